What follows belongs to an exercise in optimizing a design on an open flow for small area, a short achievable clock period and few clock cycles; a production flow would make more cautious choices.
The RTL was checked by simulation tests, not by an equivalence proof against the original design.
The runs stand in the order in which they began. Some may have run side by side, so a run need not build on the results above it, and the first need not be the original design.
Not every run is shown, and edits may drop behaviour that the tests do not exercise.
No activity file was given, so power comes from the tool's default toggle rates.

==> design.v <==
module dcache_sa #(
    parameter int LINE_ADDR_LEN = 3,
    parameter int SET_ADDR_LEN  = 2,
    parameter int TAG_ADDR_LEN  = 10,
    parameter int WAY_CNT       = 2,
    parameter int REPLACE       = 1
) (
    input  logic        clk,
    input  logic        rst,
    input  logic [31:0] addr,
    input  logic        rd_req,
    input  logic        wr_req,
    input  logic [31:0] wr_data,
    output logic [31:0] rd_data,
    output logic        miss,
    output logic        mem_req,
    output logic        mem_we,
    output logic [31:0] mem_addr,
    output logic [31:0] mem_wdata,
    input  logic [31:0] mem_rdata,
    input  logic        mem_ack,
    output logic [31:0] hit_count,
    output logic [31:0] miss_count
);
    localparam int N    = 1 << LINE_ADDR_LEN;
    localparam int SETS = 1 << SET_ADDR_LEN;
    localparam int WAYW = WAY_CNT > 1 ? $clog2(WAY_CNT) : 1;
    typedef enum logic [1:0] {IDLE, SWAP_OUT, SWAP_IN, SWAP_IN_OK} stateT;
    logic [31:0]             dataMem  [WAY_CNT][SETS][N];
    logic [TAG_ADDR_LEN-1:0] tagMem   [WAY_CNT][SETS];
    logic                    validBits[WAY_CNT][SETS];
    logic                    dirtyBits[WAY_CNT][SETS];
    logic [WAYW-1:0]         ages     [WAY_CNT][SETS];
    logic [WAYW-1:0]         fifoPtr  [SETS];
    stateT                    state;
    logic [LINE_ADDR_LEN-1:0] cnt;
    logic [WAYW-1:0]          victimWay;
    logic [TAG_ADDR_LEN-1:0]  victimTag;
    logic [31:0]              hitCount, missCount;
    logic [LINE_ADDR_LEN-1:0] wordOff;
    logic [SET_ADDR_LEN-1:0]  setIdx;
    logic [TAG_ADDR_LEN-1:0]  reqTag;
    logic                     req, hit, anyInv, lruUpd;
    logic [WAYW-1:0]          hitWay, invWay, oldWay, oldAge, victim, lruWay;
    assign wordOff = addr[LINE_ADDR_LEN+1:2];
    assign setIdx  = addr[LINE_ADDR_LEN+SET_ADDR_LEN+1:LINE_ADDR_LEN+2];
    assign reqTag  = addr[LINE_ADDR_LEN+SET_ADDR_LEN+TAG_ADDR_LEN+1:LINE_ADDR_LEN+SET_ADDR_LEN+2];
    assign req     = rd_req | wr_req;
    always_comb begin
        hit    = 1'b0;
        hitWay = '0;
        anyInv = 1'b0;
        invWay = '0;
        oldWay = '0;
        oldAge = '0;
        for (int w = WAY_CNT - 1; w >= 0; w--)
            if (!validBits[w][setIdx]) begin
                anyInv = 1'b1;
                invWay = WAYW'(w);
            end
        for (int w = 0; w < WAY_CNT; w++) begin
            if (validBits[w][setIdx] && tagMem[w][setIdx] == reqTag) begin
                hit    = 1'b1;
                hitWay = WAYW'(w);
            end
            if (ages[w][setIdx] > oldAge) begin
                oldAge = ages[w][setIdx];
                oldWay = WAYW'(w);
            end
        end
    end
    assign victim = anyInv ? invWay : (REPLACE != 0 ? oldWay : fifoPtr[setIdx]);
    assign lruUpd = (state == IDLE && req && hit) || state == SWAP_IN_OK;
    assign lruWay = state == IDLE ? hitWay : victimWay;
    assign rd_data    = hit ? dataMem[hitWay][setIdx][wordOff] : '0;
    assign miss       = state != IDLE || (req && !hit);
    assign mem_req    = state == SWAP_OUT || state == SWAP_IN;
    assign mem_we     = state == SWAP_OUT;
    assign mem_addr   = state == SWAP_OUT ? 32'({victimTag, setIdx, cnt, 2'b00}) :
                            state == SWAP_IN  ? 32'({reqTag, setIdx, cnt, 2'b00}) : '0;
    assign mem_wdata  = state == SWAP_OUT ? dataMem[victimWay][setIdx][cnt] : '0;
    assign hit_count  = hitCount;
    assign miss_count = missCount;
    always_ff @(posedge clk) begin
        if (rst) begin
            state     <= IDLE;
            cnt       <= '0;
            victimWay <= '0;
            victimTag <= '0;
            hitCount  <= '0;
            missCount <= '0;
            for (int s = 0; s < SETS; s++)
                fifoPtr[s] <= '0;
            for (int w = 0; w < WAY_CNT; w++)
                for (int s = 0; s < SETS; s++) begin
                    validBits[w][s] <= 1'b0;
                    dirtyBits[w][s] <= 1'b0;
                    ages[w][s]      <= '0;
                end
        end else begin
            case (state)
                IDLE:
                    if (req && !hit) begin
                        victimWay <= victim;
                        victimTag <= tagMem[victim][setIdx];
                        missCount <= missCount + 1;
                        state     <= validBits[victim][setIdx] && dirtyBits[victim][setIdx] ? SWAP_OUT : SWAP_IN;
                    end else if (req) begin
                        hitCount <= hitCount + 1;
                        if (wr_req)
                            dirtyBits[hitWay][setIdx] <= 1'b1;
                    end
                SWAP_OUT:
                    if (mem_ack) begin
                        cnt <= cnt + 1'b1;
                        if (&cnt)
                            state <= SWAP_IN;
                    end
                SWAP_IN:
                    if (mem_ack) begin
                        cnt <= cnt + 1'b1;
                        if (&cnt)
                            state <= SWAP_IN_OK;
                    end
                SWAP_IN_OK: begin
                    tagMem[victimWay][setIdx]    <= reqTag;
                    validBits[victimWay][setIdx] <= 1'b1;
                    dirtyBits[victimWay][setIdx] <= 1'b0;
                    fifoPtr[setIdx]              <= WAY_CNT > 1 ? fifoPtr[setIdx] + 1'b1 : '0;
                    state                        <= IDLE;
                end
                default: state <= IDLE;
            endcase
            if (REPLACE != 0 && lruUpd)
                for (int w = 0; w < WAY_CNT; w++)
                    if (WAYW'(w) == lruWay)
                        ages[w][setIdx] <= '0;
                    else if (ages[w][setIdx] <= ages[lruWay][setIdx] && ages[w][setIdx] != WAYW'(WAY_CNT - 1))
                        ages[w][setIdx] <= ages[w][setIdx] + 1'b1;
        end
    end
    always_ff @(posedge clk) begin
        if (state == SWAP_IN && mem_ack)
            dataMem[victimWay][setIdx][cnt] <= mem_rdata;
        else if (state == IDLE && wr_req && hit)
            dataMem[hitWay][setIdx][wordOff] <= wr_data;
    end
endmodule
==> run.sh <==
#!/bin/bash
# synth_recipe.tcl (not shown) runs the flow's synth.tcl, then flattens the netlist and writes it again
# the make line also repeats each setting of config.mk as NAME=value (left out here)
make -C /OpenROAD-flow-scripts/flow DESIGN_CONFIG=/design/flow/config.mk WORK_HOME=/design/flow/orfs CLKGATE_MAP_FILE= SYNTH_SCRIPT=/design/flow/synth_recipe.tcl finish
==> config.mk <==
export PLATFORM = sky130hd
export DESIGN_NAME = dcache_sa
export DESIGN_NICKNAME = dcache_sa
export VERILOG_FILES = /design/flow/design.v
export SDC_FILE = /design/flow/constraint.sdc
export NUM_CORES = 4
export LEC_CHECK = 0
export CAP_MARGIN = 20
export CORE_MARGIN = 2
export CORE_UTILIZATION = 40
export SLEW_MARGIN = 20
==> constraint.sdc <==
create_clock -name core_clock -period 8.0 [get_ports {clk}]
set_input_delay 1.6000 -clock core_clock [delete_from_list [all_inputs] [get_ports {clk}]]
set_output_delay 1.6000 -clock core_clock [all_outputs]
set_load 0.01 [all_outputs]
==> results of run 1 <==
metrics by stage:
step / area (sq um) / hold slack, ps / instances
after CTS: 120000 / 454 / 9287
final: 120000 / 452 / 9290
after global placement: 112000 / 429 / 8868
after global routing: 120000 / 480 / 9288
after floorplan: 104000 / 421 / 5414
after detailed placement: 112000 / 440 / 8868
cells by family after synthesis:
kind of cell / count (synthesis) / synth area share (%)
buf+inv: 485 / 1.91
fa+ha+maj: 9 / 0.108
flops: 2232 / 63.4
mux: 1642 / 28.3
xor+xnor: 23 / 0.193
simple gates: 486 / 2.58
compound gates: 520 / 3.54
other cells: 1 / 0.00359
worst max-delay path by stage:
stage	from	to	slack [ps]	depth (start not counted)
after CTS	addr[5]	rd_data[6]	600	11
final	addr[5]	rd_data[6]	610	11
after detailed placement	addr[5]	rd_data[6]	630	11
after global placement	addr[5]	rd_data[6]	640	11
after floorplan	addr[5]	dataMem[39][0]	1450	11
after global routing	addr[5]	rd_data[6]	310	11
sequential cells by signal, summed over array words and instances (netlist names):
| name | cells |
|---|---|
| hitCount | 32 |
| cnt | 3 |
| missCount | 32 |
| state | 2 |
| ages | 8 |
| victimTag | 10 |
| dirtyBits | 8 |
| victimWay | 1 |
| tagMem | 80 |
| dataMem | 2048 |
| validBits | 8 |
Yosys cell counts, types with 14 or more instances:
cell type,instances
edfxtp_1,2144
mux4_2,1039
mux2i_1,547
clkbuf_1,270
buf_1,149
o22ai_1,139
a22oi_1,125
dfxtp_1,88
nand2_1,77
nor2_1,65
nand4_1,52
mux2_2,49
o21ai_0,49
a21oi_1,44
nor3_1,44
or3_1,43
nand3_1,36
nor3b_1,32
o311a_1,32
nor2b_1,28
or2_2,26
buf_2,24
o41ai_1,24
nor4_1,22
buf_4,21
or4_1,21
o311ai_0,19
o31ai_1,18
xor2_1,17
a211oi_1,14
power groups by stage:
| stage | sequential [mW] | combinational (mW) | clock (mW) |
|---|---|---|---|
| after floorplan | 13.2 | 3.33 | 0 |
| after global placement | 13.2 | 4.72 | 0 |
| after detailed placement | 13.2 | 4.76 | 0 |
| after CTS | 13.0 | 4.77 | 10.8 |
| after global routing | 13.0 | 5.00 | 11.2 |
| final | 13.0 | 4.71 | 10.7 |
worst register-to-register path, stage by stage (launching register included):
cell,delay (ps)
edfxtp_1,370
mux4_2,490
xnor2_1,200
and4_1,260
o21a_1,180
o2111ai_4,460
buf_12,380
o22ai_4,570
buf_4,410
nor3b_2,660
buf_4,490
final cells by class:
type                    instances  share of cell area [%]
repair buffers                524                    4.27
clock inverters               147                    1.25
diodes                          3                 0.00627
well taps                    3402                    3.55
multi-input cells            2697                    30.8
clock buffers                 272                    4.90
inverters                      13                  0.0407
flip-flops and latches       2232                    55.2
metal layers:
metal	part of all wire, %	wire length (um)	track usage, %	vias up
met3	9.1	29500	4.36	462
met5	0	0	0	-
met1	40	129000	33.4	32400
li1	-	-	-	24000
met4	3.6	11500	8.24	0
met2	48	154000	38.5	3044
==> out/qor.txt, run 1 <==
Count of cell types in the netlist: 67
First-pass GRT wire length: 455000 um
Pwr Density: 237 mW/mm^2
Worst Hold Launch: validBits[4]
Part of the cycle the worst path needs: 92.4%
HP Class: reg2reg
Routed vias: 59800
P_leak: 36.7 nW
Die area: 0.265 sq mm
R2R setup slack: 3100 ps
Vias per cell: 6.44
Multi-input logic area: 0.0368 sq mm
Syn Area/Cell: 19.3 sq um
Combinational share of power: 16.6%
Core ar.: 0.259 sq mm
Slew @ Worst Pin: 1190 ps
Post-CTS Setup Bufs: 0
Sw Ratio: 25.5%
Vias in the first global route: 60500
Die Y: 515 um
Clock power share: 37.6%
Clk buf depth: 3
CP Cell Sequence: buf_4 -> buf_4 -> mux4_1 -> xnor2_1 -> and3_1 -> and3_2 -> buf_12 -> nand4_1 -> o21ai_0 -> buf_4 -> clkdlybuf4s50_1
Hold EP: validBits[4]
Synth async-reset ratio: 0%
Slew Limit Fails: 0
Drt drc: 0
Worst slack, placed: 626 ps
Post-synth EDFFs: 2144
Ports: 264
Pint: 21.2 mW
Clk root buf: clkbuf_16
# hold bufs at CTS: 0
Slew margin rel.: 20.5%
Synth Cell Area: 0.104 sq mm
Sequential fraction of design power: 45.8%
Most frequent cells in the layout: edfxtp_1 (2144), mux4_2 (1039), mux2i_1 (547), buf_4 (249), clkbuf_16 (228)
Layout cell share with drive strength beyond 1: 31.2%
Total gr overflow: 0
Area share of the largest cell type after synthesis: 61.7%
Area leader, netlist: edfxtp_1
TritonRoute pass-1 iters: 8
FF+latch count, synth: 2232
Ys Warns: 1
Syn Inst Count: 5398
Min Clock Period, post-route: 7390 ps
Clock Latency Late Sink: 880 ps
Maximum fanout along the worst path: 31
HPWL after detailed placement: 191000 um
Starting Density: 40.2%
Post-synth top flop: edfxtp_1
Most common cell on crit path: buf_4
Largest net degree at the start of global routing: 106
Reg-to-Reg End: dataMem[62][30]
Slowest stage delay, CP: 630 ps
Seq/Total Area, Yosys: 63.4%
Achievable Freq: 135 MHz
VDD IR-drop max: 0.242 mV
Drt wl/cell: 34.8 um
Post-CTS Resized: 0
Register Area: 0.0662 sq mm
Clock skew: 54.0 ps
# rows: 187
Power, Total: 28.4 mW
Global Route Usage Sum: 24.1%
GPL Wtd Cong: 0.833
Outcome: no timing/DRC/antenna violations
CTS tree: built
Setup_tns: 0 ps
Num CTS Buffers: 226
Final-stage net count: 5804
Most common cell after layout, fill and taps aside: edfxtp_1
Setup CP Type: in2out
Post-route setup slack: 611 ps
Reg2reg start: tagMem[4][7]
Final Hold Viols: 0
Count of port buffers added during placement: 229
CP Capture Type: primary output
CP delay by family, top: buffers and inverters
Post-route core utilization: 46.2%
CP arrival: 5790 ps
CP Launch Type: input port
Final setup violation count: 0
Top post-synthesis cells by area: edfxtp_1 (62%), mux4_2 (22%), mux2i_1 (5.2%)
DIE WIDTH: 515 um
Hold-critical path depth: 1
Number of antenna-violating nets in the routed design: 0
Initial antenna violation count: 7
WP buf/inv: 5
Slowest cell on the critical path: mux4_1
Drt first-iter violations: 7635
Net Switching: 7.23 mW
Reg2Reg Depth: 10
Fill cells: 21600
Crit path required time: 6400 ps
Area delta synth->final: 14.7%
Max-cap violation count: 0
H-tree Lvls: 4
Worst-path clk slew: 60 ps
Final wirelength: 324000 um
RSZ-0062 raised after global routing: false
CTS Sinks: 2232
Testbench counts, summed over its fixed seeds: cycles 195,662.
==> run 2, diff against run 1 <==
==> design.v (replaced) <==
module dcache_sa (
    input  logic        clk,
    input  logic        rst,
    input  logic [31:0] addr,
    input  logic        rd_req,
    input  logic        wr_req,
    input  logic [31:0] wr_data,
    output logic [31:0] rd_data,
    output logic        miss,
    output logic        mem_req,
    output logic        mem_we,
    output logic [31:0] mem_addr,
    output logic [31:0] mem_wdata,
    input  logic [31:0] mem_rdata,
    input  logic        mem_ack,
    output logic [31:0] hit_count,
    output logic [31:0] miss_count
);
    logic [7:0][3:0][31:0] dmA, dmB;
    logic [7:0]            ph;
    logic [1:0][3:0][9:0]  tagMem;
    logic [1:0][3:0]       valid, dirty;
    logic [3:0]            mru;         
    logic sIdle, sHit, sXfer, sDone;
    logic cmpl;                         
    logic reqR;                         
    logic [2:0] cnt;
    logic       we_r;                   
    logic [9:0] xferTag;
    logic       vicWay, hitWay;
    logic [1:0] wbSel;                  
    logic [1:0] set_r;
    logic [2:0] word_r;
    logic [9:0] tag_r;
    logic       isWr;
    logic       missInc;
    logic [31:0] rdReg, wdReg;
    logic [2:0]  nxtW;                  
    logic [31:0] hitCount, missCount;
    logic        pend, pendHit;
    logic        pendWay;
    logic [2:0]  pendWord;
    logic [31:0] pendData;
    logic [9:0] tagIn;
    logic [1:0] setIn;
    logic [2:0] wordIn;
    logic       req;
    assign tagIn  = addr[16:7];
    assign setIn  = addr[6:5];
    assign wordIn = addr[4:2];
    assign req    = rd_req | wr_req;
    logic [1:0] hitw;
    logic       hit;
    always_comb begin
        for (int w = 0; w < 2; w++) begin
            hitw[w] = 1'b0;
            for (int s = 0; s < 4; s++)
                if (setIn == 2'(s) && valid[w][s] && tagMem[w][s] == tagIn)
                    hitw[w] = 1'b1;
        end
    end
    assign hit = |hitw;
    logic hazard, start;
    assign hazard = pendHit && setIn == set_r && (wordIn == pendWord || pendWord == 3'd0);
    assign start  = sIdle && req && !hazard;
    logic [3:0] vicOf, vicDirtyOf;
    logic [9:0] vicTagOf [4];
    always_comb
        for (int s = 0; s < 4; s++) begin
            vicOf[s]      = !valid[0][s] ? 1'b0 : !valid[1][s] ? 1'b1 : !mru[s];
            vicDirtyOf[s] = vicOf[s] ? (valid[1][s] && dirty[1][s]) : (valid[0][s] && dirty[0][s]);
            vicTagOf[s]   = vicOf[s] ? tagMem[1][s] : tagMem[0][s];
        end
    logic [1:0]  psel;
    logic [2:0]  pword;
    logic [31:0] pwA [2], pwB [2], pw [2];
    logic [1:0]  pph;
    logic [31:0] portOut;
    assign psel  = hitw | wbSel;
    assign pword = sXfer ? nxtW : wordIn;
    always_comb
        for (int w = 0; w < 2; w++) begin
            pwA[w] = '0;
            pwB[w] = '0;
            pph[w] = 1'b0;
            for (int s = 0; s < 4; s++) begin
                if (setIn == 2'(s))
                    pph[w] = ph[w*4 + s];
                for (int j = 0; j < 4; j++)
                    if (setIn == 2'(s) && pword[2:1] == 2'(j)) begin
                        pwA[w] = pwA[w] | dmA[w*4 + s][j];
                        pwB[w] = pwB[w] | dmB[w*4 + s][j];
                    end
            end
            pw[w] = pword[0] == pph[w] ? pwA[w] : pwB[w];
        end
    assign portOut = (pw[0] & {32{psel[0]}}) | (pw[1] & {32{psel[1]}});
    logic [31:0] wb0;
    always_comb begin
        wb0 = '0;
        for (int s = 0; s < 4; s++)
            if (setIn == 2'(s))
                for (int w = 0; w < 2; w++)
                    if (vicOf[s] == 1'(w))
                        wb0 = wb0 | (ph[w*4 + s] ? dmB[w*4 + s][0] : dmA[w*4 + s][0]);
    end
    assign rd_data    = rdReg;
    assign miss       = !cmpl;
    assign mem_req    = reqR;
    assign mem_we     = we_r;
    assign mem_addr   = {15'd0, xferTag, set_r, cnt, 2'b00};
    assign mem_wdata  = wdReg;
    assign hit_count  = hitCount;
    assign miss_count = missCount;
    logic xferAck, lastWord, fillAck, fillNow, hitWr, hitNow, useWr;
    logic [2:0] vicLine, hitLine;
    assign xferAck  = reqR && mem_ack;
    assign lastWord = cnt == 3'd7;
    assign fillAck  = xferAck && !we_r;
    assign vicLine  = {vicWay, set_r};
    assign hitLine  = {hitWay, set_r};
    assign fillNow  = fillAck && cnt[0] != ph[vicLine];
    assign hitWr    = sHit && isWr;
    assign hitNow   = hitWr && word_r[0] != ph[hitLine];
    assign useWr    = isWr && cnt == word_r;    
    logic        wen;
    logic        wWay;
    logic [2:0]  wWord;
    logic [31:0] wData;
    assign wen   = pend || fillNow || hitNow;
    assign wWay  = pend ? pendWay : sXfer ? vicWay : hitWay;
    assign wWord = pend ? pendWord : sXfer ? cnt : word_r;
    assign wData = pend ? pendData : sXfer && !useWr ? mem_rdata : wr_data;
    always_ff @(posedge clk)
        for (int l = 0; l < 8; l++)
            for (int j = 0; j < 4; j++) begin
                dmB[l][j] <= dmA[l][j];
                if (wen && {wWay, set_r} == 3'(l) && wWord[2:1] == 2'(j))
                    dmA[l][j] <= wData;
                else
                    dmA[l][j] <= dmB[l][j];
            end
    always_ff @(posedge clk)
        for (int l = 0; l < 8; l++)
            if (start && !hit && !vicDirtyOf[setIn] && {vicOf[setIn], setIn} == 3'(l))
                ph[l] <= 1'b1;
            else if (xferAck && we_r && lastWord && vicLine == 3'(l))
                ph[l] <= 1'b1;
            else
                ph[l] <= !ph[l];
    always_ff @(posedge clk) begin
        if (rst) begin
            sIdle     <= 1'b1;
            sHit      <= 1'b0;
            sXfer     <= 1'b0;
            sDone     <= 1'b0;
            cmpl      <= 1'b0;
            reqR      <= 1'b0;
            wbSel     <= '0;
            missInc   <= 1'b0;
            pend      <= 1'b0;
            pendHit   <= 1'b0;
            hitCount  <= '0;
            missCount <= '0;
            valid     <= '0;
            dirty     <= '0;
            mru       <= '0;
        end else begin
            missInc   <= 1'b0;
            pend      <= 1'b0;
            pendHit   <= 1'b0;
            missCount <= missCount + 32'(missInc);
            if (start) begin
                sIdle   <= 1'b0;
                sHit    <= hit;
                sXfer   <= !hit;
                reqR    <= !hit;
                cmpl    <= hit;
                missInc <= !hit;
                wbSel   <= hit || !vicDirtyOf[setIn] ? 2'b00 : (vicOf[setIn] ? 2'b10 : 2'b01);
            end
            if (sHit) begin
                sHit     <= 1'b0;
                sIdle    <= 1'b1;
                cmpl     <= 1'b0;
                hitCount <= hitCount + 32'd1;
                mru[set_r] <= hitWay;
                if (isWr)
                    dirty[hitWay][set_r] <= 1'b1;
                if (hitWr && !hitNow) begin
                    pend    <= 1'b1;
                    pendHit <= 1'b1;
                end
            end
            if (xferAck && we_r && lastWord)
                wbSel <= '0;
            if (fillAck) begin
                if (!fillNow) begin
                    pend <= 1'b1;
                    reqR <= 1'b0;
                end
                if (lastWord) begin
                    sXfer <= 1'b0;
                    reqR  <= 1'b0;
                    sDone <= 1'b1;
                    cmpl  <= 1'b1;
                end
            end
            if (pend && sXfer)
                reqR <= 1'b1;
            if (sDone) begin
                sDone    <= 1'b0;
                sIdle    <= 1'b1;
                cmpl     <= 1'b0;
                wbSel    <= '0;
                hitCount <= hitCount + 32'd1;
                mru[set_r]           <= vicWay;
                valid[vicWay][set_r] <= 1'b1;
                dirty[vicWay][set_r] <= isWr;
            end
        end
    end
    always_ff @(posedge clk) begin
        if (sIdle) begin
            set_r   <= setIn;
            word_r  <= wordIn;
            tag_r   <= tagIn;
            isWr    <= wr_req;
            hitWay  <= hitw[1];
            vicWay  <= vicOf[setIn];
            we_r    <= vicDirtyOf[setIn];
            xferTag <= vicDirtyOf[setIn] ? vicTagOf[setIn] : tagIn;
            cnt     <= '0;
            nxtW    <= 3'd1;
            rdReg   <= portOut;
            wdReg   <= wb0;
        end
        if (xferAck) begin
            cnt   <= cnt + 3'd1;
            nxtW  <= nxtW + 3'd1;
            if (we_r) begin
                wdReg <= portOut;
                if (lastWord) begin
                    we_r    <= 1'b0;
                    xferTag <= tag_r;
                end
            end else if (cnt == word_r)
                rdReg <= mem_rdata;
        end
        if (hitWr) begin
            pendWay  <= hitWay;
            pendWord <= word_r;
            pendData <= wr_data;
        end
        if (fillAck) begin
            pendWay  <= vicWay;
            pendWord <= cnt;
            pendData <= useWr ? wr_data : mem_rdata;
        end
        if (sDone)
            tagMem[vicWay][set_r] <= tag_r;
    end
endmodule
--- a/config.mk
+++ b/config.mk
@@ -6,6 +6,8 @@
 export NUM_CORES = 4
 export LEC_CHECK = 0
+export ABC_CLOCK_PERIOD_IN_PS = 2500
 export CAP_MARGIN = 20
 export CORE_MARGIN = 2
-export CORE_UTILIZATION = 40
+export CORE_UTILIZATION = 50
+export SETUP_SLACK_MARGIN = 4.4
 export SLEW_MARGIN = 20
==> run 2 against run 1 <==
Compared with the run above:
- register-to-register slack better by 1200 ps
- clock skew down 4.4 ps
- maximum frequency rose by 96%
- sequential power grew 4%
- total power increased by 5.6%
- non-clock buffer count rose by 255
- synthesized area shrank 11%
- sequential cell count rose by 134
- via count grew 31%
- worst hold slack lost 130 ps
- clock-buffer cell count increased by 75
- synthesized cell count rose by 50%
- critical endpoint is now rdReg[20]
- largest cell class unchanged
- largest power group unchanged
- highest routed layer is now met5
==> out/qor.txt, run 2 <==
VDD IR-drop max: 0.226 mV
Final wirelength: 432000 um
Ports: 264
Layout cell share with drive strength beyond 1: 30.1%
HP Class: reg2reg
Outcome: no timing/DRC/antenna violations
Clock skew: 49.6 ps
Worst-path clk slew: 80 ps
Number of antenna-violating nets in the routed design: 0
Global Route Usage Sum: 44.0%
Most common cell after layout, fill and taps aside: dfxtp_1
DIE WIDTH: 434 um
Vias per cell: 7.03
Drt first-iter violations: 12100
First-pass GRT wire length: 583000 um
Slew margin rel.: 16.3%
CP Launch Type: input port
H-tree Lvls: 4
TritonRoute pass-1 iters: 7
CTS tree: built
Final-stage net count: 8566
Area delta synth->final: 21.8%
Clk root buf: clkbuf_16
CP arrival: 4530 ps
Post-synth top flop: dfxtp_1
Syn Area/Cell: 11.4 sq um
Vias in the first global route: 74300
P_leak: 43.3 nW
Power, Total: 30.0 mW
Part of the cycle the worst path needs: 47.2%
Synth Cell Area: 0.0925 sq mm
CP Cell Sequence: buf_16 -> nor2b_4 -> buf_4 -> buf_6 -> a22o_1 -> a221o_1 -> nor4_2 -> a21oi_1 -> a221oi_4 -> o21ai_1
RSZ-0062 raised after global routing: true
Slowest stage delay, CP: 720 ps
Largest net degree at the start of global routing: 93
FF+latch count, synth: 2366
Fill cells: 14900
HPWL after detailed placement: 237000 um
Slowest cell on the critical path: a221oi_4
# rows: 157
Starting Density: 50.4%
Achievable Freq: 265 MHz
Top post-synthesis cells by area: dfxtp_1 (48%), mux2_2 (15%), edfxtp_1 (4.5%)
Syn Inst Count: 8115
Drt wl/cell: 38.8 um
Total gr overflow: 0
Post-synth top cells: dfxtp_1 (2226), mux2_2 (1195), clkbuf_1 (444)
Final setup violation count: 0
Synth async-reset ratio: 0%
Area share of the largest cell type after synthesis: 48.2%
# hold bufs at CTS: 0
Regs by FF count: dmA: 1024 flops, dmB: 1024 flops, tagMem: 80 flops
Core ar.: 0.183 sq mm
Count of cell types in the netlist: 90
CTS Sinks: 2366
Crit path required time: 8750 ps
Seq/Total Area, Yosys: 52.7%
Setup_tns: 0 ps
Slew @ Worst Pin: 1260 ps
Ys Warns: 5
Max-cap violation count: 0
Routed vias: 78300
Min Clock Period, post-route: 3780 ps
Num CTS Buffers: 234
Post-synth EDFFs: 140
Count of port buffers added during placement: 229
Clk buf depth: 3
Clock Latency Late Sink: 930 ps
Final Hold Viols: 0
Most frequent cells in the layout: dfxtp_1 (2206), mux2_2 (1194), mux2i_1 (381), buf_4 (342), a21oi_1 (340)
Drt drc: 0
Area leader, netlist: dfxtp_1
Most common cell in the netlist: dfxtp_1
Maximum fanout along the worst path: 19
Slew Limit Fails: 0
GPL Wtd Cong: 0.930
CP Capture Type: register
Die area: 0.188 sq mm
Die Y: 434 um
Pwr Density: 266 mW/mm^2
Setup CP Type: in2reg
Initial antenna violation count: 43
[run 2: final cells by class]
| type | instances | area (sq um) | share of cell area [%] |
|---|---|---|---|
| Timing Repair Buffer | 779 | 8730 | 7.75 |
| Sequential cell | 2366 | 48800 | 43.3 |
| Clock buffer | 347 | 7070 | 6.27 |
| Multi-Input combinational cell | 5019 | 43600 | 38.7 |
| Clock inverter | 99 | 1100 | 0.977 |
| Inverter | 35 | 175 | 0.155 |
| Antenna cell | 28 | 70.1 | 0.0622 |
| Tap cell | 2464 | 3080 | 2.74 |
[run 2: worst max-delay path, delay by kind of cell]
| family | cells | cell delay [ps] |
|---|---|---|
| compound gates | 5 | 1590 |
| buf+inv | 3 | 760 |
| simple gates | 2 | 450 |
[run 2: power by group]
| part | internal [mW] | switching (mW) | total (mW) |
|---|---|---|---|
| Clock | 6.69 | 4.99 | 11.7 |
| Sequential | 12.8 | 0.670 | 13.5 |
| Combinational | 1.77 | 3.03 | 4.80 |
| Total | 21.3 | 8.69 | 30.0 |
[run 2: repair_timing]
action,CTS,global route
setup buffers,207,82
resized for setup,410,187
hold endpoints to repair,0,0
pin swaps,82,58
gates cloned,35,11
endpoints found under the setup margin,1188,1088
[run 2: logic make-up after synthesis]
logic type	count (synthesis)	synth area share [%]
flops	2366	52.7
compound gates	2015	15.6
mux	1632	19.9
simple gates	1154	6.46
buf+inv	770	3.51
xor+xnor	147	1.39
fa+ha+maj	30	0.414
other cells	1	0.00405
[run 2: worst paths after layout]
path / cells past startpoint / end / from / slack, ps
min reg2reg: 0 / dmB[87] / dmA[87] / 320
max reg2reg: 10 / rdReg[16] / sXfer / 4300
min: 0 / dmB[87] / dmA[87] / 320
max: 10 / rdReg[20] / addr[6] / 4220
[run 2: metal layers]
| layer | track usage [%] | share of wire [%] | vias up |
|---|---|---|---|
| li1 | - | - | 31400 |
| met1 | 57.0 | 37 | 38900 |
| met2 | 61.8 | 40 | 6267 |
| met3 | 14.8 | 15 | 1746 |
| met4 | 29.4 | 7.8 | 28 |
| met5 | 0 | 0.12 | - |
[run 2: per-stage QoR]
stage / setup WS (ps) / hold WS, ps / area (sq um) / utilization, % / instances
2_1_floorplan: 4140 / 323 / 93200 / - / 8131
3_3_place_gp: 1440 / 327 / 98100 / 53.5 / 10300
3_5_place_dp: 1390 / 332 / 98100 / 53.5 / 10300
4_1_cts: 4090 / 311 / 111000 / 60.4 / 11000
5_1_grt: 4280 / 324 / 113000 / 61.4 / 11100
6_report: 4220 / 317 / 113000 / 61.4 / 11100
Testbench counts for the RTL of run 2, summed over its fixed seeds: cycles 205,018.
==> run 3, diff against run 2 <==
==> design.v (replaced) <==
module dcache_sa (
    input  logic        clk,
    input  logic        rst,
    input  logic [31:0] addr,
    input  logic        rd_req,
    input  logic        wr_req,
    input  logic [31:0] wr_data,
    output logic [31:0] rd_data,
    output logic        miss,
    output logic        mem_req,
    output logic        mem_we,
    output logic [31:0] mem_addr,
    output logic [31:0] mem_wdata,
    input  logic [31:0] mem_rdata,
    input  logic        mem_ack,
    output logic [31:0] hit_count,
    output logic [31:0] miss_count
);
    logic [63:0][31:0] dmem;
    logic [1:0][3:0][9:0] tagMem;
    logic [1:0][3:0]   valid, dirty;
    logic [3:0]        mru;             
    logic sIdle, sHit, sXfer, sDone;
    logic cmpl;                         
    logic [2:0] cnt;
    logic       we_r;                   
    logic [9:0] xferTag;
    logic       vicWay, hitWay;
    logic [1:0] wbSel;                  
    logic [1:0] set_r;
    logic [2:0] word_r;
    logic [9:0] tag_r;
    logic       isWr;
    logic       missInc;
    logic [31:0] rdReg, wdReg;
    logic [7:0]  nxtOH;                 
    logic [31:0] hitCount, missCount;
    logic [9:0] tagIn;
    logic [1:0] setIn;
    logic [2:0] wordIn;
    logic       req;
    assign tagIn  = addr[16:7];
    assign setIn  = addr[6:5];
    assign wordIn = addr[4:2];
    assign req    = rd_req | wr_req;
    logic [1:0] hitw;
    logic       hit;
    always_comb begin
        for (int w = 0; w < 2; w++) begin
            hitw[w] = 1'b0;
            for (int s = 0; s < 4; s++)
                if (setIn == 2'(s) && valid[w][s] && tagMem[w][s] == tagIn)
                    hitw[w] = 1'b1;
        end
    end
    assign hit = |hitw;
    logic [3:0] vicOf, vicDirtyOf;
    logic [9:0] vicTagOf [4];
    always_comb
        for (int s = 0; s < 4; s++) begin
            vicOf[s]      = !valid[0][s] ? 1'b0 : !valid[1][s] ? 1'b1 : !mru[s];
            vicDirtyOf[s] = vicOf[s] ? (valid[1][s] && dirty[1][s]) : (valid[0][s] && dirty[0][s]);
            vicTagOf[s]   = vicOf[s] ? tagMem[1][s] : tagMem[0][s];
        end
    logic [1:0]  psel;
    logic [7:0]  pword;
    logic [31:0] pw [2];
    logic [31:0] portOut;
    assign psel  = hitw | wbSel;
    assign pword = sXfer ? nxtOH : 8'(1) << wordIn;
    always_comb
        for (int w = 0; w < 2; w++) begin
            pw[w] = '0;
            for (int s = 0; s < 4; s++)
                for (int k = 0; k < 8; k++)
                    if (setIn == 2'(s) && pword[k])
                        pw[w] = pw[w] | dmem[w*32 + s*8 + k];
        end
    assign portOut = (pw[0] & {32{psel[0]}}) | (pw[1] & {32{psel[1]}});
    logic [31:0] wb0;
    always_comb begin
        wb0 = '0;
        for (int s = 0; s < 4; s++)
            if (setIn == 2'(s))
                wb0 = wb0 | dmem[(vicOf[s] ? 32 : 0) + s*8];
    end
    assign rd_data    = rdReg;
    assign miss       = !cmpl;
    assign mem_req    = sXfer;
    assign mem_we     = we_r;
    assign mem_addr   = {15'd0, xferTag, set_r, cnt, 2'b00};
    assign mem_wdata  = wdReg;
    assign hit_count  = hitCount;
    assign miss_count = missCount;
    logic xferAck, lastWord;
    assign xferAck  = sXfer && mem_ack;
    assign lastWord = cnt == 3'd7;
    always_ff @(posedge clk) begin
        if (rst) begin
            sIdle     <= 1'b1;
            sHit      <= 1'b0;
            sXfer     <= 1'b0;
            sDone     <= 1'b0;
            cmpl      <= 1'b0;
            wbSel     <= '0;
            missInc   <= 1'b0;
            hitCount  <= '0;
            missCount <= '0;
            valid     <= '0;
            dirty     <= '0;
            mru       <= '0;
        end else begin
            missInc <= 1'b0;
            missCount <= missCount + 32'(missInc);
            if (sIdle && req) begin
                sIdle   <= 1'b0;
                sHit    <= hit;
                sXfer   <= !hit;
                cmpl    <= hit;
                missInc <= !hit;
                wbSel   <= hit || !vicDirtyOf[setIn] ? 2'b00 : (vicOf[setIn] ? 2'b10 : 2'b01);
            end
            if (sHit) begin
                sHit     <= 1'b0;
                sIdle    <= 1'b1;
                cmpl     <= 1'b0;
                hitCount <= hitCount + 32'd1;
                for (int t = 0; t < 4; t++)
                    if (set_r == 2'(t))
                        mru[t] <= hitWay;
                if (isWr)
                    for (int w = 0; w < 2; w++)
                        for (int t = 0; t < 4; t++)
                            if (hitWay == 1'(w) && set_r == 2'(t))
                                dirty[w][t] <= 1'b1;
            end
            if (xferAck) begin
                if (we_r) begin
                    if (lastWord)
                        wbSel <= '0;
                end else begin
                    if (lastWord) begin
                        sXfer <= 1'b0;
                        sDone <= 1'b1;
                        cmpl  <= 1'b1;
                    end
                end
            end
            if (sDone) begin
                sDone    <= 1'b0;
                sIdle    <= 1'b1;
                wbSel    <= '0;
                cmpl     <= 1'b0;
                hitCount <= hitCount + 32'd1;
                for (int w = 0; w < 2; w++)
                    for (int t = 0; t < 4; t++)
                        if (set_r == 2'(t)) begin
                            mru[t] <= vicWay;
                            if (vicWay == 1'(w)) begin
                                valid[w][t] <= 1'b1;
                                dirty[w][t] <= isWr;
                            end
                        end
            end
        end
    end
    always_ff @(posedge clk) begin
        if (sIdle) begin
            set_r   <= setIn;
            word_r  <= wordIn;
            tag_r   <= tagIn;
            isWr    <= wr_req;
            hitWay  <= hitw[1];
            vicWay  <= vicOf[setIn];
            we_r    <= vicDirtyOf[setIn];
            xferTag <= vicDirtyOf[setIn] ? vicTagOf[setIn] : tagIn;
            cnt     <= '0;
            nxtOH   <= 8'b10;
            rdReg   <= portOut;
            wdReg   <= wb0;
        end
        if (xferAck) begin
            cnt   <= cnt + 3'd1;
            nxtOH <= {nxtOH[6:0], nxtOH[7]};
            if (we_r) begin
                wdReg <= portOut;
                if (lastWord) begin
                    we_r    <= 1'b0;
                    xferTag <= tag_r;
                end
            end else begin
                if (cnt == word_r)
                    rdReg <= mem_rdata;
            end
        end
        if (sDone)
            for (int w = 0; w < 2; w++)
                for (int t = 0; t < 4; t++)
                    if (vicWay == 1'(w) && set_r == 2'(t))
                        tagMem[w][t] <= tag_r;
    end
    logic        fill;
    logic        wen;
    logic        wWay;
    logic [2:0]  wWord;
    logic [31:0] wData;
    assign fill  = xferAck && !we_r;
    assign wen   = fill || (sHit && isWr);
    assign wWay  = sXfer ? vicWay : hitWay;
    assign wWord = sXfer ? cnt : word_r;
    assign wData = sXfer && !(isWr && cnt == word_r) ? mem_rdata : wr_data;
    always_ff @(posedge clk)
        for (int w = 0; w < 2; w++)
            for (int s = 0; s < 4; s++)
                for (int k = 0; k < 8; k++)
                    if (wen && wWay == 1'(w) && set_r == 2'(s) && wWord == 3'(k))
                        dmem[w*32 + s*8 + k] <= wData;
endmodule
--- a/config.mk
+++ b/config.mk
@@ -10,4 +10,5 @@
 export CORE_MARGIN = 2
 export CORE_UTILIZATION = 50
+export MIN_ROUTING_LAYER = met2
 export SETUP_SLACK_MARGIN = 4.4
 export SLEW_MARGIN = 20
==> run 3 against run 2 <==
Compared with the run above:
- the flow now stops in global routing (5_1_grt)
- synthesized area is 0.44% lower
- synthesized cell count is 27% lower
==> out/qor.txt, run 3 <==
Top post-synthesis cells by area: edfxtp_1 (70%), dfxtp_1 (3.6%), mux2i_1 (3.1%)
First-pass GRT wire length: 616000 um
Syn Inst Count: 5891
Clk root buf: clkbuf_16
Clk buf depth: 3
DP Cell Count: 8454
Global Route Usage Sum: 70.3%
Total gr overflow: 121
Ports: 264
HPWL after detailed placement: 222000 um
Num CTS Buffers: 229
Largest net degree at the start of global routing: 90
GPL Wtd Cong: 1.05
Area share of the largest cell type after synthesis: 70.3%
Vias in the first global route: 92200
Count of cell types in the netlist: 93
Syn Area/Cell: 15.6 sq um
Placed cell area: 0.0988 sq mm
Seq/Total Area, Yosys: 74.0%
FF+latch count, synth: 2324
Outcome: did not finish
# rows: 157
Area leader, netlist: edfxtp_1
Ys Warns: 3
Most common cell in the netlist: edfxtp_1
Post-synth top flop: edfxtp_1
Post-synth EDFFs: 2157
# hold bufs at CTS: 0
Stop stage: global routing (5_1_grt)
Synth async-reset ratio: 0%
DIE WIDTH: 433 um
Worst slack, placed: 1650 ps
H-tree Lvls: 4
Count of port buffers added during placement: 229
CTS Sinks: 2324
Synth Cell Area: 0.0921 sq mm
Err: [ERROR GRT-0116] Global routing finished with congestion. Check the congestion regions in the DRC Viewer.
Post-synth top cells: edfxtp_1 (2157), nor2_1 (288), a22oi_1 (283)
Starting Density: 50.3%
Die Y: 433 um
==> run 3: changes by cell type after synthesis, moves of 47 or more <==
cell | previous run | this run
edfxtp_1 | 140 | 2157
o2bb2ai_1 | 62 | 12
a21oi_1 | 371 | 269
mux2_2 | 1195 | 81
nand2_1 | 324 | 238
a211oi_1 | 167 | 30
nor2_1 | 184 | 288
o21ai_0 | 274 | 191
mux2i_1 | 387 | 281
dfxtp_1 | 2226 | 167
clkbuf_1 | 444 | 142
a221oi_1 | 213 | 166
nor3_1 | 43 | 94
nor2b_1 | 152 | 11
==> run 3: metrics by stage <==
stage | util (%) | hold slack (ps)
CTS | 60.0 | 475
detailed placement | 54.0 | 465
global placement | 53.9 | 463
floorplan | - | 438
==> run 3: worst max path at each step <==
stage / startpoint / to / slack (ps) / cells after the start
CTS: addr[6] / rdReg[20] / 4390 / 10
global placement: addr[3] / rdReg[20] / 1740 / 10
floorplan: mem_ack / dmem[256] / 3880 / 6
detailed placement: addr[3] / rdReg[20] / 1650 / 10
==> run 3: logic make-up after synthesis <==
kind of cell               Yosys count  synth area share, %
AOI/OAI and AO/OA                 1539                 11.9
xor gates and xnor gates           130                 1.24
adders and majority gates            5               0.0679
buffers and inverters              439                 2.40
DFF                               2324                 74.0
muxes                              389                 4.71
other                                1              0.00407
and+or+nand+nor                   1064                 5.70
==> run 3: power by group through the flow <==
stage          Clock, mW  Sequential, mW  Combinational, mW
2_1_floorplan          0            13.8              0.996
4_1_cts             10.6            13.6               2.19
3_3_place_gp           0            13.8               1.95
3_5_place_dp           0            13.8               1.97
==> run 3: repair_timing <==
item | 4_1_cts
cloned | 28
hold endpoints to repair | 0
endpoints found under the setup margin | 2127
resized for setup | 293
setup buffers | 190
pin swaps | 89
==> run 3: layer usage <==
layer  GRT usage (%)  GRT overflow
met1               -             -
met2            75.2             2
met3            78.3            94
met4            49.5             3
met5            56.5            22
Testbench counts for the RTL of run 3, summed over its fixed seeds: cycles 204,752.
==> run 4, diff against run 3 <==
--- a/design.v
+++ b/design.v
@@ -17,10 +17,12 @@
     output logic [31:0] miss_count
 );
-    logic [63:0][31:0] dmem;
-    logic [1:0][3:0][9:0] tagMem;
-    logic [1:0][3:0]   valid, dirty;
-    logic [3:0]        mru;             
+    logic [7:0][3:0][31:0] dmA, dmB;
+    logic [7:0]            ph;
+    logic [1:0][3:0][9:0]  tagMem;
+    logic [1:0][3:0]       valid, dirty;
+    logic [3:0]            mru;         
     logic sIdle, sHit, sXfer, sDone;
     logic cmpl;                         
+    logic reqR;                         
     logic [2:0] cnt;
     logic       we_r;                   
@@ -34,6 +36,10 @@
     logic       missInc;
     logic [31:0] rdReg, wdReg;
-    logic [7:0]  nxtOH;                 
+    logic [2:0]  nxtW;                  
     logic [31:0] hitCount, missCount;
+    logic        pend, pendHit;
+    logic        pendWay;
+    logic [2:0]  pendWord;
+    logic [31:0] pendData;
     logic [9:0] tagIn;
     logic [1:0] setIn;
@@ -55,4 +61,7 @@
     end
     assign hit = |hitw;
+    logic hazard, start;
+    assign hazard = pendHit && setIn == set_r && (wordIn == pendWord || pendWord == 3'd0);
+    assign start  = sIdle && req && !hazard;
     logic [3:0] vicOf, vicDirtyOf;
     logic [9:0] vicTagOf [4];
@@ -64,16 +73,25 @@
         end
     logic [1:0]  psel;
-    logic [7:0]  pword;
-    logic [31:0] pw [2];
+    logic [2:0]  pword;
+    logic [31:0] pwA [2], pwB [2], pw [2];
+    logic [1:0]  pph;
     logic [31:0] portOut;
     assign psel  = hitw | wbSel;
-    assign pword = sXfer ? nxtOH : 8'(1) << wordIn;
+    assign pword = sXfer ? nxtW : wordIn;
     always_comb
         for (int w = 0; w < 2; w++) begin
-            pw[w] = '0;
-            for (int s = 0; s < 4; s++)
-                for (int k = 0; k < 8; k++)
-                    if (setIn == 2'(s) && pword[k])
-                        pw[w] = pw[w] | dmem[w*32 + s*8 + k];
+            pwA[w] = '0;
+            pwB[w] = '0;
+            pph[w] = 1'b0;
+            for (int s = 0; s < 4; s++) begin
+                if (setIn == 2'(s))
+                    pph[w] = ph[w*4 + s];
+                for (int j = 0; j < 4; j++)
+                    if (setIn == 2'(s) && pword[2:1] == 2'(j)) begin
+                        pwA[w] = pwA[w] | dmA[w*4 + s][j];
+                        pwB[w] = pwB[w] | dmB[w*4 + s][j];
+                    end
+            end
+            pw[w] = pword[0] == pph[w] ? pwA[w] : pwB[w];
         end
     assign portOut = (pw[0] & {32{psel[0]}}) | (pw[1] & {32{psel[1]}});
@@ -83,9 +101,11 @@
         for (int s = 0; s < 4; s++)
             if (setIn == 2'(s))
-                wb0 = wb0 | dmem[(vicOf[s] ? 32 : 0) + s*8];
+                for (int w = 0; w < 2; w++)
+                    if (vicOf[s] == 1'(w))
+                        wb0 = wb0 | (ph[w*4 + s] ? dmB[w*4 + s][0] : dmA[w*4 + s][0]);
     end
     assign rd_data    = rdReg;
     assign miss       = !cmpl;
-    assign mem_req    = sXfer;
+    assign mem_req    = reqR;
     assign mem_we     = we_r;
     assign mem_addr   = {15'd0, xferTag, set_r, cnt, 2'b00};
@@ -93,7 +113,40 @@
     assign hit_count  = hitCount;
     assign miss_count = missCount;
-    logic xferAck, lastWord;
-    assign xferAck  = sXfer && mem_ack;
+    logic xferAck, lastWord, fillAck, fillNow, hitWr, hitNow, useWr;
+    logic [2:0] vicLine, hitLine;
+    assign xferAck  = reqR && mem_ack;
     assign lastWord = cnt == 3'd7;
+    assign fillAck  = xferAck && !we_r;
+    assign vicLine  = {vicWay, set_r};
+    assign hitLine  = {hitWay, set_r};
+    assign fillNow  = fillAck && cnt[0] != ph[vicLine];
+    assign hitWr    = sHit && isWr;
+    assign hitNow   = hitWr && word_r[0] != ph[hitLine];
+    assign useWr    = isWr && cnt == word_r;    
+    logic        wen;
+    logic        wWay;
+    logic [2:0]  wWord;
+    logic [31:0] wData;
+    assign wen   = pend || fillNow || hitNow;
+    assign wWay  = pend ? pendWay : sXfer ? vicWay : hitWay;
+    assign wWord = pend ? pendWord : sXfer ? cnt : word_r;
+    assign wData = pend ? pendData : sXfer && !useWr ? mem_rdata : wr_data;
+    always_ff @(posedge clk)
+        for (int l = 0; l < 8; l++)
+            for (int j = 0; j < 4; j++) begin
+                dmB[l][j] <= dmA[l][j];
+                if (wen && {wWay, set_r} == 3'(l) && wWord[2:1] == 2'(j))
+                    dmA[l][j] <= wData;
+                else
+                    dmA[l][j] <= dmB[l][j];
+            end
+    always_ff @(posedge clk)
+        for (int l = 0; l < 8; l++)
+            if (start && !hit && !vicDirtyOf[setIn] && {vicOf[setIn], setIn} == 3'(l))
+                ph[l] <= 1'b1;
+            else if (xferAck && we_r && lastWord && vicLine == 3'(l))
+                ph[l] <= 1'b1;
+            else
+                ph[l] <= !ph[l];
     always_ff @(posedge clk) begin
         if (rst) begin
@@ -103,6 +156,9 @@
             sDone     <= 1'b0;
             cmpl      <= 1'b0;
+            reqR      <= 1'b0;
             wbSel     <= '0;
             missInc   <= 1'b0;
+            pend      <= 1'b0;
+            pendHit   <= 1'b0;
             hitCount  <= '0;
             missCount <= '0;
@@ -111,10 +167,13 @@
             mru       <= '0;
         end else begin
-            missInc <= 1'b0;
+            missInc   <= 1'b0;
+            pend      <= 1'b0;
+            pendHit   <= 1'b0;
             missCount <= missCount + 32'(missInc);
-            if (sIdle && req) begin
+            if (start) begin
                 sIdle   <= 1'b0;
                 sHit    <= hit;
                 sXfer   <= !hit;
+                reqR    <= !hit;
                 cmpl    <= hit;
                 missInc <= !hit;
@@ -134,22 +193,30 @@
                             if (hitWay == 1'(w) && set_r == 2'(t))
                                 dirty[w][t] <= 1'b1;
-            end
-            if (xferAck) begin
-                if (we_r) begin
-                    if (lastWord)
-                        wbSel <= '0;
-                end else begin
-                    if (lastWord) begin
-                        sXfer <= 1'b0;
-                        sDone <= 1'b1;
-                        cmpl  <= 1'b1;
-                    end
-                end
-            end
+                if (hitWr && !hitNow) begin
+                    pend    <= 1'b1;
+                    pendHit <= 1'b1;
+                end
+            end
+            if (xferAck && we_r && lastWord)
+                wbSel <= '0;
+            if (fillAck) begin
+                if (!fillNow) begin
+                    pend <= 1'b1;
+                    reqR <= 1'b0;
+                end
+                if (lastWord) begin
+                    sXfer <= 1'b0;
+                    reqR  <= 1'b0;
+                    sDone <= 1'b1;
+                    cmpl  <= 1'b1;
+                end
+            end
+            if (pend && sXfer)
+                reqR <= 1'b1;
             if (sDone) begin
                 sDone    <= 1'b0;
                 sIdle    <= 1'b1;
+                cmpl     <= 1'b0;
                 wbSel    <= '0;
-                cmpl     <= 1'b0;
                 hitCount <= hitCount + 32'd1;
                 for (int w = 0; w < 2; w++)
@@ -176,5 +243,5 @@
             xferTag <= vicDirtyOf[setIn] ? vicTagOf[setIn] : tagIn;
             cnt     <= '0;
-            nxtOH   <= 8'b10;
+            nxtW    <= 3'd1;
             rdReg   <= portOut;
             wdReg   <= wb0;
@@ -182,5 +249,5 @@
         if (xferAck) begin
             cnt   <= cnt + 3'd1;
-            nxtOH <= {nxtOH[6:0], nxtOH[7]};
+            nxtW  <= nxtW + 3'd1;
             if (we_r) begin
                 wdReg <= portOut;
@@ -189,8 +256,16 @@
                     xferTag <= tag_r;
                 end
-            end else begin
-                if (cnt == word_r)
-                    rdReg <= mem_rdata;
-            end
+            end else if (cnt == word_r)
+                rdReg <= mem_rdata;
+        end
+        if (hitWr) begin
+            pendWay  <= hitWay;
+            pendWord <= word_r;
+            pendData <= wr_data;
+        end
+        if (fillAck) begin
+            pendWay  <= vicWay;
+            pendWord <= cnt;
+            pendData <= useWr ? wr_data : mem_rdata;
         end
         if (sDone)
@@ -200,19 +275,3 @@
                         tagMem[w][t] <= tag_r;
     end
-    logic        fill;
-    logic        wen;
-    logic        wWay;
-    logic [2:0]  wWord;
-    logic [31:0] wData;
-    assign fill  = xferAck && !we_r;
-    assign wen   = fill || (sHit && isWr);
-    assign wWay  = sXfer ? vicWay : hitWay;
-    assign wWord = sXfer ? cnt : word_r;
-    assign wData = sXfer && !(isWr && cnt == word_r) ? mem_rdata : wr_data;
-    always_ff @(posedge clk)
-        for (int w = 0; w < 2; w++)
-            for (int s = 0; s < 4; s++)
-                for (int k = 0; k < 8; k++)
-                    if (wen && wWay == 1'(w) && set_r == 2'(s) && wWord == 3'(k))
-                        dmem[w*32 + s*8 + k] <= wData;
 endmodule
==> run 4 against run 3 <==
Compared with the run above:
- the flow again stops in global routing (5_1_grt)
- synthesized cell count up 49%
- synthesized area down 3.7%
==> out/qor.txt, run 4 <==
Num CTS Buffers: 235
Stop stage: global routing (5_1_grt)
GPL Wtd Cong: 1.02
Ys Warns: 5
Seq/Total Area, Yosys: 55.0%
First-pass GRT wire length: 661000 um
# rows: 154
Most common cell in the netlist: dfxtp_1
DIE WIDTH: 425 um
CTS Sinks: 2366
Area share of the largest cell type after synthesis: 50.2%
Total gr overflow: 59
Post-synth top cells: dfxtp_1 (2226), nand2_1 (1211), o21ai_0 (1200)
Largest net degree at the start of global routing: 92
Global Route Usage Sum: 76.3%
Vias in the first global route: 114000
Post-synth EDFFs: 140
Clk root buf: clkbuf_16
Err: [ERROR GRT-0116] Global routing finished with congestion. Check the congestion regions in the DRC Viewer.
Synth async-reset ratio: 0%
Top post-synthesis cells by area: dfxtp_1 (50%), o21ai_0 (6.8%), nand2_1 (5.1%)
Area leader, netlist: dfxtp_1
Outcome: did not finish
Syn Area/Cell: 10.1 sq um
Syn Inst Count: 8805
Die Y: 425 um
Count of port buffers added during placement: 229
H-tree Lvls: 4
Clk buf depth: 3
Placed cell area: 0.0927 sq mm
Synth Cell Area: 0.0887 sq mm
Starting Density: 50.3%
Post-synth top flop: dfxtp_1
Count of cell types in the netlist: 102
FF+latch count, synth: 2366
HPWL after detailed placement: 227000 um
Ports: 264
==> run 4: timing repair <==
item,in CTS
hold buffers,0
gates resized for setup,343
pin swaps,83
gates cloned,60
setup buffers,225
setup endpoints to repair,1093
==> run 4: how the worst max path moves through the flow <==
stage,slack (ps),startpoint,endpoint
3_5_place_dp,2010,addr[3],rdReg[12]
3_3_place_gp,2050,addr[3],rdReg[12]
2_1_floorplan,4290,addr[5],rdReg[21]
4_1_cts,4040,mem_ack,dmA[916]
==> run 4: stage by stage <==
| step | cells | power (mW) | worst slack, ps | util, % |
|---|---|---|---|---|
| 2_1_floorplan | 8821 | 15.2 | 4290 | - |
| 3_3_place_gp | 10800 | 16.7 | 2050 | 52.6 |
| 3_5_place_dp | 10800 | 16.7 | 2010 | 52.6 |
| 4_1_cts | 11500 | 28.8 | 4040 | 59.9 |
==> run 4: cell families after synthesis <==
family,Yosys count,synth area share [%]
AOI/OAI and AO/OA,2954,21.3
DFF,2366,55.0
and+or+nand+nor,1902,9.99
buffers and inverters,844,4.81
muxes,588,7.41
xor gates and xnor gates,144,1.43
adders and majority gates,6,0.0846
other,1,0.00423
==> run 4: power groups by stage <==
stage / Clock (mW) / Combinational, mW / Sequential [mW]
2_1_floorplan: 0 / 1.76 / 13.4
3_3_place_gp: 0 / 3.00 / 13.7
3_5_place_dp: 0 / 3.03 / 13.7
4_1_cts: 11.8 / 3.57 / 13.5
==> run 4: per-layer routing <==
layer	overflow	GRT usage, %
met2	10	79.1
met1	-	-
met5	7	64.5
met3	36	83.8
met4	6	60.4
Testbench counts for the RTL of run 4, summed over its fixed seeds: cycles 205,018.
==> run 5, diff against run 4 <==
--- a/design.v
+++ b/design.v
@@ -18,5 +18,5 @@
 );
     logic [7:0][3:0][31:0] dmA, dmB;
-    logic [7:0]            ph;
+    logic                  ph;
     logic [1:0][3:0][9:0]  tagMem;
     logic [1:0][3:0]       valid, dirty;
@@ -75,5 +75,4 @@
     logic [2:0]  pword;
     logic [31:0] pwA [2], pwB [2], pw [2];
-    logic [1:0]  pph;
     logic [31:0] portOut;
     assign psel  = hitw | wbSel;
@@ -83,8 +82,5 @@
             pwA[w] = '0;
             pwB[w] = '0;
-            pph[w] = 1'b0;
             for (int s = 0; s < 4; s++) begin
-                if (setIn == 2'(s))
-                    pph[w] = ph[w*4 + s];
                 for (int j = 0; j < 4; j++)
                     if (setIn == 2'(s) && pword[2:1] == 2'(j)) begin
@@ -93,5 +89,5 @@
                     end
             end
-            pw[w] = pword[0] == pph[w] ? pwA[w] : pwB[w];
+            pw[w] = pword[0] == ph ? pwA[w] : pwB[w];
         end
     assign portOut = (pw[0] & {32{psel[0]}}) | (pw[1] & {32{psel[1]}});
@@ -103,5 +99,5 @@
                 for (int w = 0; w < 2; w++)
                     if (vicOf[s] == 1'(w))
-                        wb0 = wb0 | (ph[w*4 + s] ? dmB[w*4 + s][0] : dmA[w*4 + s][0]);
+                        wb0 = wb0 | (ph ? dmB[w*4 + s][0] : dmA[w*4 + s][0]);
     end
     assign rd_data    = rdReg;
@@ -114,13 +110,10 @@
     assign miss_count = missCount;
     logic xferAck, lastWord, fillAck, fillNow, hitWr, hitNow, useWr;
-    logic [2:0] vicLine, hitLine;
     assign xferAck  = reqR && mem_ack;
     assign lastWord = cnt == 3'd7;
     assign fillAck  = xferAck && !we_r;
-    assign vicLine  = {vicWay, set_r};
-    assign hitLine  = {hitWay, set_r};
-    assign fillNow  = fillAck && cnt[0] != ph[vicLine];
+    assign fillNow  = fillAck && cnt[0] != ph;
     assign hitWr    = sHit && isWr;
-    assign hitNow   = hitWr && word_r[0] != ph[hitLine];
+    assign hitNow   = hitWr && word_r[0] != ph;
     assign useWr    = isWr && cnt == word_r;    
     logic        wen;
@@ -142,11 +135,5 @@
             end
     always_ff @(posedge clk)
-        for (int l = 0; l < 8; l++)
-            if (start && !hit && !vicDirtyOf[setIn] && {vicOf[setIn], setIn} == 3'(l))
-                ph[l] <= 1'b1;
-            else if (xferAck && we_r && lastWord && vicLine == 3'(l))
-                ph[l] <= 1'b1;
-            else
-                ph[l] <= !ph[l];
+        ph <= !rst && !ph;
     always_ff @(posedge clk) begin
         if (rst) begin
@@ -201,8 +188,6 @@
                 wbSel <= '0;
             if (fillAck) begin
-                if (!fillNow) begin
+                if (!fillNow)
                     pend <= 1'b1;
-                    reqR <= 1'b0;
-                end
                 if (lastWord) begin
                     sXfer <= 1'b0;
@@ -212,6 +197,4 @@
                 end
             end
-            if (pend && sXfer)
-                reqR <= 1'b1;
             if (sDone) begin
                 sDone    <= 1'b0;
--- a/config.mk
+++ b/config.mk
@@ -10,5 +10,4 @@
 export CORE_MARGIN = 2
 export CORE_UTILIZATION = 50
-export MIN_ROUTING_LAYER = met2
 export SETUP_SLACK_MARGIN = 4.4
 export SLEW_MARGIN = 20
==> run 5 against run 4 <==
Compared with the run above:
- now clean on timing, DRC and antenna
- synthesized area decreased by 1.4%
- synthesized cell count is 12% lower
==> out/qor.txt, run 5 <==
GPL Wtd Cong: 0.938
Min Clock Period, post-route: 3720 ps
Main combinational cell family by area after synthesis: multiplexers
Final-stage net count: 8060
Synth async-reset ratio: 0%
Part of the cycle the worst path needs: 46.5%
CP arrival: 4430 ps
Achievable Freq: 269 MHz
Clk buf depth: 3
Mux cell area share after synthesis: 16.5%
CTS Sinks: 2359
Sw Ratio: 27.7%
# rows: 153
Total gr overflow: 0
Num CTS Buffers: 228
Synth Cell Area: 0.0875 sq mm
H-tree Lvls: 4
Drt first-iter violations: 10700
Most common cell in the netlist: dfxtp_1
Ports: 264
Vias in the first global route: 67800
# hold bufs at CTS: 0
Die Y: 422 um
Sequential fraction of design power: 48.8%
RSZ-0062 raised after global routing: true
Top post-synthesis cells by area: dfxtp_1 (51%), mux2_2 (7.6%), mux4_2 (5.5%)
HPWL after detailed placement: 223000 um
First-pass GRT wire length: 531000 um
Pint: 22.2 mW
R2R setup slack: 4320 ps
Post-route core utilization: 59.6%
Syn Inst Count: 7737
Reg2Reg Depth: 8
Reg2reg start: sXfer
Slew margin rel.: 18.2%
Largest net degree at the start of global routing: 97
Area delta synth->final: 18.4%
Pwr Density: 296 mW/mm^2
Starting Density: 50.3%
Setup_tns: 0 ps
Drt wl/cell: 37.0 um
Ys Warns: 5
DIE WIDTH: 422 um
Count of cell types in the netlist: 93
CP Capture Type: register
Maximum fanout along the worst path: 19
CTS tree: built
Global Route Usage Sum: 41.9%
Post-route setup slack: 4280 ps
Hold EP: dmB[588]
Hold-critical path depth: 0
VDD IR-drop max: 0.206 mV
Final wirelength: 388000 um
Drt drc: 0
Power, Total: 30.6 mW
Most common cell after layout, fill and taps aside: dfxtp_1
Layout cell share with drive strength beyond 1: 22.3%
Crit path required time: 8710 ps
Reg-to-Reg End: dmA[554]
Outcome: no timing/DRC/antenna violations
Vias per cell: 6.83
Post-synth top flop: dfxtp_1
Clock skew: 33.9 ps
Area leader, netlist: dfxtp_1
Max-cap violation count: 0
Clock power share: 37.0%
Adder-Cell Fraction of Synth Area: 0.0858%
Final Hold Viols: 0
Area share of the largest cell type after synthesis: 50.8%
Worst-path clk slew: 60 ps
Simple-Gate Fraction of Synth Area: 7.15%
Syn Area/Cell: 11.3 sq um
Combinational share of power: 14.2%
Seq/Total Area, Yosys: 55.6%
CP Launch Type: input port
Worst slack, placed: 1540 ps
Worst Hold Launch: dmA[588]
Core ar.: 0.174 sq mm
Post-synthesis xor/xnor area fraction: 1.46%
Regs by FF count: dmA: 1024 flops, dmB: 1024 flops, tagMem: 80 flops
Post-synth top cells: dfxtp_1 (2219), nand2_1 (752), o21ai_0 (658)
Most frequent cells in the layout: dfxtp_1 (2210), nand2_1 (747), o21ai_0 (655), mux2_2 (594), buf_4 (276)
Count of port buffers added during placement: 229
Clk root buf: clkbuf_16
Slew @ Worst Pin: 1230 ps
Slew Limit Fails: 0
Final setup violation count: 0
Post-synth EDFFs: 140
Net Switching: 8.48 mW
Initial antenna violation count: 36
FF+latch count, synth: 2359
Routed vias: 71700
Number of antenna-violating nets in the routed design: 0
Setup CP Type: in2reg
TritonRoute pass-1 iters: 9
HP Class: reg2reg
Clock Latency Late Sink: 890 ps
Die area: 0.178 sq mm
Non-Filler Instances: 10500
Compound-cell area share of the yosys netlist: 15.5%
P_leak: 38.2 nW
DP Cell Count: 9870
[run 5: cell types whose count changed after synthesis, sizes merged, moves of 83 or more]
cell,delta
o21ai,-506
mux2,+479
nand2,-459
mux4,+175
mux2i,-147
buf,-139
a211oi,-107
nor2b,-105
a22oi,-91
a21oi,-83
[run 5: cells by family (layout without fill, tap and decap cells)]
kind of cell | Yosys count | count (layout)
multiplexers | 1095 | 1095
AND/OR/NAND/NOR | 1374 | 1387
buffers and inverters | 690 | 1072
other | 1 | 38
adder cells (fa/ha/maj) | 6 | 6
AO/OA/AOI/OAI | 2069 | 2069
flip-flops | 2359 | 2359
XOR/XNOR | 143 | 143
[run 5: power by group through the flow]
stage	Clock [mW]	Combinational (mW)	Sequential, mW
2_1_floorplan	0	2.50	14.7
3_3_place_gp	0	3.82	15.1
3_5_place_dp	0	3.87	15.1
4_1_cts	11.3	4.13	14.9
5_1_grt	11.8	4.49	15.1
6_report	11.3	4.35	15.0
[run 5: worst max path at each step]
| stage | from | end | slack, ps | cells after the start |
|---|---|---|---|---|
| 3_3_place_gp | addr[4] | wdReg[27] | 1500 | 9 |
| 2_1_floorplan | addr[6] | wdReg[25] | 4390 | 10 |
| 5_1_grt | mem_ack | dmA[572] | 4250 | 10 |
| 6_report | addr[4] | rdReg[26] | 4280 | 11 |
| 4_1_cts | mem_ack | dmA[162] | 4330 | 10 |
| 3_5_place_dp | addr[4] | wdReg[27] | 1540 | 9 |
[run 5: repair_timing]
action | 4_1_cts | 5_1_grt
pin swaps | 52 | 16
gates cloned | 21 | 5
endpoints found under the setup margin | 1009 | 453
gates resized for setup | 218 | 83
setup buffers | 115 | 37
[run 5: area by class of cell]
| cell class | instances | area, sq um |
|---|---|---|
| antenna | 21 | 52.6 |
| clock buffer | 354 | 6920 |
| clock inverter | 71 | 893 |
| fill | 14300 | 70200 |
| inverter | 15 | 77.6 |
| multi-input combinational | 4717 | 37300 |
| sequential | 2359 | 48600 |
| tap | 2325 | 2910 |
| timing repair buffer | 632 | 6780 |
[run 5: per-stage QoR]
step / cell area (sq um) / hold slack [ps]
2_1_floorplan: 87600 / 323
3_3_place_gp: 92300 / 328
3_5_place_dp: 92400 / 330
4_1_cts: 103000 / 328
5_1_grt: 104000 / 330
6_report: 104000 / 331
[run 5: per-layer routing]
layer	share of wire [%]	vias up	wire [um]	global-route usage, %
met1	36	35300	139000	52.4
met2	42	5591	162000	60.9
li1	-	29200	-	-
met5	0.092	-	356	0
met4	9.3	24	36200	31.8
met3	13	1610	50400	12.4
[run 5: critical path: stages]
cell	delay, ps
buf_6	170
or3b_4	410
buf_4	210
buf_4	190
nand2_4	400
a22oi_1	340
nor2_1	60
or4_1	530
a32oi_4	280
buf_12	150
o21ai_1	60
Testbench counts for the RTL of run 5, summed over its fixed seeds: cycles 205,105.
==> run 6, diff against run 5 <==
--- a/design.v
+++ b/design.v
@@ -109,9 +109,10 @@
     assign hit_count  = hitCount;
     assign miss_count = missCount;
-    logic xferAck, lastWord, fillAck, fillNow, hitWr, hitNow, useWr;
+    logic xferAck, lastWord, fillAck, fillNow, fillSlot, hitWr, hitNow, useWr;
     assign xferAck  = reqR && mem_ack;
     assign lastWord = cnt == 3'd7;
     assign fillAck  = xferAck && !we_r;
     assign fillNow  = fillAck && cnt[0] != ph;
+    assign fillSlot = sXfer && !we_r && cnt[0] != ph;
     assign hitWr    = sHit && isWr;
     assign hitNow   = hitWr && word_r[0] != ph;
@@ -121,16 +122,22 @@
     logic [2:0]  wWord;
     logic [31:0] wData;
-    assign wen   = pend || fillNow || hitNow;
+    assign wen   = pend || fillSlot || hitNow;
     assign wWay  = pend ? pendWay : sXfer ? vicWay : hitWay;
     assign wWord = pend ? pendWord : sXfer ? cnt : word_r;
     assign wData = pend ? pendData : sXfer && !useWr ? mem_rdata : wr_data;
+    logic [31:0] wDataZ;
+    logic [7:0][3:0] wMatch, wKeep;
+    assign wDataZ = wen ? wData : '0;
+    always_comb
+        for (int l = 0; l < 8; l++)
+            for (int j = 0; j < 4; j++) begin
+                wMatch[l][j] = {wWay, set_r} == 3'(l) && wWord[2:1] == 2'(j);
+                wKeep[l][j]  = !(wen && wMatch[l][j]);
+            end
     always_ff @(posedge clk)
         for (int l = 0; l < 8; l++)
             for (int j = 0; j < 4; j++) begin
                 dmB[l][j] <= dmA[l][j];
-                if (wen && {wWay, set_r} == 3'(l) && wWord[2:1] == 2'(j))
-                    dmA[l][j] <= wData;
-                else
-                    dmA[l][j] <= dmB[l][j];
+                dmA[l][j] <= (dmB[l][j] & {32{wKeep[l][j]}}) | (wDataZ & {32{wMatch[l][j]}});
             end
     always_ff @(posedge clk)
--- a/config.mk
+++ b/config.mk
@@ -10,4 +10,6 @@
 export CORE_MARGIN = 2
 export CORE_UTILIZATION = 50
+export CTS_CLUSTER_DIAMETER = 90
+export CTS_CLUSTER_SIZE = 20
 export SETUP_SLACK_MARGIN = 4.4
 export SLEW_MARGIN = 20
==> run 6 against run 5 <==
Compared with the run above:
- largest cell class unchanged
- worst setup slack worse by 42 ps
- non-clock buffer count up 37
- combinational power down 9.7%
- sequential cell count unchanged
- first-iteration DRC count up 22%
- design area down 5.4%
- final cell count down 7.3%
- wire length up 8.4%
- die area down 1.4%
- critical endpoint is now wdReg[25]
==> out/qor.txt, run 6 <==
Pint: 18.1 mW
Global Route Usage Sum: 46.3%
Post-synth top cells: dfxtp_1 (2219), a22o_1 (1112), clkbuf_1 (417)
Ports: 264
Combinational share of power: 15.5%
Synth async-reset ratio: 0%
Sw Ratio: 28.8%
Setup CP Type: in2reg
Max-cap violation count: 0
Regs by FF count: dmA: 1024 flops, dmB: 1024 flops, tagMem: 80 flops
DIE WIDTH: 419 um
Clk buf depth: 3
Final-stage net count: 7449
Total gr overflow: 0
Num CTS Buffers: 136
CTS Sinks: 2359
Part of the cycle the worst path needs: 47.0%
Die area: 0.176 sq mm
Slowest cell on the critical path: or4b_1
Slew Limit Fails: 0
Net Switching: 7.31 mW
Sequential fraction of design power: 55.5%
Area share of the largest cell type after synthesis: 51.5%
VDD IR-drop max: 0.198 mV
Crit path required time: 8760 ps
HPWL after detailed placement: 230000 um
HP Class: reg2reg
Outcome: no timing/DRC/antenna violations
Most common cell in the netlist: dfxtp_1
Number of antenna-violating nets in the routed design: 0
CP Launch Type: input port
Initial antenna violation count: 37
Min Clock Period, post-route: 3760 ps
Setup_tns: 0 ps
CP Capture Type: register
Clock Latency Late Sink: 850 ps
Count of port buffers added during placement: 229
FF+latch count, synth: 2359
Drt wl/cell: 43.2 um
Final Hold Viols: 0
Count of cell types in the netlist: 98
Layout cell share with drive strength beyond 1: 15.7%
Syn Area/Cell: 11.8 sq um
Vias in the first global route: 69300
Drt first-iter violations: 13100
Largest net degree at the start of global routing: 94
Area leader, netlist: dfxtp_1
Ys Warns: 5
Vias per cell: 7.62
TritonRoute pass-1 iters: 10
Most common cell after layout, fill and taps aside: dfxtp_1
Final wirelength: 421000 um
Area delta synth->final: 13.6%
Most frequent cells in the layout: dfxtp_1 (2214), a22o_1 (1112), buf_4 (313), a22oi_1 (284), o21ai_0 (231)
Routed vias: 74100
Slew @ Worst Pin: 1190 ps
Core ar.: 0.172 sq mm
CTS tree: built
Drt drc: 0
Top post-synthesis cells by area: dfxtp_1 (52%), a22o_1 (11%), mux4_2 (5.1%)
GPL Wtd Cong: 0.939
CP arrival: 4530 ps
Maximum fanout along the worst path: 19
CP Cell Sequence: buf_16 -> buf_12 -> or4b_1 -> nand2_1 -> buf_6 -> a22oi_1 -> o2111ai_1 -> a2bb2oi_1 -> a32oi_4 -> a21oi_1
Clock power share: 29.0%
Slowest stage delay, CP: 730 ps
First-pass GRT wire length: 566000 um
Starting Density: 50.3%
Worst-path clk slew: 90 ps
Slew margin rel.: 20.6%
Achievable Freq: 266 MHz
Synth Cell Area: 0.0863 sq mm
Post-synth top flop: dfxtp_1
Clock skew: 34.3 ps
Pwr Density: 259 mW/mm^2
Die Y: 419 um
Worst hold slack: 333 ps
# rows: 152
P_leak: 35.8 nW
H-tree Lvls: 4
RSZ-0062 raised after global routing: true
Post-synth EDFFs: 140
Seq/Total Area, Yosys: 56.4%
Clk root buf: clkbuf_16
Syn Inst Count: 7291
Final setup violation count: 0
[run 6: changes by cell type after synthesis, moves of 53 or more]
cell and delta:
nand2_1 -498, o21ai_0 -422, mux2_2 -454, a221oi_1 +53, a22o_1 +1034, clkbuf_1 +79, o21ai_1 -124, mux2i_1 -69
a22oi_1 +65
[run 6: area by class of cell]
cell class	instances	area, sq um
timing repair buffer	669	6910
tap	2310	2890
clock inverter	11	110
fill	14400	73600
multi-input combinational	4158	35600
inverter	18	82.6
clock buffer	158	3650
sequential	2359	48600
antenna	43	108
[run 6: layer usage]
layer | global-route usage (%) | wire [um]
met3 | 19.4 | 66400
met1 | 56.7 | 146000
met2 | 63.7 | 165000
met5 | 0.139 | 178
met4 | 36.8 | 43000
[run 6: repair_timing]
item	in CTS	in global routing
hold buffers	0	0
setup buffers	120	24
hold endpoints to repair	0	0
resized for setup	229	82
gates cloned	22	5
endpoints found under the setup margin	649	407
pin swaps	35	13
[run 6: kinds of logic (layout without fill, tap and decap cells)]
| group | Yosys count | after routing | synth area share, % |
|---|---|---|---|
| XOR/XNOR | 143 | 143 | 1.48 |
| multiplexers | 520 | 520 | 9.11 |
| adder cells (fa/ha/maj) | 6 | 6 | 0.0870 |
| flip-flops | 2359 | 2359 | 56.4 |
| AND/OR/NAND/NOR | 867 | 879 | 5.03 |
| other | 1 | 60 | 0.00435 |
| AO/OA/AOI/OAI | 2593 | 2593 | 23.7 |
| buffers and inverters | 802 | 856 | 4.25 |
[run 6: through the flow]
step | area, sq um | utilization (%) | worst slack (ps) | std cells | power [mW]
3_3_place_gp | 90900 | 53.0 | 1650 | 9342 | 17.6
4_1_cts | 97300 | 56.7 | 4350 | 9654 | 25.0
3_5_place_dp | 90900 | 53.0 | 1670 | 9343 | 17.6
2_1_floorplan | 86300 | - | 4400 | 7307 | 16.1
5_1_grt | 97900 | 57.1 | 4350 | 9688 | 25.8
6_report | 98000 | 57.1 | 4240 | 9726 | 25.4
[run 6: worst paths after layout]
path               end  startpoint  depth (start not counted)  slack (ps)
max reg2reg   dmA[342]       sXfer                         11        4280
min           dmB[696]    dmA[696]                          0         330
min reg2reg   dmB[696]    dmA[696]                          0         330
max          wdReg[25]     addr[6]                         10        4240
[run 6: power groups by stage]
stage	Clock (mW)	Sequential, mW	Combinational [mW]
after floorplan	0	14.0	2.11
after detailed placement	0	14.3	3.35
after global placement	0	14.3	3.32
after global routing	7.71	14.2	3.94
after CTS	7.28	14.0	3.65
final	7.34	14.1	3.93
[run 6: critical path, delay by kind of cell]
kind | cells | cell delay, ps
AO/OA/AOI/OAI | 5 | 1170
buffers and inverters | 3 | 760
AND/OR/NAND/NOR | 2 | 920
Testbench counts for the RTL of run 6, summed over its fixed seeds: cycles 205,105.

## separate check: timing with driven ports
No port has a modelled driver above. Below, the same layouts with a new extraction and two added sets of constraints. Step 1, drivers: a clkbuf_16 drives clk and a buf_2 each remaining input, both assumed. Step 2, shift: input delay + t, output delay - t, t = (earliest + latest rising clock arrival at the registers) / 2. This alone moves slack from input paths to output paths. a / b / c = ideal ports / drivers / drivers and shift; a / b = the first two.
run	shift t [ns]	setup WS [ns]	worst hold slack (ns)	slew at the worst register clock pin (ns)	cell pins on the clock port's net
run 1	0.957	0.611 / 0.587 / 0.587	0.452 / 0.452 / 0.452	0.07 / 0.07	1
run 2	0.997	4.225 / 4.048 / 3.051	0.317 / 0.317 / 0.317	0.08 / 0.08	1
run 5	0.964	4.280 / 4.181 / 3.217	0.331 / 0.331 / 0.331	0.07 / 0.07	1
run 6	0.920	4.237 / 4.107 / 3.187	0.333 / 0.333 / 0.333	0.10 / 0.10	1
After both steps setup and hold are still met in every run listed. The setup slack of run 2, which loses most, moves by -0.177 ns with the drivers and by -1.174 ns with both steps.
